This is an optimization exercise on Yosys and OpenROAD, whose aim is small area, not a production implementation.
In this exercise RTL edits were held to simulation tests only and were not proved equivalent to the original.
Order is by start time. A run may have started before the one above it ended, and the first run may already hold edits.
Not every run is shown, and edits may drop behaviour that the tests do not exercise.
Power and IR drop assume default switching activity.

[flow/run.sh]
#!/bin/bash
# synth_recipe.tcl (not shown) runs the flow's synth.tcl, then flattens the netlist and writes it again
# the make line also repeats each setting of config.mk as NAME=value (left out here)
make -C /OpenROAD-flow-scripts/flow DESIGN_CONFIG=/design/flow/config.mk WORK_HOME=/design/flow/orfs CLKGATE_MAP_FILE= SYNTH_SCRIPT=/design/flow/synth_recipe.tcl finish
[flow/config.mk]
export PLATFORM = sky130hd
export DESIGN_NAME = issue_top
export DESIGN_NICKNAME = issue_top
export VERILOG_FILES = /design/flow/design.v
export SDC_FILE = /design/flow/constraint.sdc
export NUM_CORES = 4
export LEC_CHECK = 0
export CAP_MARGIN = 20
export CORE_MARGIN = 2
export CORE_UTILIZATION = 40
export SLEW_MARGIN = 20
[flow/constraint.sdc]
create_clock -name core_clock -period 5.0 [get_ports {clk}]
set_input_delay 1.0000 -clock core_clock [delete_from_list [all_inputs] [get_ports {clk}]]
set_output_delay 1.0000 -clock core_clock [all_outputs]
set_load 0.01 [all_outputs]
[flow/design.v]
package issue_pkg;
    typedef struct packed {
        logic                is_signed;
        logic                rem;
        logic [4-3:0]    spare;
    } div_flags_t;
    typedef union packed {
        logic [4-1:0]    alu;
        div_flags_t          div;
    } op_word_u;
endpackage
module rs_table #(
    parameter int DEPTH = 4,
    parameter int OPW   = 4
) (
    input  logic                     clk,
    input  logic                     clr,
    input  logic                     enq,
    input  logic [OPW-1:0]           in_op,
    input  logic [4-1:0]        in_rob_tag,
    input  logic                     in_a1,
    input  logic [32-1:0]         in_d1,
    input  logic                     in_a2,
    input  logic [32-1:0]         in_d2,
    input  logic                     cdb_valid,
    input  logic [4-1:0]        cdb_tag,
    input  logic [32-1:0]         cdb_data,
    input  logic [DEPTH-1:0]         free,
    output logic                     has_space,
    output logic [DEPTH-1:0]         ready,
    output logic [DEPTH*OPW-1:0]     op_o,
    output logic [DEPTH*4-1:0]  rob_o,
    output logic [DEPTH*32-1:0]   d1_o,
    output logic [DEPTH*32-1:0]   d2_o
);
    logic [DEPTH-1:0] valid_q;
    logic [DEPTH-1:0] a1_q;
    logic [DEPTH-1:0] a2_q;
    logic [DEPTH-1:0] enq_oh;
    always_comb begin
        enq_oh    = '0;
        has_space = 1'b0;
        for (int i = 0; i < DEPTH; i++) begin
            if (!valid_q[i] && !has_space) begin
                has_space = 1'b1;
                enq_oh[i] = enq;
            end
        end
    end
    assign ready = valid_q & a1_q & a2_q;
    always_ff @(posedge clk) begin
        if (clr) valid_q <= '0;
        else     valid_q <= (valid_q & ~free) | enq_oh;
    end
    for (genvar i = 0; i < DEPTH; i++) begin : g_slot
        logic [OPW-1:0]     op_q;
        logic [4-1:0]  rob_q;
        logic [32-1:0]   d1_q;
        logic [32-1:0]   d2_q;
        logic               w1;
        logic               w2;
        assign w1 = cdb_valid && valid_q[i] && !a1_q[i] && (d1_q[4-1:0] == cdb_tag);
        assign w2 = cdb_valid && valid_q[i] && !a2_q[i] && (d2_q[4-1:0] == cdb_tag);
        always_ff @(posedge clk) begin
            if (enq_oh[i]) begin
                op_q  <= in_op;
                rob_q <= in_rob_tag;
            end
        end
        always_ff @(posedge clk) begin
            a1_q[i] <= enq_oh[i] ? in_a1 : (a1_q[i] | w1);
            a2_q[i] <= enq_oh[i] ? in_a2 : (a2_q[i] | w2);
        end
        always_ff @(posedge clk) begin
            d1_q <= ({32{enq_oh[i]}} & in_d1) | ({32{w1}} & cdb_data)
                  | ({32{!(enq_oh[i] || w1)}} & d1_q);
            d2_q <= ({32{enq_oh[i]}} & in_d2) | ({32{w2}} & cdb_data)
                  | ({32{!(enq_oh[i] || w2)}} & d2_q);
        end
        assign op_o [i*OPW    +: OPW]    = op_q;
        assign rob_o[i*4 +: 4] = rob_q;
        assign d1_o [i*32  +: 32]  = d1_q;
        assign d2_o [i*32  +: 32]  = d2_q;
    end
endmodule
module dispatch_router (
    input  logic             inst_valid,
    input  logic [1-1:0] inst_fu,
    input  logic             alu_has_space,
    input  logic             div_has_space,
    output logic             inst_ready,
    output logic             alu_enq,
    output logic             div_enq
);
    logic want_alu;
    logic want_div;
    assign want_alu = (inst_fu == 1'b0);
    assign want_div = (inst_fu == 1'b1);
    assign inst_ready = (want_alu && alu_has_space) || (want_div && div_has_space);
    assign alu_enq = inst_valid && inst_ready && want_alu;
    assign div_enq = inst_valid && inst_ready && want_div;
endmodule
module alu_issue_port (
    input  logic                clk,
    input  logic                clr,
    input  logic [3:0]          ready,
    input  logic [4*4-1:0]  op_i,
    input  logic [4*4-1:0] rob_i,
    input  logic [4*32-1:0]  d1_i,
    input  logic [4*32-1:0]  d2_i,
    output logic [3:0]          free,
    output logic                alu_valid,
    output logic [4-1:0]    alu_op,
    output logic [4-1:0]   alu_rob_tag,
    output logic [32-1:0]    alu_src1,
    output logic [32-1:0]    alu_src2
);
    logic [3:0] sel_q;
    assign free[0] = ready[0];
    assign free[1] = ready[1] && !ready[0];
    assign free[2] = ready[2] && !ready[1] && !ready[0];
    assign free[3] = ready[3] && !ready[2] && !ready[1] && !ready[0];
    always_ff @(posedge clk) begin
        if (clr) alu_valid <= 1'b0;
        else     alu_valid <= |ready;
    end
    always_ff @(posedge clk) sel_q <= free;
    always_comb begin
        alu_op      = '0;
        alu_rob_tag = '0;
        alu_src1    = '0;
        alu_src2    = '0;
        for (int i = 0; i < 4; i++) begin
            alu_op      |= {4{sel_q[i]}}  & op_i [i*4  +: 4];
            alu_rob_tag |= {4{sel_q[i]}} & rob_i[i*4 +: 4];
            alu_src1    |= {32{sel_q[i]}}  & d1_i [i*32  +: 32];
            alu_src2    |= {32{sel_q[i]}}  & d2_i [i*32  +: 32];
        end
    end
endmodule
module div_issue_port (
    input  logic                div_busy,
    input  logic [1:0]          ready,
    input  logic [3:0]          op_i,      
    input  logic [2*4-1:0] rob_i,
    input  logic [2*32-1:0]  d1_i,
    input  logic [2*32-1:0]  d2_i,
    output logic [1:0]          free,
    output logic                div_start,
    output logic                div_signed,
    output logic                div_rem,
    output logic [4-1:0]   div_rob_tag,
    output logic [32-1:0]    div_src1,
    output logic [32-1:0]    div_src2
);
    logic s;    
    assign div_start = (ready[0] || ready[1]) && !div_busy;
    assign s         = !ready[0];
    assign free[0]   = div_start && !s;
    assign free[1]   = div_start && s;
    assign {div_signed, div_rem} = s ? op_i[3:2] : op_i[1:0];
    assign div_rob_tag = s ? rob_i[2*4-1:4] : rob_i[4-1:0];
    assign div_src1    = s ? d1_i[2*32-1:32]    : d1_i[32-1:0];
    assign div_src2    = s ? d2_i[2*32-1:32]    : d2_i[32-1:0];
endmodule
module issue_top (
    input  logic                clk,
    input  logic                rst,
    input  logic                flush,
    input  logic                div_busy,
    input  logic                inst_valid,
    input  logic [1-1:0]    inst_fu,
    input  issue_pkg::op_word_u inst_op,
    input  logic [4-1:0]   inst_rob_tag,
    input  logic                inst_rs1_valid,
    input  logic [4-1:0]   inst_rs1_tag,
    input  logic [32-1:0]    inst_rs1_data,
    input  logic                inst_rs2_valid,
    input  logic [4-1:0]   inst_rs2_tag,
    input  logic [32-1:0]    inst_rs2_data,
    input  logic [32-1:0]    inst_imm,
    input  logic                inst_use_imm,
    output logic                inst_ready,
    input  logic                cdb_valid,
    input  logic [4-1:0]   cdb_tag,
    input  logic [32-1:0]    cdb_data,
    output logic                alu_valid,
    output logic [4-1:0]    alu_op,
    output logic [4-1:0]   alu_rob_tag,
    output logic [32-1:0]    alu_src1,
    output logic [32-1:0]    alu_src2,
    output logic                div_start,
    output logic                div_signed,
    output logic                div_rem,
    output logic [4-1:0]   div_rob_tag,
    output logic [32-1:0]    div_src1,
    output logic [32-1:0]    div_src2
);
    logic                clr;
    logic                alu_enq;
    logic                div_enq;
    logic                alu_has_space;
    logic                div_has_space;
    logic [32-1:0]    in_d1;
    logic [32-1:0]    in_d2;
    logic                in_a2;
    logic [3:0]          alu_ready;
    logic [3:0]          alu_free;
    logic [4*4-1:0]  alu_op_s;
    logic [4*4-1:0] alu_rob_s;
    logic [4*32-1:0]  alu_d1_s;
    logic [4*32-1:0]  alu_d2_s;
    logic [1:0]          div_ready;
    logic [1:0]          div_free;
    logic [3:0]          div_op_s;
    logic [2*4-1:0] div_rob_s;
    logic [2*32-1:0]  div_d1_s;
    logic [2*32-1:0]  div_d2_s;
    assign clr = rst || flush;
    assign in_d1 = {inst_rs1_data[32-1:4],
                    inst_rs1_valid ? inst_rs1_data[4-1:0] : inst_rs1_tag};
    assign in_d2 = inst_use_imm ? inst_imm :
                   {inst_rs2_data[32-1:4],
                    inst_rs2_valid ? inst_rs2_data[4-1:0] : inst_rs2_tag};
    assign in_a2 = inst_rs2_valid || inst_use_imm;
    dispatch_router i_router (
        .inst_valid    (inst_valid),
        .inst_fu       (inst_fu),
        .alu_has_space (alu_has_space),
        .div_has_space (div_has_space),
        .inst_ready    (inst_ready),
        .alu_enq       (alu_enq),
        .div_enq       (div_enq)
    );
    rs_table #(.DEPTH(4), .OPW(4)) i_alu_rs (
        .clk        (clk),
        .clr        (clr),
        .enq        (alu_enq),
        .in_op      (inst_op.alu),
        .in_rob_tag (inst_rob_tag),
        .in_a1      (inst_rs1_valid),
        .in_d1      (in_d1),
        .in_a2      (in_a2),
        .in_d2      (in_d2),
        .cdb_valid  (cdb_valid),
        .cdb_tag    (cdb_tag),
        .cdb_data   (cdb_data),
        .free       (alu_free),
        .has_space  (alu_has_space),
        .ready      (alu_ready),
        .op_o       (alu_op_s),
        .rob_o      (alu_rob_s),
        .d1_o       (alu_d1_s),
        .d2_o       (alu_d2_s)
    );
    rs_table #(.DEPTH(2), .OPW(2)) i_div_rs (
        .clk        (clk),
        .clr        (clr),
        .enq        (div_enq),
        .in_op      (inst_op.alu[3:2]),
        .in_rob_tag (inst_rob_tag),
        .in_a1      (inst_rs1_valid),
        .in_d1      (in_d1),
        .in_a2      (in_a2),
        .in_d2      (in_d2),
        .cdb_valid  (cdb_valid),
        .cdb_tag    (cdb_tag),
        .cdb_data   (cdb_data),
        .free       (div_free),
        .has_space  (div_has_space),
        .ready      (div_ready),
        .op_o       (div_op_s),
        .rob_o      (div_rob_s),
        .d1_o       (div_d1_s),
        .d2_o       (div_d2_s)
    );
    alu_issue_port i_alu_port (
        .clk         (clk),
        .clr         (clr),
        .ready       (alu_ready),
        .op_i        (alu_op_s),
        .rob_i       (alu_rob_s),
        .d1_i        (alu_d1_s),
        .d2_i        (alu_d2_s),
        .free        (alu_free),
        .alu_valid   (alu_valid),
        .alu_op      (alu_op),
        .alu_rob_tag (alu_rob_tag),
        .alu_src1    (alu_src1),
        .alu_src2    (alu_src2)
    );
    div_issue_port i_div_port (
        .div_busy    (div_busy),
        .ready       (div_ready),
        .op_i        (div_op_s),
        .rob_i       (div_rob_s),
        .d1_i        (div_d1_s),
        .d2_i        (div_d2_s),
        .free        (div_free),
        .div_start   (div_start),
        .div_signed  (div_signed),
        .div_rem     (div_rem),
        .div_rob_tag (div_rob_tag),
        .div_src1    (div_src1),
        .div_src2    (div_src2)
    );
endmodule
==> results of run 1 <==
==> metal layers <==
metal | vias up | share of wire | global-route usage
li1 | 7724 | - | -
met1 | 8817 | 0.43 | 0.3849
met2 | 893 | 0.45 | 0.4372
met3 | 133 | 0.089 | 0.05872
met4 | 0 | 0.029 | 0.09909
met5 | - | 0 | 0
==> state kept, by name, indices dropped and copies added (netlist names) <==
signal and cells:
i_div_rs.valid_q 2, i_alu_rs.valid_q 4, i_alu_rs.a2_q 4, i_alu_rs.g_slot.d1_q 128, i_div_rs.g_slot.d1_q 64, i_div_rs.g_slot.rob_q 8, i_alu_rs.g_slot.op_q 16, i_alu_port.alu_valid 1
i_div_rs.g_slot.d2_q 64, i_div_rs.g_slot.op_q 4, i_alu_port.sel_q 4, i_alu_rs.g_slot.d2_q 128, i_div_rs.a2_q 2, i_alu_rs.g_slot.rob_q 16, i_alu_rs.a1_q 4, i_div_rs.a1_q 2
==> cells in the mapped netlist <==
cell type / instances
o31a_1: 9
nor4_2: 10
nor2_1: 221
clkbuf_1: 122
nor2_2: 1
or2_2: 2
or3b_2: 1
a21oi_1: 8
dfxtp_1: 407
nand2_1: 94
nand4b_1: 2
or3_1: 1
inv_2: 2
xor2_1: 14
nor3_1: 4
edfxtp_1: 44
buf_12: 1
buf_6: 8
a2bb2oi_1: 2
clkbuf_8: 2
o41a_4: 1
o41a_1: 10
nor4_4: 1
a31oi_1: 1
xor2_4: 1
nand2b_1: 2
nand3_2: 1
buf_1: 3
a41oi_1: 1
or2_1: 1
o21ai_0: 4
buf_2: 60
a22oi_1: 145
inv_1: 7
nand3b_1: 2
buf_4: 1
and2_2: 22
xnor2_1: 33
a221o_1: 384
nand3_1: 17
mux2_2: 74
mux2i_1: 36
and2_1: 147
==> worst paths after layout <==
check,from,to,slack [ns],cells after the start
max,i_div_rs.a2_q[0]$_DFF_P_,div_start,0.83,4
min,i_div_rs.g_slot[1].d2_q[20]$_DFF_P_,i_div_rs.g_slot[1].d2_q[20]$_DFF_P_,0.49,1
max reg2reg,i_div_rs.valid_q[0]$_SDFF_PP0_,i_div_rs.g_slot[1].d1_q[29]$_DFF_P_,2.22,4
min reg2reg,i_div_rs.g_slot[1].d2_q[20]$_DFF_P_,i_div_rs.g_slot[1].d2_q[20]$_DFF_P_,0.49,1
==> critical path: stages, from the launching register on <==
cell	delay (ns)
dfxtp_1	0.55
nand3_4	0.56
buf_4	0.50
a21oi_1	0.34
clkdlybuf4s50_1	0.60
==> cell families after synthesis <==
kind of cell              share of synthesized area
AOI/OAI and AO/OA                            0.2632
xor gates and xnor gates                    0.02207
muxes                                       0.05998
and+or+nand+nor                              0.1313
buffers and inverters                       0.04766
DFF                                          0.4758
==> where the power goes <==
part	switching, mW	internal, mW	leakage [nW]
clock	1.53	2.05	0.789
sequential	0.300	4.10	3.77
combinational	0.616	0.845	5.18
==> cell type report <==
| type | count | area (um2) |
|---|---|---|
| tap | 664 | 830.8 |
| clock buffer | 76 | 1494 |
| timing repair buffer | 333 | 3271 |
| inverter | 9 | 33.78 |
| multi-input combinational | 1252 | 9610 |
| clock inverter | 14 | 75.07 |
| antenna | 5 | 12.51 |
| sequential | 451 | 9484 |
| fill | 4341 | 24240 |
==> per-stage QoR <==
stage | total power, mW | worst slack, ns | util | hold WS [ns] | area, um2
final | 9.438 | 0.8348 | 0.5058 | 0.4851 | 24810
after global routing | 9.750 | 0.7681 | 0.5057 | 0.4920 | 24810
after CTS | 9.454 | 0.8110 | 0.5056 | 0.4836 | 24800
after detailed placement | 5.904 | 1.098 | 0.4736 | 0.4633 | 23230
after global placement | 5.865 | 1.167 | 0.4730 | 0.4638 | 23200
after floorplan | 5.198 | 2.536 | - | 0.4493 | 19900
==> impl_metrics.env, run 1 <==
export IMPL_outcome="finished clean"
export IMPL_cts_sinks=451
export IMPL_p_leak_nw=9.733
export IMPL_nets=2254
export IMPL_synth_area_top_cells="dfxtp_1, a221o_1, edfxtp_1"
export IMPL_hold_viol=0
export IMPL_rsz0062_at_grt="no"
export IMPL_hold_path_class="flip-flop to flip-flop"
export IMPL_fin_crit_sh=0.8330
export IMPL_yosys_area_top_type="dfxtp_1"
export IMPL_grt_total_usage=0.2804
export IMPL_mostFrequentLayoutCell="dfxtp_1"
export IMPL_worstMarginPinSlew_ns=1.168
export IMPL_cts_tree="done"
export IMPL_grt_overflow=0
export IMPL_syn_mean_instance_area_um2=10.43
export IMPL_die_x_um=227.1
export IMPL_power_density_nw_per_um2=380.4
export IMPL_die_height_um=227.1
export IMPL_cp_start_kind="flip-flop"
export IMPL_dp_hpwl_mm=44.79
export IMPL_drive_above_1_share=0.1166
export IMPL_syn_to_final_growth_pct=24.67
export IMPL_num_vias=17567
export IMPL_end_kind="output port"
export IMPL_arrival_ns=3.17
export IMPL_clockRootBuffer="clkbuf_16"
export IMPL_htreeDepth=2
export IMPL_cts_repair_resized=0
export IMPL_numCtsBuffers=49
export IMPL_port_buffers=302
export IMPL_start_util=0.4057
export IMPL_tns_ns=0
export IMPL_io_pins=303
export IMPL_antenna_found_initial=5
export IMPL_routed_via_density=6.265
export IMPL_dp_cells=2709
export IMPL_dieArea_um2=51550
export IMPL_stdcell_count=2804
export IMPL_skew_ns=0.02069
export IMPL_finalWirelength_mm=74.63
export IMPL_ant_nets=0
export IMPL_wl_per_cell_um=26.62
export IMPL_syn_area_um2=19900
export IMPL_synth_distinct_cells=43
export IMPL_grt_start_max_net_pins=73
export IMPL_yosys_register_bits=451
export IMPL_slew_violations=0
export IMPL_cts_path_max_buffers=3
export IMPL_postCtsHoldBufs=0
export IMPL_grt_pass1_wl_mm=109.4
export IMPL_cts_setup_buffers=0
export IMPL_ys_seq_area_frac=0.4758
export IMPL_clk_pin_slew_worst_paths_ns=0.06
export IMPL_critPathKind="flip-flop to output port"
export IMPL_peakVddDrop_uv=250.3
export IMPL_mostFrequentLayoutCells="dfxtp_1, a221o_1, clkdlybuf4s50_1, nor2_1, and2_1"
export IMPL_synthCells=1909
export IMPL_num_rows=81
export IMPL_drtIter0Drc=1738
export IMPL_crit_fanout=30
export IMPL_drcViolationCount=0
export IMPL_slew_headroom=0.2214
export IMPL_crit_required_ns=4.00
export IMPL_synth_fp_nets=2067
export IMPL_first_global_vias=17263
export IMPL_maxCapViolCount=0
export IMPL_place_congestion=0.8580
export IMPL_clkLatencyLatePin_ns=0.60
export IMPL_setup_viol=0
export IMPL_fmax_mhz=240.1
export IMPL_drtPass1Iterations=6
export IMPL_coreArea_um2=49050
export IMPL_min_period_ns=4.165
export IMPL_yosys_warnings=3
export IMPL_synth_top_area_frac=0.4094
==> run 2: changes to the inputs <==
==> flow/flow/run.sh (new file) <==
#!/bin/bash
# Standard layout, with the port buffers made from buf_1 instead of the
# default choice (clkdlybuf4s50_1, which is larger).
set -euo pipefail
export BUFFER_PORTS_ARGS="-buffer_cell sky130_fd_sc_hd__buf_1"
bash standard.sh > standard.log 2>&1
==> flow/standard.sh (new file) <==
#!/bin/bash
# synth_recipe.tcl (not shown) runs the flow's synth.tcl, then flattens the netlist and writes it again
# the make line also repeats each setting of config.mk as NAME=value (left out here)
make -C /OpenROAD-flow-scripts/flow DESIGN_CONFIG=/design/flow/config.mk WORK_HOME=/design/flow/orfs CLKGATE_MAP_FILE= SYNTH_SCRIPT=/design/flow/synth_recipe.tcl "${@:-finish}"
removed: flow/run.sh
==> run 2 against run 1 <==
Sequential cell count unchanged; sequential share of layout area up 2.9 points; die area unchanged; via count about the same; core utilization down 3.6 points; still clean on timing, DRC and antenna; cell count up 0.11%.
==> impl_metrics.env, run 2 <==
export IMPL_outcome="finished clean"
export IMPL_rsz0062_at_grt="no"
export IMPL_postCtsHoldBufs=0
export IMPL_start_util=0.4057
export IMPL_clk_pin_slew_worst_paths_ns=0.06
export IMPL_synth_fp_nets=2067
export IMPL_slew_violations=0
export IMPL_mostFrequentLayoutCells="dfxtp_1, a221o_1, buf_1, nor2_1, and2_1"
export IMPL_synthFlopType="dfxtp_1"
export IMPL_cts_setup_buffers=0
export IMPL_nets=2257
export IMPL_htreeDepth=2
export IMPL_numCtsBuffers=49
export IMPL_crit_fanout=52
export IMPL_port_buffers=302
export IMPL_synth_async_reset_ratio=0
export IMPL_wl_per_cell_um=25.96
export IMPL_crit_chain="nand3_4, buf_4, mux2_2, buf_1"
export IMPL_r2r_setup_slack_ns=2.28
export IMPL_grt_start_max_net_pins=73
export IMPL_drive_above_1_share=0.1164
export IMPL_grt_total_usage=0.2751
export IMPL_syn_area_um2=19900
export IMPL_yosys_register_bits=451
export IMPL_die_x_um=227.1
export IMPL_ys_top_cells_by_count="dfxtp_1, a221o_1, nor2_1, and2_1, a22oi_1"
export IMPL_synth_top_area_frac=0.4094
export IMPL_crit_required_ns=4.00
export IMPL_ys_seq_area_frac=0.4758
export IMPL_drtPass1Iterations=5
export IMPL_tns_ns=0
export IMPL_place_congestion=0.8439
export IMPL_clkLatencyLatePin_ns=0.60
export IMPL_grt_pass1_wl_mm=107.5
export IMPL_cp_start_kind="flip-flop"
export IMPL_end_kind="output port"
export IMPL_worst_slack_ns=1.187
export IMPL_dpl_cell_area_um2=21380
export IMPL_dp_cells=2712
export IMPL_skew_ns=0.01875
export IMPL_holdWs_ns=0.4811
export IMPL_dp_hpwl_mm=44.70
export IMPL_p_leak_nw=8.992
export IMPL_stdcell_count=2807
export IMPL_arrival_ns=2.81
export IMPL_antenna_found_initial=5
export IMPL_fmax_mhz=262.3
export IMPL_peakVddDrop_uv=293.9
export IMPL_io_pins=303
export IMPL_grt_overflow=0
export IMPL_num_vias=17562
export IMPL_yosys_area_top_type="dfxtp_1"
export IMPL_drtIter0Drc=1798
export IMPL_slowest_stage="buf_4"
export IMPL_cts_tree="done"
export IMPL_synth_distinct_cells=43
export IMPL_maxCapViolCount=0
export IMPL_synth_area_top_cells="dfxtp_1, a221o_1, edfxtp_1"
export IMPL_power_density_nw_per_um2=404.3
export IMPL_cts_repair_resized=0
export IMPL_yosys_warnings=3
export IMPL_first_global_vias=16867
export IMPL_num_rows=81
export IMPL_post_route_cell_area_um2=23050
export IMPL_drcViolationCount=0
export IMPL_setup_viol=0
export IMPL_coreArea_um2=49050
export IMPL_finalWirelength_mm=72.87
export IMPL_hold_viol=0
export IMPL_routed_via_density=6.257
export IMPL_ant_nets=0
export IMPL_synth_edf_count=44
export IMPL_cts_path_max_buffers=3
export IMPL_syn_mean_instance_area_um2=10.43
export IMPL_mostFrequentLayoutCell="dfxtp_1"
export IMPL_worstMarginPinSlew_ns=1.148
export IMPL_clockRootBuffer="clkbuf_16"
export IMPL_cts_sinks=451
export IMPL_yosysMostFrequentCell="dfxtp_1"
export IMPL_die_height_um=227.1
export IMPL_synthCells=1909
export IMPL_dieArea_um2=51550
export IMPL_hold_path_class="flip-flop to flip-flop"
export IMPL_critPathKind="flip-flop to output port"
export IMPL_syn_to_final_growth_pct=15.81
export IMPL_place_ws_ns=1.403
export IMPL_num_fill_cells=4622
export IMPL_min_period_ns=3.813
export IMPL_reg_top3="i_alu_rs.g_slot.d1_q (128), i_alu_rs.g_slot.d2_q (128)"
export IMPL_slew_headroom=0.2345
export IMPL_max_stage_delay_ns=0.75
export IMPL_fin_crit_sh=0.7626
run 2: per-layer routing:
metal	track usage	part of all wire
met5	0	0.00018
met4	0.1058	0.033
met3	0.04814	0.087
met2	0.4292	0.45
met1	0.3796	0.43
run 2: kinds of logic (layout without fill, tap and decap cells):
group	Yosys count	count (layout)	synth area share
compound gates	565	565	0.2632
xor+xnor	48	48	0.02207
buf+inv	206	437	0.04766
flops	451	451	0.4758
mux	110	110	0.05998
other cells	0	3	0
simple gates	529	529	0.1313
run 2: worst paths after layout:
path,cells past startpoint,end,startpoint
worst max-delay path,4,div_src1[0],i_div_rs.a2_q[0]$_DFF_P_
worst min-delay path,1,i_div_rs.g_slot[1].d2_q[29]$_DFF_P_,i_div_rs.g_slot[1].d2_q[29]$_DFF_P_
worst max register to register,5,i_alu_rs.g_slot[3].d2_q[9]$_DFF_P_,i_alu_rs.valid_q[0]$_SDFF_PP0_
worst min register to register,1,i_div_rs.g_slot[1].d2_q[29]$_DFF_P_,i_div_rs.g_slot[1].d2_q[29]$_DFF_P_
run 2: where the power goes:
| group | total, mW | switching [mW] | internal [mW] |
|---|---|---|---|
| sequential | 4.39 | 0.292 | 4.10 |
| clock | 3.73 | 1.55 | 2.18 |
| combinational | 1.20 | 0.607 | 0.596 |
run 2: through the flow:
stage / util / total power [mW]
6_report: 0.4699 / 9.319
3_3_place_gp: 0.4360 / 5.600
2_1_floorplan: - / 5.198
5_1_grt: 0.4699 / 9.646
3_5_place_dp: 0.4360 / 5.643
4_1_cts: 0.4697 / 9.343
run 2: area by class of cell:
cell class                      instances  area (um2)  share of cell area
Tap cell                              664       830.8             0.03605
Timing Repair Buffer                  336        1428             0.06194
Sequential cell                       451        9482              0.4114
Clock buffer                           73        1458             0.06325
Multi-Input combinational cell       1252        9610              0.4170
Clock inverter                         19       197.7            0.008578
Antenna cell                            3       7.507           0.0003257
Inverter                                9       33.78            0.001466
run 2: critical path, delay by kind of cell, from the launching register on:
kind | cells | cell delay, ns
AND/OR/NAND/NOR | 1 | 0.38
flip-flops | 1 | 0.39
buffers and inverters | 2 | 0.92
multiplexers | 1 | 0.47
==> run 3: changes to the inputs <==
==> flow/run.sh (new file) <==
#!/bin/bash
# synth_recipe.tcl (not shown) runs the flow's synth.tcl, then flattens the netlist and writes it again
# the make line also repeats each setting of config.mk as NAME=value (left out here)
make -C /OpenROAD-flow-scripts/flow DESIGN_CONFIG=/design/flow/config.mk WORK_HOME=/design/flow/orfs CLKGATE_MAP_FILE= SYNTH_SCRIPT=/design/flow/synth_recipe.tcl finish
--- a/flow/config.mk
+++ b/flow/config.mk
@@ -8,4 +8,5 @@
 export CAP_MARGIN = 20
 export CORE_MARGIN = 2
 export CORE_UTILIZATION = 40
+export CTS_BUF_LIST = sky130_fd_sc_hd__clkbuf_4
 export SLEW_MARGIN = 20
removed: flow/flow/run.sh
removed: flow/standard.sh
==> run 3 against run 2 <==
Setup slack got worse by 0.65 ns; largest power group unchanged; combinational power rose by 22%; fmax fell by 15%; non-clock buffer count fell by 3; core utilization rose by 3.6 points; still clean; synthesized cell count did not move; critical path depth did not move; register-to-register slack got worse by 0.07 ns; via count rose by 3.1%; routed wire length rose by 3.6%.
==> impl_metrics.env, run 3 <==
export IMPL_setup_viol=0
export IMPL_cts_path_max_buffers=3
export IMPL_reg2reg_depth=4
export IMPL_met3_length_mm=7.196
export IMPL_die_x_um=227.1
export IMPL_antenna_found_initial=6
export IMPL_wl_met1_mm=31.96
export IMPL_route_met2_wl_mm=34.24
export IMPL_crit_family="buffers and inverters"
export IMPL_cp_buffers_inverters=2
export IMPL_peakVddDrop_uv=199.4
export IMPL_ys_seq_area_frac=0.4758
export IMPL_nets=2321
export IMPL_die_height_um=227.1
export IMPL_synth_area_top_cells="dfxtp_1, a221o_1, edfxtp_1"
export IMPL_clk_pin_slew_worst_paths_ns=0.07
export IMPL_dp_hpwl_mm=44.79
export IMPL_holdPathEnd="i_div_rs.g_slot[1].d1_q[23]$_DFF_P_"
export IMPL_slowest_stage="clkdlybuf4s50_1"
export IMPL_num_fill_cells=4462
export IMPL_end_kind="output port"
export IMPL_top_layer_used="met5"
export IMPL_cts_sinks=451
export IMPL_yosys_area_top_type="dfxtp_1"
export IMPL_coreArea_um2=49050
export IMPL_wl_per_cell_um=25.83
export IMPL_min_delay_path_depth=1
export IMPL_cts_tree="done"
export IMPL_reg2reg_from="i_div_rs.valid_q[0]$_SDFF_PP0_"
export IMPL_synth_async_reset_ratio=0
export IMPL_mostFrequentLayoutCells="dfxtp_1, a221o_1, clkdlybuf4s50_1, nor2_1, clkbuf_4"
export IMPL_grt_start_max_net_pins=73
export IMPL_drive_above_1_share=0.1616
export IMPL_p_leak_nw=9.872
export IMPL_reg_top3="i_alu_rs.g_slot.d1_q (128), i_alu_rs.g_slot.d2_q (128)"
export IMPL_maxCapViolCount=0
export IMPL_clkLatencyLatePin_ns=0.90
export IMPL_tns_ns=0
export IMPL_yosys_register_bits=451
export IMPL_synth_edf_count=44
export IMPL_port_buffers=302
export IMPL_cp_start_kind="flip-flop"
export IMPL_power_density_nw_per_um2=373.4
export IMPL_start_util=0.4057
export IMPL_worstReg2RegEnd="i_div_rs.g_slot[1].d1_q[22]$_DFF_P_"
export IMPL_synth_top_area_frac=0.4094
export IMPL_io_pins=303
export IMPL_syn_mean_instance_area_um2=10.43
export IMPL_htreeDepth=3
export IMPL_cts_setup_buffers=0
export IMPL_crit_fanout=30
export IMPL_slew_headroom=0.2190
export IMPL_r2r_setup_slack_ns=2.21
export IMPL_ys_top_cells_by_count="dfxtp_1, a221o_1, nor2_1, and2_1, a22oi_1"
export IMPL_synthCells=1909
export IMPL_num_rows=81
export IMPL_cts_repair_resized=0
export IMPL_min_from="i_div_rs.g_slot[1].d1_q[23]$_DFF_P_"
export IMPL_first_global_vias=17880
export IMPL_grt_pass1_wl_mm=110.8
export IMPL_slew_violations=0
export IMPL_min_period_ns=4.464
export IMPL_routed_via_density=6.199
export IMPL_numCtsBuffers=116
export IMPL_num_vias=18113
export IMPL_finalWirelength_mm=75.48
export IMPL_synth_fp_nets=2067
export IMPL_worstMarginPinSlew_ns=1.172
export IMPL_ant_nets=0
export IMPL_syn_to_final_growth_pct=24.63
export IMPL_grt_total_usage=0.2846
export IMPL_crit_chain="nand3_4, buf_4, a21oi_1, clkdlybuf4s50_1"
export IMPL_synthFlopType="dfxtp_1"
export IMPL_syn_area_um2=19900
export IMPL_fin_crit_sh=0.8928
export IMPL_yosys_warnings=3
export IMPL_drtIter0Drc=1865
export IMPL_place_congestion=0.8580
export IMPL_critPathKind="flip-flop to output port"
export IMPL_clockRootBuffer="clkbuf_4"
export IMPL_drtPass1Iterations=6
export IMPL_mostFrequentLayoutCell="dfxtp_1"
export IMPL_yosysMostFrequentCell="dfxtp_1"
export IMPL_drcViolationCount=0
export IMPL_total_power_mw=9.262
export IMPL_max_stage_delay_ns=0.61
export IMPL_dieArea_um2=51550
export IMPL_fmax_mhz=224.0
export IMPL_synth_distinct_cells=43
export IMPL_outcome="finished clean"
export IMPL_postCtsHoldBufs=0
export IMPL_rsz0062_at_grt="no"
export IMPL_arrival_ns=3.46
export IMPL_skew_ns=0.05461
export IMPL_hold_viol=0
export IMPL_grt_overflow=0
export IMPL_crit_required_ns=4.00
export IMPL_hold_path_class="flip-flop to flip-flop"
[run 3: cell families after synthesis]
| logic type | count (synthesis) | synth area share |
|---|---|---|
| flip-flops | 451 | 0.4758 |
| AND/OR/NAND/NOR | 529 | 0.1313 |
| AO/OA/AOI/OAI | 565 | 0.2632 |
| buffers and inverters | 206 | 0.04766 |
| XOR/XNOR | 48 | 0.02207 |
| multiplexers | 110 | 0.05998 |
[run 3: worst max-delay path by stage]
stage / from / end / slack [ns] / depth (start not counted)
finish: i_div_rs.a2_q[0]$_DFF_P_ / div_start / 0.54 / 4
floorplan: cdb_tag[0] / i_alu_rs.g_slot[3].d1_q[2]$_DFF_P_ / 2.54 / 6
global route: i_div_rs.a2_q[0]$_DFF_P_ / div_start / 0.47 / 4
detailed placement: cdb_tag[1] / i_alu_rs.g_slot[1].d2_q[21]$_DFF_P_ / 1.10 / 5
global placement: cdb_tag[1] / i_alu_rs.g_slot[0].d1_q[21]$_DFF_P_ / 1.17 / 5
CTS: i_div_rs.a2_q[0]$_DFF_P_ / div_start / 0.48 / 4
[run 3: where the power goes]
part / internal, mW / leakage, nW / total (mW) / switching [mW]
clock: 1.81 / 0.929 / 3.41 / 1.60
combinational: 0.845 / 5.18 / 1.46 / 0.616
sequential: 4.09 / 3.77 / 4.40 / 0.301
[run 3: area by class of cell]
class                   count  area [um2]  share of cell area
multi-input cells        1252        9610              0.3875
flip-flops and latches    451        9484              0.3824
repair buffers            333        3271              0.1319
clock buffers             184        1381             0.05569
well taps                 664       830.8             0.03350
clock inverters            24       178.9            0.007214
inverters                   9       33.78            0.001362
diodes                      5       12.51           0.0005045
[run 3: metal layers]
layer,vias to the layer above,GRT usage
met2,986,0.4407
met5,-,0
met3,124,0.06337
li1,7928,-
met1,9073,0.3837
met4,2,0.1189
[run 3: stage by stage]
stage	cells	setup slack, ns	utilization	hold WS [ns]	area, um2
global placement	2708	1.167	0.4730	0.4638	23200
floorplan	1909	2.536	-	0.4493	19900
global route	2921	0.4669	0.5056	0.4931	24800
finish	2922	0.5361	0.5056	0.4818	24800
CTS	2917	0.4762	0.5054	0.4840	24790
detailed placement	2709	1.098	0.4736	0.4633	23230
==> run 4: changes to the inputs <==
==> flow/flow/run.sh (new file) <==
#!/bin/bash
# Standard layout, with the port buffers made from buf_1 instead of the
# default choice (clkdlybuf4s50_1, which is larger).
set -euo pipefail
export BUFFER_PORTS_ARGS="-buffer_cell sky130_fd_sc_hd__buf_1"
bash standard.sh > standard.log 2>&1
==> flow/standard.sh (new file) <==
#!/bin/bash
# synth_recipe.tcl (not shown) runs the flow's synth.tcl, then flattens the netlist and writes it again
# the make line also repeats each setting of config.mk as NAME=value (left out here)
make -C /OpenROAD-flow-scripts/flow DESIGN_CONFIG=/design/flow/config.mk WORK_HOME=/design/flow/orfs CLKGATE_MAP_FILE= SYNTH_SCRIPT=/design/flow/synth_recipe.tcl "${@:-finish}"
--- a/flow/config.mk
+++ b/flow/config.mk
@@ -7,6 +7,5 @@
 export LEC_CHECK = 0
 export CAP_MARGIN = 20
 export CORE_MARGIN = 2
-export CORE_UTILIZATION = 40
-export CTS_BUF_LIST = sky130_fd_sc_hd__clkbuf_4
+export CORE_UTILIZATION = 70
 export SLEW_MARGIN = 20
removed: flow/run.sh
==> run 4 against run 3 <==
Core utilization grew 31 points; total power shrank 2.5%; sequential cell count is the same; highest routed layer is now met4.
==> impl_metrics.env, run 4 <==
export IMPL_yosys_warnings=3
export IMPL_maxCapViolCount=0
export IMPL_synth_fp_nets=2067
export IMPL_arrival_ns=2.78
export IMPL_peakVddDrop_uv=308.9
export IMPL_antenna_found_initial=3
export IMPL_dieArea_um2=29800
export IMPL_crit_fanout=39
export IMPL_io_pins=303
export IMPL_drcViolationCount=0
export IMPL_tns_ns=0
export IMPL_first_global_vias=17807
export IMPL_numCtsBuffers=45
export IMPL_coreArea_um2=27860
export IMPL_r2r_setup_slack_ns=2.28
export IMPL_cts_tree="done"
export IMPL_grt_overflow=0
export IMPL_crit_required_ns=4.00
export IMPL_setup_viol=0
export IMPL_clockRootBuffer="clkbuf_16"
export IMPL_grt_start_max_net_pins=55
export IMPL_grt_pass1_wl_mm=103.1
export IMPL_routed_via_density=7.260
export IMPL_outcome="finished clean"
export IMPL_place_congestion=0.9391
export IMPL_hold_viol=0
export IMPL_drtIter0Drc=2680
export IMPL_cts_setup_buffers=0
export IMPL_end_kind="output port"
export IMPL_cts_path_max_buffers=3
export IMPL_port_buffers=302
export IMPL_synthCells=1909
export IMPL_use_met3=0.1033
export IMPL_synth_area_top_cells="dfxtp_1, a221o_1, edfxtp_1"
export IMPL_cts_repair_resized=0
export IMPL_use_met2=0.6834
export IMPL_synthFlopType="dfxtp_1"
export IMPL_die_height_um=172.6
export IMPL_place_ws_ns=1.434
export IMPL_mostFrequentLayoutCells="dfxtp_1, a221o_1, buf_1, nor2_1, and2_1"
export IMPL_syn_to_final_growth_pct=13.54
export IMPL_fin_crit_sh=0.7555
export IMPL_die_x_um=172.6
export IMPL_hold_path_class="flip-flop to flip-flop"
export IMPL_drive_above_1_share=0.1127
export IMPL_min_period_ns=3.778
export IMPL_rsz0062_at_grt="no"
export IMPL_slew_headroom=0.2747
export IMPL_reg_top3="i_alu_rs.g_slot.d1_q (128), i_alu_rs.g_slot.d2_q (128)"
export IMPL_clkLatencyLatePin_ns=0.55
export IMPL_postCtsHoldBufs=0
export IMPL_skew_ns=0.01036
export IMPL_worst_slack_ns=1.222
export IMPL_finalWirelength_mm=67.21
export IMPL_worstMarginPinSlew_ns=1.088
export IMPL_num_vias=18288
export IMPL_num_rows=61
export IMPL_mostFrequentLayoutCell="dfxtp_1"
export IMPL_ant_nets=0
export IMPL_slew_violations=0
export IMPL_yosys_register_bits=451
export IMPL_yosysMostFrequentCell="dfxtp_1"
export IMPL_busiest_layer="met2"
export IMPL_synth_edf_count=44
export IMPL_nets=2267
export IMPL_synth_async_reset_ratio=0
export IMPL_syn_area_um2=19900
export IMPL_clk_pin_slew_worst_paths_ns=0.07
export IMPL_syn_mean_instance_area_um2=10.43
export IMPL_wl_per_cell_um=26.68
export IMPL_p_leak_nw=8.972
export IMPL_cts_sinks=451
export IMPL_start_util=0.7144
export IMPL_synth_distinct_cells=43
export IMPL_htreeDepth=2
export IMPL_cp_start_kind="flip-flop"
export IMPL_dp_hpwl_mm=40.81
export IMPL_use_met1=0.5703
export IMPL_ys_seq_area_frac=0.4758
export IMPL_drtPass1Iterations=8
export IMPL_synth_top_area_frac=0.4094
export IMPL_power_density_nw_per_um2=399.6
export IMPL_yosys_area_top_type="dfxtp_1"
export IMPL_grt_total_usage=0.4357
export IMPL_fmax_mhz=264.7
export IMPL_critPathKind="flip-flop to output port"
export IMPL_ys_top_cells_by_count="dfxtp_1, a221o_1, nor2_1, and2_1, a22oi_1"
-- run 4: per-layer routing --
metal | up-vias | routed length, um
met5 | - | 0
li1 | 7735 | -
met3 | 304 | 9158
met1 | 8704 | 24650
met2 | 1545 | 29800
met4 | 0 | 3600
-- run 4: final timing paths --
| check | depth (start not counted) | end | start |
|---|---|---|---|
| hold reg to reg | 1 | i_div_rs.g_slot[1].d1_q[5]$_DFF_P_ | i_div_rs.g_slot[1].d1_q[5]$_DFF_P_ |
| setup / recovery | 4 | div_src1[1] | i_div_rs.a1_q[0]$_DFF_P_ |
| hold / removal | 1 | i_div_rs.g_slot[1].d1_q[5]$_DFF_P_ | i_div_rs.g_slot[1].d1_q[5]$_DFF_P_ |
| setup reg to reg | 6 | i_alu_rs.g_slot[0].d1_q[6]$_DFF_P_ | i_alu_rs.valid_q[0]$_SDFF_PP0_ |
-- run 4: cell families (layout without fill, tap and decap cells) --
logic type,after synthesis,after routing,share of synthesized area
muxes,110,110,0.05998
xor gates and xnor gates,48,48,0.02207
AOI/OAI and AO/OA,565,565,0.2632
and+or+nand+nor,529,529,0.1313
other,0,2,0
buffers and inverters,206,436,0.04766
DFF,451,451,0.4758
-- run 4: worst max-delay path, cell delays in order, from the launching register on --
cell     delay [ns]
dfxtp_1        0.57
nand3_4        0.54
buf_4          0.54
mux2_2         0.41
buf_1          0.15
-- run 4: layout make-up --
type	count	area (um2)
clock buffer	62	1270
clock inverter	15	195.2
multi-input combinational	1252	9588
tap	378	473.0
timing repair buffer	350	1558
sequential	451	9474
inverter	9	33.78
antenna	2	5.005
fill	1758	5261
-- run 4: through the flow --
step	power (mW)	area [um2]	instances	hold slack, ns	utilization
CTS	8.967	22590	2517	0.4829	0.8110
detailed placement	5.641	21130	2440	0.4673	0.7584
global placement	5.584	21130	2440	0.4633	0.7584
floorplan	5.198	19900	1909	0.4493	-
finish	9.029	22600	2519	0.4808	0.8111
global route	9.268	22600	2519	0.4933	0.8111
-- run 4: power by group --
part | switching, mW | total (mW) | leakage [nW] | internal, mW
logic | 0.605 | 1.20 | 4.49 | 0.599
registers | 0.322 | 4.42 | 3.77 | 4.10
clock network | 1.42 | 3.40 | 0.713 | 1.98
==> run 5: changes to the inputs <==
--- a/flow/config.mk
+++ b/flow/config.mk
@@ -7,5 +7,7 @@
 export LEC_CHECK = 0
 export CAP_MARGIN = 20
 export CORE_MARGIN = 2
-export CORE_UTILIZATION = 70
+export CORE_UTILIZATION = 40
+export CTS_CLUSTER_DIAMETER = 60
+export CTS_CLUSTER_SIZE = 40
 export SLEW_MARGIN = 20
==> run 5 against run 4 <==
Still clean on timing, DRC and antenna; design area about the same; largest cell class unchanged; sequential share of layout area about the same; total power decreased by 4.2%; register-to-register slack gained 0.04 ns; highest routed layer is now met5; clock-buffer cell count decreased by 28; critical endpoint is now div_src1[0]; cell count increased by 10%; core utilization shrank 35 points; first-iteration DRC count is 33% lower; critical path depth unchanged; clock skew increased by 0.023 ns.
==> impl_metrics.env, run 5 <==
export IMPL_cp_start_kind="flip-flop"
export IMPL_yosys_register_bits=451
export IMPL_hold_path_class="flip-flop to flip-flop"
export IMPL_ant_nets=0
export IMPL_multiInputGateArea_um2=9610
export IMPL_yosys_area_top_type="dfxtp_1"
export IMPL_grt_pass1_wl_mm=106.7
export IMPL_grt_start_max_net_pins=73
export IMPL_hold_viol=0
export IMPL_maxCapViolCount=0
export IMPL_rsz0062_at_grt="no"
export IMPL_reg2reg_depth=5
export IMPL_place_ws_ns=1.403
export IMPL_drtPass1Iterations=5
export IMPL_postCtsHoldBufs=0
export IMPL_ys_seq_area_frac=0.4758
export IMPL_antenna_found_initial=6
export IMPL_cts_path_max_buffers=3
export IMPL_drcViolationCount=0
export IMPL_skew_ns=0.03386
export IMPL_min_from="i_div_rs.g_slot[1].d2_q[29]$_DFF_P_"
export IMPL_yosysMostFrequentCell="dfxtp_1"
export IMPL_num_fill_cells=4663
export IMPL_reg_top3="i_alu_rs.g_slot.d1_q (128), i_alu_rs.g_slot.d2_q (128)"
export IMPL_wl_per_cell_um=26.05
export IMPL_first_global_vias=16632
export IMPL_clkLatencyLatePin_ns=0.58
export IMPL_die_x_um=227.1
export IMPL_synth_distinct_cells=43
export IMPL_routed_via_density=6.267
export IMPL_ys_top_cells_by_count="dfxtp_1, a221o_1, nor2_1, and2_1, a22oi_1"
export IMPL_start_util=0.4057
export IMPL_drive_above_1_share=0.1091
export IMPL_synthCells=1909
export IMPL_numCtsBuffers=34
export IMPL_met3_length_mm=6.249
export IMPL_yosys_warnings=3
export IMPL_fin_crit_sh=0.7636
export IMPL_outcome="finished clean"
export IMPL_top_layer_used="met5"
export IMPL_grt_overflow=0
export IMPL_slew_headroom=0.2187
export IMPL_holdPathEnd="i_div_rs.g_slot[1].d2_q[29]$_DFF_P_"
export IMPL_cts_setup_buffers=0
export IMPL_peakVddDrop_uv=255.3
export IMPL_wl_met1_mm=31.04
export IMPL_syn_to_final_growth_pct=13.61
export IMPL_critPathKind="flip-flop to output port"
export IMPL_slew_violations=0
export IMPL_port_buffers=302
export IMPL_place_congestion=0.8439
export IMPL_crit_required_ns=4.00
export IMPL_arrival_ns=2.82
export IMPL_synth_async_reset_ratio=0
export IMPL_r2r_setup_slack_ns=2.32
export IMPL_io_pins=303
export IMPL_setup_viol=0
export IMPL_mostFrequentLayoutCells="dfxtp_1, a221o_1, buf_1, nor2_1, and2_1"
export IMPL_crit_fanout=52
export IMPL_min_period_ns=3.818
export IMPL_syn_area_um2=19900
export IMPL_coreArea_um2=49050
export IMPL_syn_mean_instance_area_um2=10.43
export IMPL_clk_pin_slew_worst_paths_ns=0.09
export IMPL_finalWirelength_mm=72.32
export IMPL_cts_sinks=451
export IMPL_die_height_um=227.1
export IMPL_num_rows=81
export IMPL_cts_tree="done"
export IMPL_num_vias=17397
export IMPL_worst_slack_ns=1.182
export IMPL_end_kind="output port"
export IMPL_p_leak_nw=8.756
export IMPL_cts_repair_resized=0
export IMPL_synth_edf_count=44
export IMPL_synth_area_top_cells="dfxtp_1, a221o_1, edfxtp_1"
export IMPL_reg2reg_from="i_alu_rs.valid_q[0]$_SDFF_PP0_"
export IMPL_dieArea_um2=51550
export IMPL_drtIter0Drc=1793
export IMPL_tns_ns=0
export IMPL_synthFlopType="dfxtp_1"
export IMPL_mostFrequentLayoutCell="dfxtp_1"
export IMPL_grt_total_usage=0.2727
export IMPL_power_density_nw_per_um2=382.7
export IMPL_dp_hpwl_mm=44.70
export IMPL_worstMarginPinSlew_ns=1.172
export IMPL_htreeDepth=2
export IMPL_clockRootBuffer="clkbuf_16"
export IMPL_synth_top_area_frac=0.4094
export IMPL_regArea_um2=9482
export IMPL_nets=2242
export IMPL_min_delay_path_depth=1
export IMPL_synth_fp_nets=2067
export IMPL_worstReg2RegEnd="i_alu_rs.g_slot[3].d2_q[7]$_DFF_P_"
export IMPL_fmax_mhz=261.9
export IMPL_route_met2_wl_mm=32.73
run 5: cell counts after synthesis:
Identical to the previous run, type by type.
run 5: how the worst max path moves through the flow:
stage / from / to / slack (ns) / cells after the start
floorplan: cdb_tag[0] / i_alu_rs.g_slot[3].d1_q[2]$_DFF_P_ / 2.54 / 6
global placement: cdb_tag[1] / i_alu_rs.g_slot[1].d2_q[19]$_DFF_P_ / 1.45 / 5
detailed placement: cdb_tag[1] / i_alu_rs.g_slot[1].d2_q[5]$_DFF_P_ / 1.40 / 5
CTS: i_div_rs.a2_q[0]$_DFF_P_ / div_src1[0] / 1.16 / 4
global route: i_div_rs.a2_q[0]$_DFF_P_ / div_src1[0] / 1.11 / 4
finish: i_div_rs.a2_q[0]$_DFF_P_ / div_src1[0] / 1.18 / 4
run 5: kinds of logic after synthesis:
group | synth area share
and+or+nand+nor | 0.1313
buffers and inverters | 0.04766
AOI/OAI and AO/OA | 0.2632
xor gates and xnor gates | 0.02207
DFF | 0.4758
muxes | 0.05998
run 5: final cells by class:
cell class                 count  area share
inverter                       9    0.001494
antenna                        4   0.0004427
multi-input combinational   1252      0.4251
clock inverter                26     0.01610
timing repair buffer         336     0.06314
tap                          664     0.03675
clock buffer                  34     0.03763
sequential                   451      0.4194
run 5: worst max-delay path, stage by stage (launching register included):
cell and delay [ns]:
dfxtp_1 0.40, nand3_4 0.38, buf_4 0.75, mux2_2 0.47
buf_1 0.17
run 5: through the flow:
| stage | cells | instance area, um2 | hold slack [ns] | util | power, mW |
|---|---|---|---|---|---|
| floorplan | 1909 | 19900 | 0.4493 | - | 5.198 |
| global route | 2776 | 22610 | 0.4974 | 0.4609 | 8.955 |
| detailed placement | 2712 | 21380 | 0.4661 | 0.4360 | 5.643 |
| global placement | 2712 | 21380 | 0.4630 | 0.4360 | 5.600 |
| CTS | 2772 | 22600 | 0.4876 | 0.4607 | 8.670 |
| finish | 2776 | 22610 | 0.4851 | 0.4609 | 8.652 |
run 5: report_power, final:
part	leakage [nW]	internal, mW	switching [mW]
Combinational	4.41	0.596	0.609
Sequential	3.77	4.09	0.293
Clock	0.579	1.54	1.53
Total	8.76	6.22	2.43
run 5: routing by layer:
| metal | vias up | track usage |
|---|---|---|
| met3 | 117 | 0.04737 |
| met2 | 858 | 0.4272 |
| met4 | 2 | 0.1033 |
| met5 | - | 0 |
| li1 | 7693 | - |
| met1 | 8727 | 0.3757 |
==> run 6: changes to the inputs <==
--- a/flow/design.v
+++ b/flow/design.v
@@ -153,15 +153,15 @@
     output logic [32-1:0]    div_src1,
     output logic [32-1:0]    div_src2
 );
-    logic s;    
+    logic [1:0] pick;    
+    assign pick[0]   = ready[0];
+    assign pick[1]   = ready[1] && !ready[0];
     assign div_start = (ready[0] || ready[1]) && !div_busy;
-    assign s         = !ready[0];
-    assign free[0]   = div_start && !s;
-    assign free[1]   = div_start && s;
-    assign {div_signed, div_rem} = s ? op_i[3:2] : op_i[1:0];
-    assign div_rob_tag = s ? rob_i[2*4-1:4] : rob_i[4-1:0];
-    assign div_src1    = s ? d1_i[2*32-1:32]    : d1_i[32-1:0];
-    assign div_src2    = s ? d2_i[2*32-1:32]    : d2_i[32-1:0];
+    assign free      = div_start ? pick : 2'b00;
+    assign {div_signed, div_rem} = ({2{pick[0]}} & op_i[1:0]) | ({2{pick[1]}} & op_i[3:2]);
+    assign div_rob_tag = ({4{pick[0]}} & rob_i[4-1:0]) | ({4{pick[1]}} & rob_i[2*4-1:4]);
+    assign div_src1    = ({32{pick[0]}} & d1_i[32-1:0]) | ({32{pick[1]}} & d1_i[2*32-1:32]);
+    assign div_src2    = ({32{pick[0]}} & d2_i[32-1:0]) | ({32{pick[1]}} & d2_i[2*32-1:32]);
 endmodule
 module issue_top (
     input  logic                clk,
@@ -217,11 +217,9 @@
     logic [2*32-1:0]  div_d1_s;
     logic [2*32-1:0]  div_d2_s;
     assign clr = rst || flush;
-    assign in_d1 = {inst_rs1_data[32-1:4],
-                    inst_rs1_valid ? inst_rs1_data[4-1:0] : inst_rs1_tag};
-    assign in_d2 = inst_use_imm ? inst_imm :
-                   {inst_rs2_data[32-1:4],
-                    inst_rs2_valid ? inst_rs2_data[4-1:0] : inst_rs2_tag};
+    assign in_d1 = inst_rs1_valid ? inst_rs1_data : {{(32-4){1'b0}}, inst_rs1_tag};
+    assign in_d2 = inst_use_imm   ? inst_imm :
+                   inst_rs2_valid ? inst_rs2_data : {{(32-4){1'b0}}, inst_rs2_tag};
     assign in_a2 = inst_rs2_valid || inst_use_imm;
     dispatch_router i_router (
         .inst_valid    (inst_valid),
==> flow/flow/run.sh (replaced) <==
#!/bin/bash
# Standard layout (standard.sh, standard synthesis unchanged) with two
# changes to how the layout is made:
#  - the port buffers are buf_1 rather than the default clkdlybuf4s50_1;
#  - before floorplanning, combinational cells that synthesis sized up are set
#    back to their smallest drive (downsize.tcl); the flow's own repair steps
#    then upsize where timing, slew or load needs it.
set -euo pipefail
here=$(pwd)
export BUFFER_PORTS_ARGS="-buffer_cell sky130_fd_sc_hd__buf_1"
export PRE_FLOORPLAN_TCL="$here/flow/downsize.tcl"
bash standard.sh > standard.log 2>&1
==> flow/flow/downsize.tcl (new file) <==
# Set every combinational cell that synthesis sized up back to the smallest
# drive of the same function; placement and CTS repair upsize where timing,
# slew or load needs it.
set ds_db [ord::get_db]
set ds_block [[$ds_db getChip] getBlock]
set ds_count 0
foreach ds_inst [$ds_block getInsts] {
  set ds_m [[$ds_inst getMaster] getName]
  if { [regexp {^(sky130_fd_sc_hd__[a-z0-9]+)_([0-9]+)$} $ds_m -> ds_base ds_sz] && $ds_sz > 1 } {
    if { [regexp {df|dl|sdf|edf|clk|tap|fill|decap|conb} $ds_base] } { continue }
    foreach ds_try [list ${ds_base}_1 ${ds_base}_0] {
      if { [$ds_db findMaster $ds_try] != "NULL" && [sta::find_liberty_cell $ds_try] != "NULL" } {
        if { [lsearch -exact $::env(DONT_USE_CELLS) $ds_try] < 0 } {
          replace_cell [$ds_inst getName] $ds_try
          incr ds_count
          break
        }
      }
    }
  }
}
puts "downsize: $ds_count cells set to their smallest drive"
==> run 6 against run 5 <==
Worst hold slack better by 0.0032 ns; still clean on timing, DRC and antenna; synthesized cell count is 2.4% higher; sequential power decreased by 3%; largest power group unchanged; highest routed layer is now met4; core utilization is 0.16 points higher; critical path type unchanged; total power is 4.7% lower; clock-buffer cell count rose by 9; sequential cell count is the same.
==> impl_metrics.env, run 6 <==
export IMPL_wl_met1_mm=31.28
export IMPL_pwr_share_clk=0.382
export IMPL_ys_seq_area_frac=0.4908
export IMPL_yosys_warnings=3
export IMPL_place_ws_ns=1.454
export IMPL_synth_fp_nets=2112
export IMPL_yosysMostFrequentCell="dfxtp_1"
export IMPL_finalWirelength_mm=74.43
export IMPL_crit_family="simple AND/OR/NAND/NOR gates"
export IMPL_synth_distinct_cells=37
export IMPL_hold_path_class="flip-flop to flip-flop"
export IMPL_slew_violations=0
export IMPL_hold_viol=0
export IMPL_rsz0062_at_grt="no"
export IMPL_port_buffers=302
export IMPL_first_global_vias=17293
export IMPL_grt_start_max_net_pins=73
export IMPL_combPwrFrac=0.100
export IMPL_drive_above_1_share=0.06602
export IMPL_synthCells=1954
export IMPL_die_height_um=222.6
export IMPL_place_congestion=0.8452
export IMPL_slowest_stage="nor2_4"
export IMPL_clk_pin_slew_worst_paths_ns=0.07
export IMPL_arrival_ns=2.92
export IMPL_worst_slack_ns=1.083
export IMPL_grt_total_usage=0.2899
export IMPL_cp_start_kind="flip-flop"
export IMPL_cp_buffers_inverters=2
export IMPL_htreeDepth=2
export IMPL_num_vias=18021
export IMPL_p_leak_nw=8.272
export IMPL_io_pins=303
export IMPL_nets=2280
export IMPL_synth_top_area_frac=0.4223
export IMPL_fin_crit_sh=0.7834
export IMPL_synthFlopType="dfxtp_1"
export IMPL_min_period_ns=3.917
export IMPL_drtPass1Iterations=5
export IMPL_cts_sinks=451
export IMPL_maxCapViolCount=0
export IMPL_crit_required_ns=4.00
export IMPL_antenna_found_initial=0
export IMPL_grt_overflow=0
export IMPL_clockRootBuffer="clkbuf_16"
export IMPL_cts_path_max_buffers=3
export IMPL_drcViolationCount=0
export IMPL_die_x_um=222.6
export IMPL_postCtsHoldBufs=0
export IMPL_cts_tree="done"
export IMPL_tns_ns=0
export IMPL_yosys_register_bits=451
export IMPL_slew_headroom=0.2274
export IMPL_cts_setup_buffers=0
export IMPL_top_layer_used="met4"
export IMPL_dieArea_um2=49540
export IMPL_ant_nets=0
export IMPL_mostFrequentLayoutCell="dfxtp_1"
export IMPL_drtIter0Drc=1959
export IMPL_synth_area_top_cells="dfxtp_1, a221o_1, nor2_1"
export IMPL_coreArea_um2=47450
export IMPL_yosys_stat_area_um2=19290
export IMPL_p_switching_mw=2.223
export IMPL_p_int_mw=6.026
export IMPL_met3_length_mm=6.853
export IMPL_crit_fanout=46
export IMPL_swShare=0.2695
export IMPL_synth_async_reset_ratio=0
export IMPL_r2r_setup_slack_ns=2.32
export IMPL_fmax_mhz=255.3
export IMPL_numCtsBuffers=37
export IMPL_reg_top3="i_alu_rs.g_slot.d1_q (128), i_alu_rs.g_slot.d2_q (128)"
export IMPL_yosys_area_top_type="dfxtp_1"
export IMPL_outcome="finished clean"
export IMPL_num_rows=80
export IMPL_mostFrequentLayoutCells="dfxtp_1, nor2_1, a221o_1, buf_1, a22oi_1"
export IMPL_pwr_share_seq=0.517
export IMPL_wl_per_cell_um=26.91
export IMPL_dp_hpwl_mm=45.08
export IMPL_num_antenna_cells=0
export IMPL_worstMarginPinSlew_ns=1.159
export IMPL_clkLatencyLatePin_ns=0.58
export IMPL_grt_pass1_wl_mm=110.8
export IMPL_power_density_nw_per_um2=375.9
export IMPL_routed_via_density=6.515
export IMPL_route_met2_wl_mm=33.88
export IMPL_peakVddDrop_uv=184.0
export IMPL_skew_ns=0.03000
export IMPL_cts_repair_resized=0
export IMPL_start_util=0.4028
export IMPL_ys_top_cells_by_count="dfxtp_1, nor2_1, a221o_1, a22oi_1, clkbuf_1"
export IMPL_max_stage_delay_ns=0.71
export IMPL_crit_chain="nand3_1, nor2_4, buf_12, a22o_1, buf_1"
export IMPL_end_kind="output port"
export IMPL_setup_viol=0
export IMPL_critPathKind="flip-flop to output port"
export IMPL_synth_edf_count=44
## run 6: cell types whose count changed in the layout (fill, tap and decap cells not counted), sizes merged, moves of 4 or more
cell    change
a22o       +70
a22oi      +26
and2      -169
buf         +6
clkbuf     +10
clkinv      -4
diode       -4
inv         +5
mux2       -70
mux2i      -28
nand2      +24
nor2      +167
o22a        +6
## run 6: path summary, 6_finish.rpt
check / endpoint / startpoint / cells after the start
max: div_src2[1] / i_div_rs.a2_q[1]$_DFF_P_ / 5
min: i_div_rs.g_slot[1].d1_q[17]$_DFF_P_ / i_div_rs.g_slot[1].d1_q[17]$_DFF_P_ / 1
max reg2reg: i_alu_rs.g_slot[3].d2_q[15]$_DFF_P_ / i_alu_rs.valid_q[0]$_SDFF_PP0_ / 4
min reg2reg: i_div_rs.g_slot[1].d1_q[17]$_DFF_P_ / i_div_rs.g_slot[1].d1_q[17]$_DFF_P_ / 1
## run 6: cell families (layout without fill, tap and decap cells)
group / count (synthesis) / after routing / share of synthesized area
compound gates: 664 / 664 / 0.3143
flops: 451 / 451 / 0.4908
xor+xnor: 48 / 48 / 0.02179
simple gates: 557 / 557 / 0.1179
mux: 12 / 12 / 0.006485
buf+inv: 222 / 419 / 0.04877
## run 6: per-layer routing
metal / vias to the layer above / global-route usage
met4: 0 / 0.1067
met5: - / 0
met2: 1004 / 0.4591
li1: 7885 / -
met1: 8996 / 0.3940
met3: 136 / 0.05475
## run 6: cell type report
cell class	count	area, um2
Multi-Input combinational cell	1281	8922
Clock inverter	25	275.3
Timing Repair Buffer	343	1469
Clock buffer	43	1001
Inverter	8	30.03
Tap cell	615	769.5
Fill cell	4555	25500
Sequential cell	451	9479
## run 6: per-stage QoR
stage | instances | area (um2) | hold WS (ns) | utilization | power, mW
after floorplan | 1954 | 19110 | 0.4553 | - | 4.846
after global placement | 2698 | 20660 | 0.4683 | 0.4355 | 5.117
after detailed placement | 2698 | 20670 | 0.4670 | 0.4357 | 5.156
after CTS | 2766 | 21950 | 0.4915 | 0.4626 | 8.269
after global routing | 2766 | 21950 | 0.5008 | 0.4626 | 8.518
final | 2766 | 21950 | 0.4883 | 0.4626 | 8.249
## run 6: power by group through the flow
stage / clock network [mW] / registers [mW] / logic [mW]
5_1_grt: 3.32 / 4.30 / 0.895
3_5_place_dp: 0 / 4.33 / 0.821
2_1_floorplan: 0 / 4.26 / 0.586
6_report: 3.15 / 4.27 / 0.828
3_3_place_gp: 0 / 4.33 / 0.791
4_1_cts: 3.19 / 4.26 / 0.824
==> run 7: changes to the inputs <==
--- a/flow/config.mk
+++ b/flow/config.mk
@@ -8,6 +8,6 @@
 export CAP_MARGIN = 20
 export CORE_MARGIN = 2
 export CORE_UTILIZATION = 40
-export CTS_CLUSTER_DIAMETER = 60
-export CTS_CLUSTER_SIZE = 40
+export CTS_CLUSTER_DIAMETER = 80
+export CTS_CLUSTER_SIZE = 60
 export SLEW_MARGIN = 20
==> run 7 against run 6 <==
Worst hold slack better by 0.0068 ns; fmax up 0.15%; synthesized cell count unchanged; sequential cell count unchanged; cell count down 0.69%; combinational power about the same; largest power group unchanged.
==> impl_metrics.env, run 7 <==
export IMPL_outcome="finished clean"
export IMPL_drcViolationCount=0
export IMPL_rsz0062_at_grt="no"
export IMPL_finalWirelength_mm=73.76
export IMPL_crit_family="simple AND/OR/NAND/NOR gates"
export IMPL_grt_pass1_wl_mm=110.1
export IMPL_dp_hpwl_mm=45.08
export IMPL_cts_repair_resized=0
export IMPL_numCtsBuffers=26
export IMPL_pwr_share_clk=0.339
export IMPL_synth_async_reset_ratio=0
export IMPL_antenna_found_initial=1
export IMPL_combPwrFrac=0.107
export IMPL_num_fill_cells=4582
export IMPL_ys_top_cells_by_count="dfxtp_1, nor2_1, a221o_1, a22oi_1, clkbuf_1"
export IMPL_synth_area_top_cells="dfxtp_1, a221o_1, nor2_1"
export IMPL_place_congestion=0.8452
export IMPL_reg_top3="i_alu_rs.g_slot.d1_q (128), i_alu_rs.g_slot.d2_q (128)"
export IMPL_grt_overflow=0
export IMPL_hold_path_class="flip-flop to flip-flop"
export IMPL_cts_tree="done"
export IMPL_grt_start_max_net_pins=73
export IMPL_synth_edf_count=44
export IMPL_num_rows=80
export IMPL_mostFrequentLayoutCells="dfxtp_1, nor2_1, a221o_1, buf_1, a22oi_1"
export IMPL_drtPass1Iterations=8
export IMPL_first_global_vias=17058
export IMPL_postCtsHoldBufs=0
export IMPL_yosysMostFrequentCell="dfxtp_1"
export IMPL_clockRootBuffer="clkbuf_16"
export IMPL_regArea_um2=9479
export IMPL_coreArea_um2=47450
export IMPL_end_kind="output port"
export IMPL_cp_buffers_inverters=2
export IMPL_grt_total_usage=0.2862
export IMPL_mostFrequentLayoutCell="dfxtp_1"
export IMPL_pwr_share_seq=0.554
export IMPL_path_depth=5
export IMPL_total_power_mw=7.706
export IMPL_ant_nets=0
export IMPL_crit_required_ns=4.00
export IMPL_p_leak_nw=8.121
export IMPL_slowest_stage="nor2_4"
export IMPL_peakVddDrop_uv=249.3
export IMPL_die_height_um=222.6
export IMPL_yosys_warnings=3
export IMPL_synthFlopType="dfxtp_1"
export IMPL_cp_start_kind="flip-flop"
export IMPL_die_x_um=222.6
export IMPL_crit_fanout=46
export IMPL_clk_pin_slew_worst_paths_ns=0.10
export IMPL_start_util=0.4028
export IMPL_p_switching_mw=2.187
export IMPL_reg2reg_depth=4
export IMPL_yosys_stat_area_um2=19290
export IMPL_worstReg2RegEnd="i_alu_rs.g_slot[3].d2_q[15]$_DFF_P_"
export IMPL_io_pins=303
export IMPL_worstMarginPinSlew_ns=1.125
export IMPL_critPathKind="flip-flop to output port"
export IMPL_slew_violations=0
export IMPL_port_buffers=302
export IMPL_drtIter0Drc=2045
export IMPL_tns_ns=0
export IMPL_skew_ns=0.03117
export IMPL_reg2reg_from="i_alu_rs.valid_q[0]$_SDFF_PP0_"
export IMPL_p_int_mw=5.519
export IMPL_holdWs_ns=0.4950
export IMPL_htreeDepth=1
export IMPL_ys_seq_area_frac=0.4908
export IMPL_wl_per_cell_um=26.85
export IMPL_max_stage_delay_ns=0.67
export IMPL_min_period_ns=3.911
export IMPL_crit_chain="nand3_1, nor2_4, buf_12, a22o_1, buf_1"
export IMPL_slew_headroom=0.2503
export IMPL_cts_setup_buffers=0
export IMPL_stdcell_count=2747
export IMPL_r2r_setup_slack_ns=2.30
export IMPL_crit_path_end="div_src2[31]"
export IMPL_synth_fp_nets=2112
export IMPL_drive_above_1_share=0.05866
export IMPL_dieArea_um2=49540
export IMPL_cts_path_max_buffers=3
export IMPL_dp_cells=2698
export IMPL_startpoint="i_div_rs.a2_q[1]$_DFF_P_"
export IMPL_synthCells=1954
export IMPL_hold_viol=0
export IMPL_swShare=0.2838
export IMPL_routed_via_density=6.531
export IMPL_fin_crit_sh=0.7823
export IMPL_nets=2269
export IMPL_fmax_mhz=255.7
export IMPL_post_route_cell_area_um2=21650
export IMPL_dpl_cell_area_um2=20670
export IMPL_arrival_ns=2.91
export IMPL_yosys_area_top_type="dfxtp_1"
export IMPL_power_density_nw_per_um2=356.0
export IMPL_maxCapViolCount=0
export IMPL_num_vias=17942
export IMPL_synth_top_area_frac=0.4223
export IMPL_multiInputGateArea_um2=8922
export IMPL_setup_viol=0
export IMPL_yosys_register_bits=451
export IMPL_synth_distinct_cells=37
export IMPL_clkLatencyLatePin_ns=0.60
export IMPL_cts_sinks=451
-- run 7: routing by layer --
metal | wire [um] | share of wire | up-vias | track usage
li1 | - | - | 7840 | -
met1 | 30910 | 0.42 | 8979 | 0.3950
met2 | 33670 | 0.46 | 1007 | 0.4553
met3 | 6949 | 0.094 | 116 | 0.05038
met4 | 2230 | 0.030 | 0 | 0.09136
met5 | 0 | 0 | - | 0
-- run 7: worst min path at each step --
stage / startpoint / end / slack, ns / cells past startpoint
global route: i_alu_rs.g_slot[2].d2_q[16]$_DFF_P_ / i_alu_rs.g_slot[2].d2_q[16]$_DFF_P_ / 0.50 / 1
global placement: i_div_rs.g_slot[0].d2_q[30]$_DFF_P_ / i_div_rs.g_slot[0].d2_q[30]$_DFF_P_ / 0.47 / 1
CTS: i_alu_rs.g_slot[0].d1_q[12]$_DFF_P_ / i_alu_rs.g_slot[0].d1_q[12]$_DFF_P_ / 0.50 / 1
floorplan: i_div_rs.g_slot[0].d2_q[30]$_DFF_P_ / i_div_rs.g_slot[0].d2_q[30]$_DFF_P_ / 0.46 / 1
finish: i_div_rs.g_slot[1].d2_q[19]$_DFF_P_ / i_div_rs.g_slot[1].d2_q[19]$_DFF_P_ / 0.50 / 1
detailed placement: i_div_rs.g_slot[0].d2_q[30]$_DFF_P_ / i_div_rs.g_slot[0].d2_q[30]$_DFF_P_ / 0.47 / 1
-- run 7: logic make-up (layout without fill, tap and decap cells) --
| logic type | Yosys count | after routing | synth area share |
|---|---|---|---|
| compound gates | 664 | 664 | 0.3143 |
| flops | 451 | 451 | 0.4908 |
| mux | 12 | 12 | 0.006485 |
| xor+xnor | 48 | 48 | 0.02179 |
| other cells | 0 | 1 | 0 |
| buf+inv | 222 | 399 | 0.04877 |
| simple gates | 557 | 557 | 0.1179 |
-- run 7: area by class of cell --
type                       instances  area share
tap                              615     0.03554
timing repair buffer             343     0.06785
clock buffer                      28     0.03138
sequential                       451      0.4379
inverter                           8    0.001387
antenna                            1   0.0001156
clock inverter                    20     0.01370
multi-input combinational       1281      0.4121
-- run 7: per-stage QoR --
step / util / setup slack (ns)
finish: 0.4563 / 1.089
global route: 0.4563 / 0.9795
CTS: 0.4562 / 1.117
detailed placement: 0.4357 / 1.454
global placement: 0.4355 / 1.462
floorplan: - / 2.169
-- run 7: power groups by stage --
| stage | Combinational, mW | Clock (mW) | Sequential, mW |
|---|---|---|---|
| floorplan | 0.586 | 0 | 4.26 |
| global placement | 0.791 | 0 | 4.33 |
| detailed placement | 0.821 | 0 | 4.33 |
| CTS | 0.823 | 2.63 | 4.26 |
| global route | 0.894 | 2.77 | 4.31 |
| finish | 0.826 | 2.61 | 4.27 |
==> run 8: changes to the inputs <==
--- a/flow/flow/run.sh
+++ b/flow/flow/run.sh
@@ -9,4 +9,5 @@
 here=$(pwd)
 export BUFFER_PORTS_ARGS="-buffer_cell sky130_fd_sc_hd__buf_1"
 export PRE_FLOORPLAN_TCL="$here/flow/downsize.tcl"
+export CTS_ARGS="-sink_clustering_enable -repair_clock_nets -sink_clustering_size 40 -sink_clustering_max_diameter 60 -dont_use_dummy_load"
 bash standard.sh > standard.log 2>&1
--- a/flow/config.mk
+++ b/flow/config.mk
@@ -8,6 +8,6 @@
 export CAP_MARGIN = 20
 export CORE_MARGIN = 2
 export CORE_UTILIZATION = 40
-export CTS_CLUSTER_DIAMETER = 80
-export CTS_CLUSTER_SIZE = 60
+export CTS_CLUSTER_DIAMETER = 60
+export CTS_CLUSTER_SIZE = 40
 export SLEW_MARGIN = 20
==> run 8 against run 7 <==
Non-clock buffer count did not move; still clean; combinational power barely moved; core utilization fell by 0.11 points; routed wire length rose by 0.46%; clock skew rose by 0.019 ns; setup slack improved by 0.015 ns; sequential share of layout area rose by 0.11 points; synthesized cell count did not move.
==> impl_metrics.env, run 8 <==
export IMPL_num_rows=80
export IMPL_cts_repair_resized=0
export IMPL_peakVddDrop_uv=176.4
export IMPL_rsz0062_at_grt="no"
export IMPL_clk_pin_slew_worst_paths_ns=0.06
export IMPL_setup_viol=0
export IMPL_ant_nets=0
export IMPL_cts_sinks=451
export IMPL_port_buffers=302
export IMPL_max_stage_delay_ns=0.70
export IMPL_synth_async_reset_ratio=0
export IMPL_grt_start_max_net_pins=73
export IMPL_fin_crit_sh=0.7792
export IMPL_skew_ns=0.05006
export IMPL_grt_pass1_wl_mm=110.4
export IMPL_synth_fp_nets=2112
export IMPL_die_height_um=222.6
export IMPL_hold_viol=0
export IMPL_slowest_stage="nor2_4"
export IMPL_synth_top_area_frac=0.4223
export IMPL_synth_compound_area_frac=0.3143
export IMPL_drcViolationCount=0
export IMPL_worstMarginPinSlew_ns=1.151
export IMPL_muxShareOfSynthArea=0.006485
export IMPL_dp_hpwl_mm=45.08
export IMPL_min_from="i_alu_rs.g_slot[1].d1_q[4]$_DFF_P_"
export IMPL_drtIter0Drc=2017
export IMPL_p_leak_nw=8.111
export IMPL_use_met1=0.3921
export IMPL_cts_setup_buffers=0
export IMPL_mostFrequentLayoutCell="dfxtp_1"
export IMPL_crit_fanout=46
export IMPL_crit_required_ns=4.00
export IMPL_outcome="finished clean"
export IMPL_tns_ns=0
export IMPL_synth_area_top_cells="dfxtp_1, a221o_1, nor2_1"
export IMPL_clkLatencyLatePin_ns=0.58
export IMPL_fin_util=0.4552
export IMPL_use_met2=0.4544
export IMPL_ys_top_cells_by_count="dfxtp_1, nor2_1, a221o_1, a22oi_1, clkbuf_1"
export IMPL_numCtsBuffers=37
export IMPL_synthAdderAreaFrac=0
export IMPL_dieArea_um2=49540
export IMPL_min_delay_path_depth=1
export IMPL_reg2reg_depth=4
export IMPL_hold_path_class="flip-flop to flip-flop"
export IMPL_drive_above_1_share=0.05425
export IMPL_r2r_setup_slack_ns=2.29
export IMPL_critPathKind="flip-flop to output port"
export IMPL_worstReg2RegEnd="i_alu_rs.g_slot[3].d2_q[11]$_DFF_P_"
export IMPL_drtPass1Iterations=5
export IMPL_power_density_nw_per_um2=357.2
export IMPL_yosys_stat_area_um2=19290
export IMPL_grt_total_usage=0.2889
export IMPL_cts_tree="done"
export IMPL_mostFrequentLayoutCells="dfxtp_1, nor2_1, a221o_1, buf_1, a22oi_1"
export IMPL_coreArea_um2=47450
export IMPL_min_period_ns=3.896
export IMPL_nets=2280
export IMPL_postCtsHoldBufs=0
export IMPL_yosys_area_share_xor_xnor=0.02179
export IMPL_slew_violations=0
export IMPL_place_congestion=0.8452
export IMPL_cp_start_kind="flip-flop"
export IMPL_die_x_um=222.6
export IMPL_clockRootBuffer="clkbuf_16"
export IMPL_end_kind="output port"
export IMPL_antenna_found_initial=0
export IMPL_finalWirelength_mm=74.10
export IMPL_synthCells=1954
export IMPL_htreeDepth=2
export IMPL_synth_distinct_cells=37
export IMPL_arrival_ns=2.90
export IMPL_wl_per_cell_um=27.09
export IMPL_busiest_layer="met2"
export IMPL_use_met3=0.05633
export IMPL_io_pins=303
export IMPL_start_util=0.4028
export IMPL_num_antenna_cells=0
export IMPL_reg_top3="i_alu_rs.g_slot.d1_q (128), i_alu_rs.g_slot.d2_q (128)"
export IMPL_ys_seq_area_frac=0.4908
export IMPL_yosys_warnings=3
export IMPL_routed_via_density=6.551
export IMPL_maxCapViolCount=0
export IMPL_first_global_vias=17211
export IMPL_fmax_mhz=256.7
export IMPL_crit_chain="nand3_1, nor2_4, buf_12, a22o_1, buf_1"
export IMPL_reg2reg_from="i_alu_rs.valid_q[0]$_SDFF_PP0_"
export IMPL_yosys_area_share_simple=0.1179
export IMPL_cts_path_max_buffers=3
export IMPL_num_vias=17917
export IMPL_synth_comb_area_leader="compound AO/OA/AOI/OAI gates"
export IMPL_yosys_register_bits=451
export IMPL_slew_headroom=0.2326
export IMPL_yosysMostFrequentCell="dfxtp_1"
export IMPL_yosys_area_top_type="dfxtp_1"
export IMPL_holdPathEnd="i_alu_rs.g_slot[1].d1_q[4]$_DFF_P_"
export IMPL_synthFlopType="dfxtp_1"
export IMPL_grt_overflow=0
export IMPL_synth_edf_count=44
## run 8: cell counts after synthesis
No cell type changed its count.
## run 8: through the flow
stage	instances	cell area, um2	hold slack [ns]	power [mW]	setup slack [ns]
2_1_floorplan	1954	19110	0.4553	4.846	2.169
3_3_place_gp	2698	20660	0.4683	5.117	1.462
3_5_place_dp	2698	20670	0.4670	5.156	1.454
4_1_cts	2735	21600	0.4892	7.722	1.159
5_1_grt	2735	21600	0.4988	7.964	1.012
6_report	2735	21600	0.4859	7.714	1.104
## run 8: kinds of logic (layout without fill, tap and decap cells)
| logic type | after synthesis | in the layout |
|---|---|---|
| compound gates | 664 | 664 |
| xor+xnor | 48 | 48 |
| buf+inv | 222 | 388 |
| flops | 451 | 451 |
| mux | 12 | 12 |
| simple gates | 557 | 557 |
## run 8: worst max-delay path by stage
stage	start	endpoint	slack (ns)
after detailed placement	cdb_tag[1]	i_alu_rs.g_slot[0].d2_q[12]$_DFF_P_	1.45
after global placement	cdb_tag[1]	i_alu_rs.g_slot[0].d2_q[8]$_DFF_P_	1.46
final	i_div_rs.a2_q[1]$_DFF_P_	div_src2[1]	1.10
after floorplan	cdb_tag[3]	i_div_rs.g_slot[1].d1_q[10]$_DFF_P_	2.17
after global routing	i_div_rs.a2_q[1]$_DFF_P_	div_src2[1]	1.01
after CTS	i_div_rs.a2_q[1]$_DFF_P_	div_src2[31]	1.16
## run 8: report_power, final
group          switching [mW]  internal (mW)  total (mW)
Clock                    1.31           1.31        2.62
Sequential              0.253           4.02        4.27
Combinational           0.429          0.398       0.827
Total                    1.99           5.72        7.71
## run 8: critical path: cells and delay by family, from the launching register on
| kind | cells | cell delay [ns] |
|---|---|---|
| AOI/OAI and AO/OA | 1 | 0.32 |
| DFF | 1 | 0.45 |
| buffers and inverters | 2 | 0.57 |
| and+or+nand+nor | 2 | 0.94 |
## run 8: area by class of cell
| cell class | count | area (um2) |
|---|---|---|
| multi-input cells | 1281 | 8922 |
| inverters | 8 | 30.03 |
| repair buffers | 343 | 1469 |
| clock buffers | 37 | 925.9 |
| well taps | 615 | 769.5 |
| fillers | 4578 | 25850 |
| flip-flops and latches | 451 | 9479 |
## run 8: layer usage
metal  vias up  share of wire  wire length, um
met5         -              0                0
met4         0          0.035             2577
met3       137          0.093             6920
met2       983           0.45            33670
met1      8957           0.42            30940
li1       7840              -                -
==> run 9: changes to the inputs <==
--- a/flow/config.mk
+++ b/flow/config.mk
@@ -10,4 +10,5 @@
 export CORE_UTILIZATION = 40
 export CTS_CLUSTER_DIAMETER = 60
 export CTS_CLUSTER_SIZE = 40
+export PLACE_DENSITY = 0.7
 export SLEW_MARGIN = 20
==> run 9 against run 8 <==
Routed wire length shrank 1.8%; synthesized cell count is the same; worst hold slack gained 0.00091 ns; setup slack gained 0.15 ns; cell count is essentially flat; largest cell class unchanged; highest routed layer is now met5.
==> impl_metrics.env, run 9 <==
export IMPL_outcome="finished clean"
export IMPL_yosys_warnings=3
export IMPL_yosysMostFrequentCell="dfxtp_1"
export IMPL_num_rows=80
export IMPL_min_period_ns=3.750
export IMPL_die_x_um=222.6
export IMPL_reg2reg_from="i_alu_rs.valid_q[0]$_SDFF_PP0_"
export IMPL_drive_above_1_share=0.05335
export IMPL_num_vias=18033
export IMPL_synth_distinct_cells=37
export IMPL_nets=2278
export IMPL_ys_seq_area_frac=0.4908
export IMPL_use_met2=0.4347
export IMPL_crit_fanout=38
export IMPL_synth_async_reset_ratio=0
export IMPL_postCtsHoldBufs=0
export IMPL_setup_viol=0
export IMPL_clockRootBuffer="clkbuf_16"
export IMPL_finalWirelength_mm=72.78
export IMPL_regArea_um2=9479
export IMPL_place_congestion=0.9263
export IMPL_cts_path_max_buffers=3
export IMPL_routed_via_density=6.596
export IMPL_synthCells=1954
export IMPL_ys_top_cells_by_count="dfxtp_1, nor2_1, a221o_1, a22oi_1, clkbuf_1"
export IMPL_worstMarginPinSlew_ns=1.140
export IMPL_clk_pin_slew_worst_paths_ns=0.06
export IMPL_crit_path_end="div_src2[1]"
export IMPL_holdWs_ns=0.4868
export IMPL_port_buffers=302
export IMPL_htreeDepth=2
export IMPL_start_util=0.4028
export IMPL_worstReg2RegEnd="i_alu_rs.g_slot[2].d1_q[9]$_DFF_P_"
export IMPL_p_leak_nw=8.075
export IMPL_antenna_found_initial=3
export IMPL_io_pins=303
export IMPL_wl_per_cell_um=26.62
export IMPL_slew_headroom=0.2402
export IMPL_startpoint="i_div_rs.a2_q[0]$_DFF_P_"
export IMPL_ant_nets=0
export IMPL_first_global_vias=17084
export IMPL_hold_viol=0
export IMPL_cp_start_kind="flip-flop"
export IMPL_drtPass1Iterations=6
export IMPL_crit_required_ns=4.00
export IMPL_use_met3=0.05607
export IMPL_grt_total_usage=0.2802
export IMPL_clkLatencyLatePin_ns=0.55
export IMPL_peakVddDrop_uv=194.6
export IMPL_reg2reg_depth=4
export IMPL_rsz0062_at_grt="no"
export IMPL_num_fill_cells=4483
export IMPL_cts_tree="done"
export IMPL_yosys_stat_area_um2=19290
export IMPL_cts_setup_buffers=0
export IMPL_power_density_nw_per_um2=351.2
export IMPL_cts_repair_resized=0
export IMPL_synth_edf_count=44
export IMPL_cts_sinks=451
export IMPL_synthFlopType="dfxtp_1"
export IMPL_die_height_um=222.6
export IMPL_numCtsBuffers=34
export IMPL_mostFrequentLayoutCells="dfxtp_1, nor2_1, a221o_1, buf_1, a22oi_1"
export IMPL_dp_cells=2699
export IMPL_grt_start_max_net_pins=73
export IMPL_synth_top_area_frac=0.4223
export IMPL_skew_ns=0.04955
export IMPL_grt_pass1_wl_mm=107.8
export IMPL_slew_violations=0
export IMPL_synth_fp_nets=2112
export IMPL_synth_area_top_cells="dfxtp_1, a221o_1, nor2_1"
export IMPL_critPathKind="flip-flop to output port"
export IMPL_hold_path_class="flip-flop to flip-flop"
export IMPL_arrival_ns=2.75
export IMPL_end_kind="output port"
export IMPL_busiest_layer="met2"
export IMPL_use_met1=0.3783
export IMPL_drcViolationCount=0
export IMPL_place_ws_ns=1.403
export IMPL_maxCapViolCount=0
export IMPL_yosys_area_top_type="dfxtp_1"
export IMPL_mostFrequentLayoutCell="dfxtp_1"
export IMPL_multiInputGateArea_um2=8917
export IMPL_worst_slack_ns=1.250
export IMPL_tns_ns=0
export IMPL_fmax_mhz=266.7
export IMPL_reg_top3="i_alu_rs.g_slot.d1_q (128), i_alu_rs.g_slot.d2_q (128)"
export IMPL_dieArea_um2=49540
export IMPL_yosys_register_bits=451
export IMPL_fin_crit_sh=0.7500
export IMPL_stdcell_count=2734
export IMPL_drtIter0Drc=2216
export IMPL_grt_overflow=0
export IMPL_coreArea_um2=47450
export IMPL_r2r_setup_slack_ns=2.21
export IMPL_dp_hpwl_mm=45.96
[run 9: critical path: stages (launching register included)]
cell     delay (ns)
dfxtp_1        0.47
and3_4         0.60
buf_4          0.55
a22o_1         0.33
buf_1          0.17
[run 9: power by group]
group	switching, mW	internal (mW)	total (mW)
clock network	1.25	1.21	2.46
logic	0.430	0.397	0.828
registers	0.258	4.02	4.27
[run 9: how the worst min path moves through the flow]
stage                                        start                             endpoint  slack [ns]  cells after the start
3_5_place_dp   i_div_rs.g_slot[0].d1_q[23]$_DFF_P_  i_div_rs.g_slot[0].d1_q[23]$_DFF_P_        0.47                      1
5_1_grt         i_alu_rs.g_slot[1].d2_q[6]$_DFF_P_   i_alu_rs.g_slot[1].d2_q[6]$_DFF_P_        0.50                      1
2_1_floorplan  i_div_rs.g_slot[0].d2_q[30]$_DFF_P_  i_div_rs.g_slot[0].d2_q[30]$_DFF_P_        0.46                      1
6_report       i_div_rs.g_slot[0].d2_q[31]$_DFF_P_  i_div_rs.g_slot[0].d2_q[31]$_DFF_P_        0.49                      1
4_1_cts        i_alu_rs.g_slot[2].d2_q[25]$_DFF_P_  i_alu_rs.g_slot[2].d2_q[25]$_DFF_P_        0.49                      1
3_3_place_gp   i_alu_rs.g_slot[3].d2_q[20]$_DFF_P_  i_alu_rs.g_slot[3].d2_q[20]$_DFF_P_        0.47                      1
[run 9: logic make-up (layout without fill, tap and decap cells)]
logic type / count (synthesis) / count (layout) / synth area share
other cells: 0 / 1 / 0
mux: 12 / 12 / 0.006485
flops: 451 / 451 / 0.4908
compound gates: 664 / 664 / 0.3143
simple gates: 557 / 557 / 0.1179
xor+xnor: 48 / 48 / 0.02179
buf+inv: 222 / 386 / 0.04877
[run 9: routing by layer]
metal / wire (um) / vias up
li1: - / 7836
met1: 29510 / 8879
met2: 32520 / 1134
met3: 7645 / 180
met4: 3070 / 4
met5: 26 / -
[run 9: final cells by class]
type,instances,share of cell area
multi-input combinational,1281,0.4143
sequential,451,0.4404
inverter,8,0.001395
clock buffer,34,0.03953
tap,615,0.03575
antenna,1,0.0001163
timing repair buffer,344,0.06859
[run 9: stage by stage]
step                  util  power, mW  cell area (um2)
global placement    0.4357      5.113            20670
floorplan                -      4.846            19110
CTS                 0.4536      7.547            21520
finish              0.4537      7.559            21530
detailed placement  0.4357      5.156            20670
global route        0.4537      7.782            21530
==> run 10: changes to the inputs <==
--- a/flow/flow/run.sh
+++ b/flow/flow/run.sh
@@ -9,5 +9,5 @@
 here=$(pwd)
 export BUFFER_PORTS_ARGS="-buffer_cell sky130_fd_sc_hd__buf_1"
 export PRE_FLOORPLAN_TCL="$here/flow/downsize.tcl"
-export CTS_ARGS="-sink_clustering_enable -repair_clock_nets -sink_clustering_size 40 -sink_clustering_max_diameter 60 -dont_use_dummy_load"
+export CTS_ARGS="-sink_clustering_enable -repair_clock_nets -sink_clustering_size 30 -sink_clustering_max_diameter 50 -buf_list sky130_fd_sc_hd__clkbuf_8 -dont_use_dummy_load"
 bash standard.sh > standard.log 2>&1
--- a/flow/config.mk
+++ b/flow/config.mk
@@ -8,7 +8,7 @@
 export CAP_MARGIN = 20
 export CORE_MARGIN = 2
 export CORE_UTILIZATION = 40
-export CTS_CLUSTER_DIAMETER = 60
-export CTS_CLUSTER_SIZE = 40
-export PLACE_DENSITY = 0.7
+export CTS_BUF_LIST = sky130_fd_sc_hd__clkbuf_8
+export CTS_CLUSTER_DIAMETER = 50
+export CTS_CLUSTER_SIZE = 30
 export SLEW_MARGIN = 20
==> run 10 against run 9 <==
Still clean on timing, DRC and antenna; sequential share of layout area increased by 0.52 points; fmax decreased by 5.1%; critical path depth rose by 1; core utilization fell by 0.53 points; worst hold slack improved by 0.0031 ns; sequential power is essentially flat; total power down 5.9%; synthesized cell count is the same; register-to-register slack better by 0.10 ns; die area unchanged; critical endpoint unchanged; largest cell class unchanged.
==> impl_metrics.env, run 10 <==
export IMPL_reg2reg_from="i_alu_rs.valid_q[0]$_SDFF_PP0_"
export IMPL_synth_async_reset_ratio=0
export IMPL_clockRootBuffer="clkbuf_8"
export IMPL_hold_path_class="flip-flop to flip-flop"
export IMPL_synth_fp_nets=2112
export IMPL_start_util=0.4028
export IMPL_dp_cells=2698
export IMPL_drtIter0Drc=2028
export IMPL_worstReg2RegEnd="i_alu_rs.g_slot[3].d1_q[30]$_DFF_P_"
export IMPL_clk_pin_slew_worst_paths_ns=0.07
export IMPL_slew_violations=0
export IMPL_synth_area_top_cells="dfxtp_1, a221o_1, nor2_1"
export IMPL_place_ws_ns=1.454
export IMPL_grt_overflow=0
export IMPL_mostFrequentLayoutCell="dfxtp_1"
export IMPL_dp_hpwl_mm=45.08
export IMPL_num_vias=17938
export IMPL_drcViolationCount=0
export IMPL_maxCapViolCount=0
export IMPL_drtPass1Iterations=5
export IMPL_rsz0062_at_grt="no"
export IMPL_first_global_vias=17256
export IMPL_tns_ns=0
export IMPL_dieArea_um2=49540
export IMPL_cp_start_kind="flip-flop"
export IMPL_skew_ns=0.09581
export IMPL_finalWirelength_mm=74.00
export IMPL_synthFlopType="dfxtp_1"
export IMPL_cts_sinks=451
export IMPL_yosys_stat_area_um2=19290
export IMPL_min_period_ns=3.950
export IMPL_yosys_warnings=3
export IMPL_die_height_um=222.6
export IMPL_stdcell_count=2742
export IMPL_holdPathEnd="i_alu_rs.g_slot[0].d1_q[8]$_DFF_P_"
export IMPL_htreeDepth=2
export IMPL_fin_crit_sh=0.7901
export IMPL_ant_nets=0
export IMPL_ys_top_cells_by_count="dfxtp_1, nor2_1, a221o_1, a22oi_1, clkbuf_1"
export IMPL_yosysMostFrequentCell="dfxtp_1"
export IMPL_io_pins=303
export IMPL_wl_per_cell_um=26.99
export IMPL_r2r_setup_slack_ns=2.31
export IMPL_fmax_mhz=253.1
export IMPL_arrival_ns=2.95
export IMPL_drive_above_1_share=0.05736
export IMPL_critPathKind="flip-flop to output port"
export IMPL_crit_fanout=46
export IMPL_grt_total_usage=0.2889
export IMPL_postCtsHoldBufs=0
export IMPL_slew_headroom=0.2336
export IMPL_min_delay_path_depth=1
export IMPL_crit_required_ns=4.00
export IMPL_holdWs_ns=0.4899
export IMPL_port_buffers=302
export IMPL_ys_seq_area_frac=0.4908
export IMPL_yosys_area_top_type="dfxtp_1"
export IMPL_coreArea_um2=47450
export IMPL_cts_repair_resized=0
export IMPL_synth_edf_count=44
export IMPL_num_antenna_cells=0
export IMPL_routed_via_density=6.542
export IMPL_synthCells=1954
export IMPL_nets=2287
export IMPL_worstMarginPinSlew_ns=1.150
export IMPL_hold_viol=0
export IMPL_synth_distinct_cells=37
export IMPL_peakVddDrop_uv=160.4
export IMPL_mostFrequentLayoutCells="dfxtp_1, nor2_1, a221o_1, buf_1, a22oi_1"
export IMPL_power_density_nw_per_um2=334.3
export IMPL_reg_top3="i_alu_rs.g_slot.d1_q (128), i_alu_rs.g_slot.d2_q (128)"
export IMPL_die_x_um=222.6
export IMPL_p_leak_nw=7.971
export IMPL_num_rows=80
export IMPL_cts_tree="done"
export IMPL_reg2reg_depth=4
export IMPL_min_from="i_alu_rs.g_slot[0].d1_q[8]$_DFF_P_"
export IMPL_grt_pass1_wl_mm=110.5
export IMPL_worst_slack_ns=1.050
export IMPL_cts_setup_buffers=0
export IMPL_numCtsBuffers=44
export IMPL_yosys_register_bits=451
export IMPL_outcome="finished clean"
export IMPL_num_fill_cells=4632
export IMPL_end_kind="output port"
export IMPL_place_congestion=0.8452
export IMPL_clkLatencyLatePin_ns=0.67
export IMPL_setup_viol=0
export IMPL_synth_top_area_frac=0.4223
export IMPL_cts_path_max_buffers=3
export IMPL_grt_start_max_net_pins=73
export IMPL_antenna_found_initial=0
==> run 10: cell counts after synthesis <==
Identical to the previous run, type by type.
==> run 10: where the power goes <==
part	switching, mW	leakage, nW	internal [mW]
combinational	0.430	3.91	0.398
sequential	0.253	3.75	4.02
clock	1.23	0.316	0.786
total	1.91	7.97	5.20
==> run 10: routing by layer <==
metal / global-route usage / share of wire / wire length (um)
met1: 0.3912 / 0.42 / 31210
met2: 0.4560 / 0.45 / 33510
met3: 0.06162 / 0.092 / 6784
met5: 0 / 0 / 0
met4: 0.1015 / 0.034 / 2492
==> run 10: layout make-up <==
class | instances | area [um2] | area share
clock buffers | 44 | 605.6 | 0.02846
inverters | 8 | 30.03 | 0.001411
multi-input cells | 1281 | 8922 | 0.4194
flip-flops and latches | 451 | 9479 | 0.4455
well taps | 615 | 769.5 | 0.03617
repair buffers | 343 | 1469 | 0.06904
==> run 10: how the worst max path moves through the flow <==
| stage | end | slack [ns] | from |
|---|---|---|---|
| finish | div_src2[1] | 1.05 | i_div_rs.a2_q[1]$_DFF_P_ |
| global route | div_src2[1] | 0.97 | i_div_rs.a1_q[1]$_DFF_P_ |
| CTS | div_src2[31] | 1.10 | i_div_rs.a1_q[1]$_DFF_P_ |
| detailed placement | i_alu_rs.g_slot[0].d2_q[12]$_DFF_P_ | 1.45 | cdb_tag[1] |
| global placement | i_alu_rs.g_slot[0].d2_q[8]$_DFF_P_ | 1.46 | cdb_tag[1] |
| floorplan | i_div_rs.g_slot[1].d1_q[10]$_DFF_P_ | 2.17 | cdb_tag[3] |
==> run 10: stage by stage <==
step                  util  cell area [um2]  total power [mW]
finish              0.4484            21280             7.112
global route        0.4484            21280             7.378
CTS                 0.4484            21280             7.126
detailed placement  0.4357            20670             5.156
global placement    0.4355            20660             5.117
floorplan                -            19110             4.846
==> run 10: critical path, cell delays in order (launching register included) <==
cell and delay (ns):
dfxtp_1 0.46, nand3_1 0.25, nor2_4 0.68, buf_12 0.37
a22o_1 0.32, buf_1 0.19
==> run 10: logic make-up (layout without fill, tap and decap cells) <==
logic type | Yosys count | in the layout | share of synthesized area
xor+xnor | 48 | 48 | 0.02179
mux | 12 | 12 | 0.006485
simple gates | 557 | 557 | 0.1179
compound gates | 664 | 664 | 0.3143
buf+inv | 222 | 395 | 0.04877
flops | 451 | 451 | 0.4908
==> run 11: changes to the inputs <==
--- a/flow/flow/run.sh
+++ b/flow/flow/run.sh
@@ -9,5 +9,5 @@
 here=$(pwd)
 export BUFFER_PORTS_ARGS="-buffer_cell sky130_fd_sc_hd__buf_1"
 export PRE_FLOORPLAN_TCL="$here/flow/downsize.tcl"
-export CTS_ARGS="-sink_clustering_enable -repair_clock_nets -sink_clustering_size 30 -sink_clustering_max_diameter 50 -buf_list sky130_fd_sc_hd__clkbuf_8 -dont_use_dummy_load"
+export CTS_ARGS="-sink_clustering_enable -repair_clock_nets -sink_clustering_size 25 -sink_clustering_max_diameter 40 -buf_list sky130_fd_sc_hd__clkbuf_8 -dont_use_dummy_load"
 bash standard.sh > standard.log 2>&1
--- a/flow/config.mk
+++ b/flow/config.mk
@@ -9,6 +9,7 @@
 export CORE_MARGIN = 2
 export CORE_UTILIZATION = 40
 export CTS_BUF_LIST = sky130_fd_sc_hd__clkbuf_8
-export CTS_CLUSTER_DIAMETER = 50
-export CTS_CLUSTER_SIZE = 30
+export CTS_CLUSTER_DIAMETER = 40
+export CTS_CLUSTER_SIZE = 25
+export PLACE_DENSITY = 0.7
 export SLEW_MARGIN = 20
==> run 11 against run 10 <==
Still clean on timing, DRC and antenna; cell count grew 0.47%; register-to-register slack lost 0.03 ns; sequential share of layout area down 0.33 points; non-clock buffer count increased by 1; sequential cell count unchanged; setup slack gained 0.090 ns; core utilization up 0.33 points; total power increased by 3.1%; clock skew is 0.046 ns lower; critical path type unchanged; critical endpoint is now div_src2[31].
==> impl_metrics.env, run 11 <==
export IMPL_grt_start_max_net_pins=73
export IMPL_grt_overflow=0
export IMPL_dieArea_um2=49540
export IMPL_place_ws_ns=1.403
export IMPL_hold_viol=0
export IMPL_dp_hpwl_mm=45.96
export IMPL_outcome="finished clean"
export IMPL_worst_slack_ns=1.139
export IMPL_yosysMostFrequentCell="dfxtp_1"
export IMPL_fin_util=0.4517
export IMPL_coreArea_um2=47450
export IMPL_skew_ns=0.05017
export IMPL_numCtsBuffers=55
export IMPL_synth_compound_area_frac=0.3143
export IMPL_start_util=0.4028
export IMPL_crit_chain="and3_4, buf_4, a22o_1, buf_1"
export IMPL_mostFrequentLayoutCells="dfxtp_1, nor2_1, a221o_1, buf_1, a22oi_1"
export IMPL_num_vias=18240
export IMPL_crit_fanout=38
export IMPL_place_congestion=0.9263
export IMPL_synth_comb_area_leader="compound AO/OA/AOI/OAI gates"
export IMPL_htreeDepth=2
export IMPL_peakVddDrop_uv=190.5
export IMPL_drcViolationCount=0
export IMPL_clk_pin_slew_worst_paths_ns=0.05
export IMPL_reg_top3="i_alu_rs.g_slot.d1_q (128), i_alu_rs.g_slot.d2_q (128)"
export IMPL_slowest_stage="and3_4"
export IMPL_routed_via_density=6.621
export IMPL_maxCapViolCount=0
export IMPL_grt_total_usage=0.2819
export IMPL_die_x_um=222.6
export IMPL_finalWirelength_mm=72.83
export IMPL_grt_pass1_wl_mm=108.2
export IMPL_yosys_warnings=3
export IMPL_cts_sinks=451
export IMPL_cts_setup_buffers=0
export IMPL_synth_area_top_cells="dfxtp_1, a221o_1, nor2_1"
export IMPL_synthCells=1954
export IMPL_min_period_ns=3.861
export IMPL_wl_per_cell_um=26.44
export IMPL_ys_top_cells_by_count="dfxtp_1, nor2_1, a221o_1, a22oi_1, clkbuf_1"
export IMPL_synth_async_reset_ratio=0
export IMPL_rsz0062_at_grt="no"
export IMPL_synthAdderAreaFrac=0
export IMPL_nets=2299
export IMPL_synth_top_area_frac=0.4223
export IMPL_mostFrequentLayoutCell="dfxtp_1"
export IMPL_num_rows=80
export IMPL_postCtsHoldBufs=0
export IMPL_slew_headroom=0.2586
export IMPL_arrival_ns=2.86
export IMPL_yosys_area_share_simple=0.1179
export IMPL_fin_crit_sh=0.7722
export IMPL_synthFlopType="dfxtp_1"
export IMPL_power_density_nw_per_um2=342.0
export IMPL_yosys_area_top_type="dfxtp_1"
export IMPL_cts_tree="done"
export IMPL_cp_start_kind="flip-flop"
export IMPL_cp_buffers_inverters=2
export IMPL_die_height_um=222.6
export IMPL_drtIter0Drc=2364
export IMPL_yosys_stat_area_um2=19290
export IMPL_port_buffers=302
export IMPL_ant_nets=0
export IMPL_setup_viol=0
export IMPL_slew_violations=0
export IMPL_hold_path_class="flip-flop to flip-flop"
export IMPL_worstMarginPinSlew_ns=1.112
export IMPL_critPathKind="flip-flop to output port"
export IMPL_synth_edf_count=44
export IMPL_cts_repair_resized=0
export IMPL_cts_path_max_buffers=3
export IMPL_max_stage_delay_ns=0.60
export IMPL_drtPass1Iterations=10
export IMPL_ys_seq_area_frac=0.4908
export IMPL_synth_distinct_cells=37
export IMPL_crit_required_ns=4.00
export IMPL_fmax_mhz=259.0
export IMPL_io_pins=303
export IMPL_clockRootBuffer="clkbuf_8"
export IMPL_end_kind="output port"
export IMPL_yosys_register_bits=451
export IMPL_clkLatencyLatePin_ns=0.67
export IMPL_muxShareOfSynthArea=0.006485
export IMPL_antenna_found_initial=3
export IMPL_p_leak_nw=8.052
export IMPL_first_global_vias=17248
export IMPL_drive_above_1_share=0.06265
export IMPL_tns_ns=0
export IMPL_yosys_area_share_xor_xnor=0.02179
export IMPL_crit_family="buffers and inverters"
export IMPL_synth_fp_nets=2112
==> run 11: cell types whose count changed in the layout (fill, tap and decap cells not counted) <==
cell | before | now
nor2b_4 | 1 | 0
diode_2 | 0 | 1
nor2b_2 | 0 | 1
clkbuf_8 | 44 | 55
buf_4 | 39 | 40
==> run 11: path summary, 6_finish.rpt <==
kind / start / endpoint / slack, ns / cells after the start
worst max register to register: i_alu_rs.valid_q[0]$_SDFF_PP0_ / i_alu_rs.g_slot[2].d1_q[25]$_DFF_P_ / 2.28 / 4
worst min-delay path: i_div_rs.g_slot[0].d1_q[24]$_DFF_P_ / i_div_rs.g_slot[0].d1_q[24]$_DFF_P_ / 0.48 / 1
worst max-delay path: i_div_rs.a2_q[0]$_DFF_P_ / div_src2[31] / 1.14 / 4
worst min register to register: i_div_rs.g_slot[0].d1_q[24]$_DFF_P_ / i_div_rs.g_slot[0].d1_q[24]$_DFF_P_ / 0.48 / 1
==> run 11: cell families (layout without fill, tap and decap cells) <==
| group | count (synthesis) | count (layout) |
|---|---|---|
| AOI/OAI and AO/OA | 664 | 664 |
| xor gates and xnor gates | 48 | 48 |
| buffers and inverters | 222 | 407 |
| DFF | 451 | 451 |
| muxes | 12 | 12 |
| other | 0 | 1 |
| and+or+nand+nor | 557 | 557 |
==> run 11: worst reg2reg max path: stages, from the launching register on <==
cell,delay (ns)
dfxtp_1,0.35
nand3b_1,0.14
or3b_4,0.86
o41a_2,1.01
a221o_1,0.28
==> run 11: cell type report <==
class | instances | area [um2]
fill | 4520 | 26010
sequential | 451 | 9479
multi-input combinational | 1281 | 8917
timing repair buffer | 344 | 1476
tap | 615 | 769.5
clock buffer | 55 | 757.0
inverter | 8 | 30.03
antenna | 1 | 2.502
==> run 11: metal layers <==
layer  global-route usage  vias to the layer above  wire (um)
li1                     -                     7877          -
met1               0.3789                     9007      29460
met2               0.4352                     1167      32470
met3              0.05779                      185       7782
met4               0.1312                        4       3094
met5                    0                        -         26
==> run 11: power by group <==
part           switching, mW  internal [mW]  total (mW)
clock network           1.26          0.968        2.23
logic                  0.430          0.398       0.827
registers              0.259           4.02        4.28
==> run 11: metrics by stage <==
step / area [um2] / hold slack, ns / power (mW) / cells
floorplan: 19110 / 0.4553 / 4.846 / 1954
global placement: 20670 / 0.4683 / 5.113 / 2699
detailed placement: 20670 / 0.4672 / 5.156 / 2699
CTS: 21430 / 0.4842 / 7.343 / 2754
global route: 21430 / 0.5007 / 7.579 / 2755
finish: 21430 / 0.4820 / 7.329 / 2755
==> run 12: changes to the inputs <==
--- a/flow/flow/run.sh
+++ b/flow/flow/run.sh
@@ -9,5 +9,5 @@
 here=$(pwd)
 export BUFFER_PORTS_ARGS="-buffer_cell sky130_fd_sc_hd__buf_1"
 export PRE_FLOORPLAN_TCL="$here/flow/downsize.tcl"
-export CTS_ARGS="-sink_clustering_enable -repair_clock_nets -sink_clustering_size 25 -sink_clustering_max_diameter 40 -buf_list sky130_fd_sc_hd__clkbuf_8 -dont_use_dummy_load"
+export CTS_ARGS="-sink_clustering_enable -repair_clock_nets -sink_clustering_size 30 -sink_clustering_max_diameter 50 -buf_list sky130_fd_sc_hd__clkbuf_8 -dont_use_dummy_load"
 bash standard.sh > standard.log 2>&1
--- a/flow/config.mk
+++ b/flow/config.mk
@@ -9,7 +9,7 @@
 export CORE_MARGIN = 2
 export CORE_UTILIZATION = 40
 export CTS_BUF_LIST = sky130_fd_sc_hd__clkbuf_8
-export CTS_CLUSTER_DIAMETER = 40
-export CTS_CLUSTER_SIZE = 25
+export CTS_CLUSTER_DIAMETER = 50
+export CTS_CLUSTER_SIZE = 30
 export PLACE_DENSITY = 0.7
 export SLEW_MARGIN = 20
==> run 12 against run 11 <==
Setup slack gained 0.10 ns; sequential power is essentially flat; sequential cell count is the same; combinational power is essentially flat; via count shrank 0.24%; register-to-register slack is essentially flat; core utilization shrank 0.45 points; non-clock buffer count is the same; first-iteration DRC count shrank 8.5%.
==> impl_metrics.env, run 12 <==
export IMPL_outcome="finished clean"
export IMPL_hold_path_class="flip-flop to flip-flop"
export IMPL_synth_fp_nets=2112
export IMPL_arrival_ns=2.76
export IMPL_cts_tree="done"
export IMPL_antenna_found_initial=5
export IMPL_skew_ns=0.06671
export IMPL_grt_total_usage=0.2808
export IMPL_peakVddDrop_uv=188.6
export IMPL_p_switching_mw=1.881
export IMPL_drive_above_1_share=0.05558
export IMPL_fin_crit_sh=0.7517
export IMPL_cts_setup_buffers=0
export IMPL_dp_cells=2699
export IMPL_drtPass1Iterations=5
export IMPL_total_power_mw=6.993
export IMPL_cts_sinks=451
export IMPL_power_density_nw_per_um2=329.6
export IMPL_postCtsHoldBufs=0
export IMPL_wl_per_cell_um=26.55
export IMPL_pwr_share_clk=0.271
export IMPL_tns_ns=0
export IMPL_place_congestion=0.9263
export IMPL_min_from="i_div_rs.g_slot[0].d2_q[31]$_DFF_P_"
export IMPL_dieArea_um2=49540
export IMPL_critPathKind="flip-flop to output port"
export IMPL_io_pins=303
export IMPL_synth_top_area_frac=0.4223
export IMPL_reg2reg_from="i_alu_rs.valid_q[0]$_SDFF_PP0_"
export IMPL_p_leak_nw=7.937
export IMPL_hold_viol=0
export IMPL_rsz0062_at_grt="no"
export IMPL_yosys_area_top_type="dfxtp_1"
export IMPL_slew_headroom=0.2438
export IMPL_grt_overflow=0
export IMPL_pwr_share_seq=0.611
export IMPL_clkLatencyLatePin_ns=0.62
export IMPL_crit_required_ns=4.00
export IMPL_p_int_mw=5.113
export IMPL_worstMarginPinSlew_ns=1.134
export IMPL_ys_top_cells_by_count="dfxtp_1, nor2_1, a221o_1, a22oi_1, clkbuf_1"
export IMPL_drtIter0Drc=2162
export IMPL_startpoint="i_div_rs.a2_q[0]$_DFF_P_"
export IMPL_yosys_register_bits=451
export IMPL_num_rows=80
export IMPL_ant_nets=0
export IMPL_crit_chain="and3_4, buf_4, a22o_1, buf_1"
export IMPL_dp_hpwl_mm=45.96
export IMPL_nets=2283
export IMPL_worst_slack_ns=1.242
export IMPL_coreArea_um2=47450
export IMPL_slowest_stage="and3_4"
export IMPL_drcViolationCount=0
export IMPL_slew_violations=0
export IMPL_routed_via_density=6.638
export IMPL_synth_area_top_cells="dfxtp_1, a221o_1, nor2_1"
export IMPL_maxCapViolCount=0
export IMPL_numCtsBuffers=39
export IMPL_ys_seq_area_frac=0.4908
export IMPL_reg_top3="i_alu_rs.g_slot.d1_q (128), i_alu_rs.g_slot.d2_q (128)"
export IMPL_finalWirelength_mm=72.76
export IMPL_synth_distinct_cells=37
export IMPL_synthCells=1954
export IMPL_port_buffers=302
export IMPL_fmax_mhz=266.1
export IMPL_stdcell_count=2741
export IMPL_yosys_stat_area_um2=19290
export IMPL_cts_repair_resized=0
export IMPL_setup_viol=0
export IMPL_synth_async_reset_ratio=0
export IMPL_grt_start_max_net_pins=73
export IMPL_synthFlopType="dfxtp_1"
export IMPL_mostFrequentLayoutCell="dfxtp_1"
export IMPL_combPwrFrac=0.118
export IMPL_swShare=0.2689
export IMPL_max_stage_delay_ns=0.60
export IMPL_min_period_ns=3.758
export IMPL_crit_fanout=38
export IMPL_cp_buffers_inverters=2
export IMPL_cts_path_max_buffers=3
export IMPL_yosys_warnings=3
export IMPL_grt_pass1_wl_mm=107.9
export IMPL_cp_start_kind="flip-flop"
export IMPL_crit_family="buffers and inverters"
export IMPL_yosysMostFrequentCell="dfxtp_1"
export IMPL_num_vias=18196
export IMPL_end_kind="output port"
export IMPL_first_global_vias=17107
export IMPL_clockRootBuffer="clkbuf_8"
export IMPL_clk_pin_slew_worst_paths_ns=0.09
export IMPL_die_x_um=222.6
export IMPL_start_util=0.4028
export IMPL_mostFrequentLayoutCells="dfxtp_1, nor2_1, a221o_1, buf_1, a22oi_1"
export IMPL_die_height_um=222.6
export IMPL_htreeDepth=2
export IMPL_place_ws_ns=1.403
export IMPL_synth_edf_count=44
run 12: logic make-up after synthesis:
group	synth area share
buffers and inverters	0.04877
AOI/OAI and AO/OA	0.3143
xor gates and xnor gates	0.02179
muxes	0.006485
and+or+nand+nor	0.1179
DFF	0.4908
run 12: path summary, 6_finish.rpt:
kind | end | slack [ns] | depth (start not counted)
max | div_src2[1] | 1.24 | 4
min | i_div_rs.g_slot[0].d2_q[31]$_DFF_P_ | 0.49 | 1
max reg2reg | i_alu_rs.g_slot[2].d1_q[6]$_DFF_P_ | 2.27 | 4
min reg2reg | i_div_rs.g_slot[0].d2_q[31]$_DFF_P_ | 0.49 | 1
run 12: through the flow:
stage | utilization | instance area, um2 | hold WS, ns
final | 0.4472 | 21220 | 0.4926
after global routing | 0.4472 | 21220 | 0.5055
after CTS | 0.4470 | 21210 | 0.4906
after detailed placement | 0.4357 | 20670 | 0.4672
after global placement | 0.4357 | 20670 | 0.4683
after floorplan | - | 19110 | 0.4553
run 12: final cells by class:
type / count / area (um2)
inverter: 8 / 30.03
fill: 4529 / 26230
antenna: 3 / 7.507
timing repair buffer: 344 / 1476
multi-input combinational: 1281 / 8917
tap: 615 / 769.5
clock buffer: 39 / 536.8
sequential: 451 / 9479
run 12: per-layer routing:
| layer | vias up | track usage | part of all wire |
|---|---|---|---|
| met5 | - | 0 | 0.00036 |
| met4 | 4 | 0.1223 | 0.041 |
| met3 | 177 | 0.05567 | 0.11 |
| met2 | 1207 | 0.4329 | 0.45 |
| met1 | 8967 | 0.3822 | 0.41 |
| li1 | 7841 | - | - |
run 12: power by group through the flow:
stage               logic [mW]  registers (mW)  clock network [mW]
finish                   0.828            4.27                1.89
global route             0.889            4.31                2.02
CTS                      0.822            4.26                1.89
global placement         0.786            4.33                   0
detailed placement       0.819            4.34                   0
floorplan                0.586            4.26                   0
==> run 13: changes to the inputs <==
--- a/flow/config.mk
+++ b/flow/config.mk
@@ -5,11 +5,11 @@
 export SDC_FILE = /design/flow/constraint.sdc
 export NUM_CORES = 4
 export LEC_CHECK = 0
-export CAP_MARGIN = 20
+export CAP_MARGIN = 0
 export CORE_MARGIN = 2
 export CORE_UTILIZATION = 40
 export CTS_BUF_LIST = sky130_fd_sc_hd__clkbuf_8
 export CTS_CLUSTER_DIAMETER = 50
 export CTS_CLUSTER_SIZE = 30
 export PLACE_DENSITY = 0.7
-export SLEW_MARGIN = 20
+export SLEW_MARGIN = 0
==> run 13 against run 12 <==
Cell count unchanged; still clean on timing, DRC and antenna; via count did not move; non-clock buffer count unchanged; synthesized cell count did not move; setup slack unchanged; global-route usage unchanged; fmax stayed put.
==> impl_metrics.env, run 13 <==
export IMPL_synth_distinct_cells=37
export IMPL_synth_top_area_frac=0.4223
export IMPL_regArea_um2=9479
export IMPL_slowest_stage="and3_4"
export IMPL_max_stage_delay_ns=0.60
export IMPL_port_buffers=302
export IMPL_dp_hpwl_mm=45.96
export IMPL_clk_pin_slew_worst_paths_ns=0.09
export IMPL_slew_headroom=0.2438
export IMPL_mostFrequentLayoutCell="dfxtp_1"
export IMPL_yosys_area_share_simple=0.1179
export IMPL_skew_ns=0.06671
export IMPL_drtPass1Iterations=5
export IMPL_antenna_found_initial=5
export IMPL_grt_pass1_wl_mm=107.9
export IMPL_critPathKind="flip-flop to output port"
export IMPL_crit_fanout=38
export IMPL_yosys_area_share_xor_xnor=0.02179
export IMPL_num_vias=18196
export IMPL_dp_cells=2699
export IMPL_worstMarginPinSlew_ns=1.134
export IMPL_synth_compound_area_frac=0.3143
export IMPL_yosysMostFrequentCell="dfxtp_1"
export IMPL_wl_per_cell_um=26.55
export IMPL_synth_async_reset_ratio=0
export IMPL_arrival_ns=2.76
export IMPL_synth_edf_count=44
export IMPL_synthCells=1954
export IMPL_yosys_register_bits=451
export IMPL_postCtsHoldBufs=0
export IMPL_ys_top_cells_by_count="dfxtp_1, nor2_1, a221o_1, a22oi_1, clkbuf_1"
export IMPL_min_period_ns=3.758
export IMPL_coreArea_um2=47450
export IMPL_grt_overflow=0
export IMPL_setup_viol=0
export IMPL_die_height_um=222.6
export IMPL_synthFlopType="dfxtp_1"
export IMPL_peakVddDrop_uv=188.6
export IMPL_synth_area_top_cells="dfxtp_1, a221o_1, nor2_1"
export IMPL_drive_above_1_share=0.05558
export IMPL_drcViolationCount=0
export IMPL_cts_setup_buffers=0
export IMPL_clockRootBuffer="clkbuf_8"
export IMPL_maxCapViolCount=0
export IMPL_yosys_warnings=3
export IMPL_muxShareOfSynthArea=0.006485
export IMPL_tns_ns=0
export IMPL_place_congestion=0.9263
export IMPL_synth_fp_nets=2112
export IMPL_fin_crit_sh=0.7517
export IMPL_synthAdderAreaFrac=0
export IMPL_end_kind="output port"
export IMPL_cts_sinks=451
export IMPL_clkLatencyLatePin_ns=0.62
export IMPL_numCtsBuffers=39
export IMPL_cts_tree="done"
export IMPL_cts_path_max_buffers=3
export IMPL_grt_start_max_net_pins=73
export IMPL_multiInputGateArea_um2=8917
export IMPL_reg_top3="i_alu_rs.g_slot.d1_q (128), i_alu_rs.g_slot.d2_q (128)"
export IMPL_hold_path_class="flip-flop to flip-flop"
export IMPL_yosys_stat_area_um2=19290
export IMPL_routed_via_density=6.638
export IMPL_power_density_nw_per_um2=329.6
export IMPL_dieArea_um2=49540
export IMPL_crit_chain="and3_4, buf_4, a22o_1, buf_1"
export IMPL_drtIter0Drc=2162
export IMPL_rsz0062_at_grt="no"
export IMPL_yosys_area_top_type="dfxtp_1"
export IMPL_outcome="finished clean"
export IMPL_stdcell_count=2741
export IMPL_mostFrequentLayoutCells="dfxtp_1, nor2_1, a221o_1, buf_1, a22oi_1"
export IMPL_slew_violations=0
export IMPL_finalWirelength_mm=72.76
export IMPL_first_global_vias=17107
export IMPL_hold_viol=0
export IMPL_num_rows=80
export IMPL_cp_start_kind="flip-flop"
export IMPL_htreeDepth=2
export IMPL_grt_total_usage=0.2808
export IMPL_crit_required_ns=4.00
export IMPL_num_fill_cells=4529
export IMPL_die_x_um=222.6
export IMPL_ys_seq_area_frac=0.4908
export IMPL_nets=2283
export IMPL_ant_nets=0
export IMPL_p_leak_nw=7.937
export IMPL_io_pins=303
export IMPL_synth_comb_area_leader="compound AO/OA/AOI/OAI gates"
export IMPL_fmax_mhz=266.1
export IMPL_cts_repair_resized=0
export IMPL_start_util=0.4028
[run 13: cell counts after synthesis]
No cell type changed its count.
[run 13: worst paths after layout]
check / slack [ns] / end / from / depth (start not counted)
worst min-delay path: 0.49 / i_div_rs.g_slot[0].d2_q[31]$_DFF_P_ / i_div_rs.g_slot[0].d2_q[31]$_DFF_P_ / 1
worst max-delay path: 1.24 / div_src2[1] / i_div_rs.a2_q[0]$_DFF_P_ / 4
worst min register to register: 0.49 / i_div_rs.g_slot[0].d2_q[31]$_DFF_P_ / i_div_rs.g_slot[0].d2_q[31]$_DFF_P_ / 1
worst max register to register: 2.27 / i_alu_rs.g_slot[2].d1_q[6]$_DFF_P_ / i_alu_rs.valid_q[0]$_SDFF_PP0_ / 4
[run 13: cell families after synthesis]
logic type / Yosys count
xor gates and xnor gates: 48
muxes: 12
and+or+nand+nor: 557
AOI/OAI and AO/OA: 664
DFF: 451
buffers and inverters: 222
[run 13: cell type report]
type	instances	area share
sequential	451	0.4468
multi-input combinational	1281	0.4203
timing repair buffer	344	0.06959
tap	615	0.03627
clock buffer	39	0.02530
inverter	8	0.001415
antenna	3	0.0003538
[run 13: where the power goes]
group | switching [mW] | leakage (nW) | internal [mW]
Clock | 1.19 | 0.280 | 0.701
Sequential | 0.258 | 3.75 | 4.01
Combinational | 0.430 | 3.91 | 0.398
[run 13: layer usage]
metal | part of all wire | vias up | global-route usage
met3 | 0.11 | 177 | 0.05567
met1 | 0.41 | 8967 | 0.3822
met5 | 0.00036 | - | 0
met2 | 0.45 | 1207 | 0.4329
met4 | 0.041 | 4 | 0.1223
li1 | - | 7841 | -
[run 13: through the flow]
step	instance area (um2)	power, mW	worst slack (ns)	utilization	hold slack [ns]
3_3_place_gp	20670	5.113	1.446	0.4357	0.4683
3_5_place_dp	20670	5.156	1.403	0.4357	0.4672
5_1_grt	21220	7.218	1.172	0.4472	0.5055
4_1_cts	21210	6.973	1.233	0.4470	0.4906
2_1_floorplan	19110	4.846	2.169	-	0.4553
6_report	21220	6.993	1.242	0.4472	0.4926
[run 13: critical path, delay by kind of cell, from the launching register on]
family                 cells  cell delay, ns
AOI/OAI and AO/OA          1            0.34
buffers and inverters      2            0.72
DFF                        1            0.48
and+or+nand+nor            1            0.60

static timing again, ports no longer ideal:
No port has a modelled driver above. Below, the same layouts with a new extraction and two added sets of constraints.
Step 1 (the two cells are an assumption about what drives the block):
set clk [get_ports {clk}]
set_driving_cell -lib_cell sky130_fd_sc_hd__clkbuf_16 $clk
set_driving_cell -lib_cell sky130_fd_sc_hd__buf_2 [delete_from_list [all_inputs] $clk]
Step 2 adds t to the input delays and takes it off the output delays; t is the mean of the earliest and latest rising clock arrival at the registers after step 1. Input paths then give back, and output paths get back, about the clock's delay inside the block.
Slacks: ideal ports / drivers / drivers and shift; pairs: ideal ports / drivers.
run | shift t [ns] | setup slack, ns | latest minus earliest clock arrival (ns) | worst register clock-pin slew, ns
run 1 | 0.644 | 0.835 / 0.776 / 1.011 | 0.022 / 0.022 | 0.06 / 0.06
run 2 | 0.655 | 1.187 / 1.125 / 1.265 | 0.019 / 0.019 | 0.07 / 0.07
run 3 | 0.934 | 0.536 / 0.477 / 1.010 | 0.055 / 0.055 | 0.08 / 0.08
run 4 | 0.597 | 1.222 / 1.169 / 1.216 | 0.011 / 0.011 | 0.07 / 0.07
run 5 | 0.623 | 1.182 / 1.121 / 1.293 | 0.034 / 0.033 | 0.09 / 0.09
run 6 | 0.625 | 1.083 / 1.025 / 1.341 | 0.032 / 0.031 | 0.09 / 0.09
run 7 | 0.650 | 1.089 / 1.029 / 1.329 | 0.036 / 0.036 | 0.12 / 0.12
run 8 | 0.614 | 1.104 / 1.044 / 1.326 | 0.050 / 0.050 | 0.10 / 0.10
run 9 | 0.578 | 1.250 / 1.196 / 1.272 | 0.054 / 0.055 | 0.09 / 0.09
run 10 | 0.679 | 1.050 / 0.997 / 1.350 | 0.098 / 0.097 | 0.11 / 0.11
run 11 | 0.691 | 1.139 / 1.089 / 1.302 | 0.055 / 0.055 | 0.09 / 0.09
run 12 | 0.641 | 1.242 / 1.185 / 1.291 | 0.075 / 0.075 | 0.12 / 0.12
run 13 | 0.641 | 1.242 / 1.185 / 1.291 | 0.075 / 0.075 | 0.12 / 0.12
After both steps every run listed still meets setup and hold. The setup slack of run 4, which loses most, moves by -0.053 ns with the drivers and by -0.006 ns with both steps.
